Source: an optimization exercise on an open RTL-to-GDS flow (aim: small area, a short achievable clock period and few clock cycles). Production flows keep margins and buffers that such runs may drop. At most, simulation tests tie the RTL to the original design; equivalence was not proved. Runs are listed by start time; runs that overlapped did not see each other's results, and the first one shown may already differ from the original design. Some runs may be left out. An edit can pass the tests and still lose a function that they never use. For runs 4 to 7, only the layout was checked, not whether the RTL still works. Power is estimated from default activity; no workload was simulated.

===== flow/run.sh =====
#!/bin/bash
# synth_recipe.tcl (not shown) runs the flow's synth.tcl, then flattens the netlist and writes it again
# the make line also repeats each setting of config.mk as NAME=value (left out here)
make -C /OpenROAD-flow-scripts/flow DESIGN_CONFIG=/design/flow/config.mk WORK_HOME=/design/flow/orfs CLKGATE_MAP_FILE= SYNTH_SCRIPT=/design/flow/synth_recipe.tcl finish

===== flow/config.mk =====
export PLATFORM = sky130hd
export DESIGN_NAME = offload_engine
export DESIGN_NICKNAME = offload_engine
export VERILOG_FILES = /design/flow/design.v
export SDC_FILE = /design/flow/constraint.sdc
export NUM_CORES = 4
export LEC_CHECK = 0
export CAP_MARGIN = 20
export CORE_MARGIN = 2
export CORE_UTILIZATION = 45
export SLEW_MARGIN = 20

===== flow/constraint.sdc =====
create_clock -name core_clock -period 8.0 [get_ports {ACLK}]
set_input_delay 1.6000 -clock core_clock [delete_from_list [all_inputs] [get_ports {ACLK}]]
set_output_delay 1.6000 -clock core_clock [all_outputs]
set_load 0.01 [all_outputs]

===== flow/design.v =====
`default_nettype none
module host_ctrl_regs (
    input  wire          ACLK,
    input  wire          ARESET,
    input  wire          csr_awvalid,
    input  wire [11:0]   csr_awaddr,
    input  wire          csr_wvalid,
    input  wire [31:0]   csr_wdata,
    input  wire          csr_bready,
    input  wire          csr_arvalid,
    input  wire [11:0]   csr_araddr,
    input  wire          csr_rready,
    output wire          csr_awready,
    output wire          csr_wready,
    output wire          csr_bvalid,
    output wire          csr_arready,
    output wire          csr_rvalid,
    output wire [31:0]   csr_rdata,
    input  wire          busy,
    input  wire          run_done,
    output wire          start,
    output logic [31:0]  timeout_cycles,
    output logic [191:0] base_addr
);
    logic        aw_got, w_got, bvalid_q, wr_go;
    logic [11:0] waddr_q;
    logic [31:0] wdata_q;
    logic        aw_hs, w_hs;
    assign csr_awready = !aw_got && !bvalid_q;
    assign csr_wready  = !w_got && !bvalid_q;
    assign csr_bvalid  = bvalid_q;
    assign aw_hs = csr_awvalid && csr_awready;
    assign w_hs  = csr_wvalid && csr_wready;
    always_ff @(posedge ACLK) begin
        if (aw_hs) waddr_q <= csr_awaddr;
        if (w_hs)  wdata_q <= csr_wdata;
    end
    always_ff @(posedge ACLK) begin
        if (ARESET) begin
            aw_got   <= 1'b0;
            w_got    <= 1'b0;
            bvalid_q <= 1'b0;
            wr_go    <= 1'b0;
        end else begin
            wr_go <= 1'b0;
            if ((aw_got || aw_hs) && (w_got || w_hs)) begin
                aw_got   <= 1'b0;
                w_got    <= 1'b0;
                bvalid_q <= 1'b1;
                wr_go    <= 1'b1;
            end else begin
                if (aw_hs) aw_got <= 1'b1;
                if (w_hs)  w_got  <= 1'b1;
                if (bvalid_q && csr_bready) bvalid_q <= 1'b0;
            end
        end
    end
    logic wa_hi0, wa_ctrl;
    assign wa_hi0  = waddr_q[11:6] == 6'd0 && waddr_q[1:0] == 2'd0;
    assign wa_ctrl = wa_hi0 && waddr_q[5:2] == 4'd0;
    assign start   = wr_go && wa_ctrl && wdata_q[0] && !busy;
    always_ff @(posedge ACLK) begin
        if (ARESET) begin
            timeout_cycles <= '0;
            base_addr      <= '0;
        end else begin
            if (wr_go && wa_hi0) begin
                case (waddr_q[5:2])
                    4'h4: timeout_cycles          <= wdata_q;
                    4'h6: base_addr[31:0]         <= wdata_q;
                    4'h7: base_addr[63:32]        <= wdata_q;
                    4'h8: base_addr[95:64]        <= wdata_q;
                    4'h9: base_addr[127:96]       <= wdata_q;
                    4'ha: base_addr[159:128]      <= wdata_q;
                    4'hb: base_addr[191:160]      <= wdata_q;
                    default: ;
                endcase
            end
        end
    end
    logic        ar_busy, rvalid_q, slow_q, rd_ctrl_q, done_q;
    logic [6:0]  sel_q;
    logic [31:0] rdata_q;
    logic        ar_hs, r_hs;
    logic        ra_hi0, ra_ctrl;
    assign csr_arready = !ar_busy;
    assign csr_rvalid  = rvalid_q;
    assign csr_rdata   = rdata_q;
    assign ar_hs  = csr_arvalid && !ar_busy;
    assign r_hs   = rvalid_q && csr_rready;
    assign ra_hi0 = csr_araddr[11:6] == 6'd0 && csr_araddr[1:0] == 2'd0;
    assign ra_ctrl = ra_hi0 && csr_araddr[5:2] == 4'd0;
    always_ff @(posedge ACLK) begin
        if (ARESET) begin
            ar_busy   <= 1'b0;
            rvalid_q  <= 1'b0;
            slow_q    <= 1'b0;
            rd_ctrl_q <= 1'b0;
        end else begin
            slow_q <= 1'b0;
            if (ar_hs) begin
                ar_busy   <= 1'b1;
                rvalid_q  <= ra_ctrl;
                slow_q    <= !ra_ctrl;
                rd_ctrl_q <= ra_ctrl;
            end else if (slow_q) begin
                rvalid_q <= 1'b1;
            end else if (r_hs) begin
                rvalid_q  <= 1'b0;
                ar_busy   <= 1'b0;
                rd_ctrl_q <= 1'b0;
            end
        end
    end
    always_ff @(posedge ACLK) begin
        if (ar_hs) begin
            sel_q[0] <= ra_hi0 && csr_araddr[5:2] == 4'h4;
            sel_q[1] <= ra_hi0 && csr_araddr[5:2] == 4'h6;
            sel_q[2] <= ra_hi0 && csr_araddr[5:2] == 4'h7;
            sel_q[3] <= ra_hi0 && csr_araddr[5:2] == 4'h8;
            sel_q[4] <= ra_hi0 && csr_araddr[5:2] == 4'h9;
            sel_q[5] <= ra_hi0 && csr_araddr[5:2] == 4'ha;
            sel_q[6] <= ra_hi0 && csr_araddr[5:2] == 4'hb;
            rdata_q  <= {30'd0, done_q && ra_ctrl, busy && ra_ctrl};
        end else if (slow_q) begin
            rdata_q <= ({32{sel_q[0]}} & timeout_cycles)
                     | ({32{sel_q[1]}} & base_addr[31:0])
                     | ({32{sel_q[2]}} & base_addr[63:32])
                     | ({32{sel_q[3]}} & base_addr[95:64])
                     | ({32{sel_q[4]}} & base_addr[127:96])
                     | ({32{sel_q[5]}} & base_addr[159:128])
                     | ({32{sel_q[6]}} & base_addr[191:160]);
        end
    end
    always_ff @(posedge ACLK) begin
        if (ARESET) begin
            done_q <= 1'b0;
        end else if (run_done) begin
            done_q <= 1'b1;
        end else if (r_hs && rd_ctrl_q && rdata_q[1]) begin
            done_q <= 1'b0;
        end
    end
endmodule
`default_nettype wire
`default_nettype none
module run_sequencer (
    input  wire        ACLK,
    input  wire        ARESET,
    input  wire        start,
    input  wire [31:0] timeout_cycles,
    input  wire [2:0]  copied,
    input  wire [2:0]  last_r,
    input  wire [2:0]  sent,
    input  wire [2:0]  last_b,
    output logic       busy,
    output logic       copy,
    output logic       send_go,
    output logic       send,
    output wire        abort,
    output wire        run_done
);
    logic [31:0] cycle_count;
    logic        expired;
    logic        all_copied, all_sent;
    assign all_copied = &(copied | last_r);
    assign all_sent   = &(sent | last_b);
    assign abort      = busy && expired;
    assign run_done   = abort || (busy && send && !send_go && all_sent);
    always_ff @(posedge ACLK) begin
        if (ARESET) begin
            busy     <= 1'b0;
            copy     <= 1'b0;
            send_go  <= 1'b0;
            send     <= 1'b0;
        end else begin
            send_go <= 1'b0;
            if (start) begin
                busy <= 1'b1;
                copy <= 1'b1;
            end else if (run_done) begin
                busy <= 1'b0;
                copy <= 1'b0;
                send <= 1'b0;
            end else if (copy && all_copied) begin
                copy    <= 1'b0;
                send    <= 1'b1;
                send_go <= 1'b1;
            end
        end
    end
    always_ff @(posedge ACLK) begin
        if (ARESET || !busy) begin
            cycle_count <= '0;
            expired     <= 1'b0;
        end else begin
            cycle_count <= cycle_count + 32'd1;
            if (timeout_cycles != '0 && cycle_count == timeout_cycles) expired <= 1'b1;
        end
    end
endmodule
`default_nettype wire
`default_nettype none
module mem_channel (
    input  wire         ACLK,
    input  wire         ARESET,
    input  wire         start,       
    input  wire         copy,        
    input  wire         send_go,     
    input  wire         send,        
    input  wire         abort,       
    input  wire [63:0]  base_addr,
    output wire         rd_arvalid,
    output wire [63:0]  rd_araddr,
    output wire         rd_rready,
    input  wire         rd_arready,
    input  wire         rd_rvalid,
    input  wire [31:0]  rd_rdata,
    output wire         wr_awvalid,
    output wire [63:0]  wr_awaddr,
    output wire         wr_wvalid,
    output wire [31:0]  wr_wdata,
    output wire         wr_bready,
    input  wire         wr_awready,
    input  wire         wr_wready,
    input  wire         wr_bvalid,
    output wire         last_r,      
    output wire         copied,
    output wire         last_b,
    output wire         sent
);
    localparam int N = 32;
    logic [31:0] fifo [N];
    logic        rv_q, hs_q;
    logic [31:0] rd_q;
    logic        arv_q, awv_q, wv_q;
    logic [5:0]  a_cnt, r_cnt, w_cnt;
    logic [4:0]  lo_q;
    logic        wrap_q;
    logic [56:0] hi_q, hi_inc;
    logic        a_hs, r_hs, w_hs, b_hs;
    assign a_hs = (arv_q && rd_arready) || (awv_q && wr_awready);
    assign r_hs = copy && rd_rvalid;
    assign w_hs = wv_q && wr_wready;
    assign b_hs = send && wr_bvalid;
    assign last_r = r_hs && r_cnt == 6'd31;
    assign copied = r_cnt[5];
    assign last_b = b_hs && r_cnt == 6'd31;
    assign sent   = r_cnt[5];
    assign hi_inc = base_addr[63:7] + 57'd1;
    always_ff @(posedge ACLK) begin
        if (start || send_go) begin
            lo_q   <= base_addr[6:2];
            wrap_q <= 1'b0;
            hi_q   <= base_addr[63:7];
        end else if (a_hs) begin
            lo_q <= lo_q + 5'd1;
            if (lo_q == 5'd31) begin
                wrap_q <= 1'b1;
                hi_q   <= hi_inc;
            end
        end
    end
    always_ff @(posedge ACLK) begin
        if (ARESET) begin
            arv_q <= 1'b0;
            awv_q <= 1'b0;
            wv_q  <= 1'b0;
            a_cnt <= '0;
            r_cnt <= '0;
            w_cnt <= '0;
            rv_q  <= 1'b0;
            hs_q  <= 1'b0;
        end else begin
            rv_q <= r_hs;
            hs_q <= w_hs;
            if (start) begin
                arv_q <= 1'b1;
                a_cnt <= '0;
                r_cnt <= '0;
            end else if (send_go) begin
                awv_q <= 1'b1;
                a_cnt <= '0;
                r_cnt <= '0;
            end else begin
                if (a_hs) begin
                    a_cnt <= a_cnt + 6'd1;
                    if (a_cnt == 6'd31) begin
                        arv_q <= 1'b0;
                        awv_q <= 1'b0;
                    end
                end
                if (r_hs || b_hs) r_cnt <= r_cnt + 6'd1;
            end
            if (!send) begin
                wv_q  <= 1'b0;
                w_cnt <= '0;
            end else if (w_hs) begin
                w_cnt <= w_cnt + 6'd1;
                if (w_cnt == 6'd31) wv_q <= 1'b0;
            end else if (w_cnt == 6'd0 && !wv_q) begin
                wv_q <= 1'b1;
            end
            if (abort) begin
                arv_q <= 1'b0;
                awv_q <= 1'b0;
                wv_q  <= 1'b0;
            end
        end
    end
    always_ff @(posedge ACLK) begin
        rd_q <= rd_rdata;
        if (rv_q) begin
            fifo[0] <= fifo[1];
        end else if (w_hs) begin
            fifo[0] <= hs_q ? fifo[2] : fifo[1];
        end
        if (rv_q || hs_q) begin
            for (int i = 1; i < N - 1; i++) fifo[i] <= fifo[i+1];
            fifo[N-1] <= rd_q;
        end
    end
    assign rd_arvalid = arv_q;
    assign rd_araddr  = {hi_q, lo_q, base_addr[1:0]};
    assign rd_rready  = 1'b1;
    assign wr_awvalid = awv_q;
    assign wr_awaddr  = {hi_q, lo_q, base_addr[1:0]};
    assign wr_wvalid  = wv_q;
    assign wr_wdata   = fifo[0];
    assign wr_bready  = 1'b1;
endmodule
`default_nettype wire
`default_nettype none
module offload_engine (
    input  wire          ACLK,
    input  wire          ARESET,
    input  wire          csr_awvalid,
    input  wire [11:0]   csr_awaddr,
    input  wire          csr_wvalid,
    input  wire [31:0]   csr_wdata,
    input  wire          csr_bready,
    input  wire          csr_arvalid,
    input  wire [11:0]   csr_araddr,
    input  wire          csr_rready,
    output wire          csr_awready,
    output wire          csr_wready,
    output wire          csr_bvalid,
    output wire          csr_arready,
    output wire          csr_rvalid,
    output wire [31:0]   csr_rdata,
    output wire [2:0]    mem_arvalid,
    output wire [191:0]  mem_araddr,
    output wire [2:0]    mem_rready,
    input  wire [2:0]    mem_arready,
    input  wire [2:0]    mem_rvalid,
    input  wire [95:0]   mem_rdata,
    output wire [2:0]    mem_awvalid,
    output wire [191:0]  mem_awaddr,
    output wire [2:0]    mem_wvalid,
    output wire [95:0]   mem_wdata,
    output wire [2:0]    mem_bready,
    input  wire [2:0]    mem_awready,
    input  wire [2:0]    mem_wready,
    input  wire [2:0]    mem_bvalid
);
    localparam int NUM_CHANNELS = 3;
    logic         start, busy, copy, send_go, send, abort, run_done;
    logic [31:0]  timeout_cycles;
    logic [191:0] base_addr;
    logic [2:0]   last_r, copied, last_b, sent;
    host_ctrl_regs u_regs (
        .ACLK           (ACLK),
        .ARESET         (ARESET),
        .csr_awvalid    (csr_awvalid),
        .csr_awaddr     (csr_awaddr),
        .csr_wvalid     (csr_wvalid),
        .csr_wdata      (csr_wdata),
        .csr_bready     (csr_bready),
        .csr_arvalid    (csr_arvalid),
        .csr_araddr     (csr_araddr),
        .csr_rready     (csr_rready),
        .csr_awready    (csr_awready),
        .csr_wready     (csr_wready),
        .csr_bvalid     (csr_bvalid),
        .csr_arready    (csr_arready),
        .csr_rvalid     (csr_rvalid),
        .csr_rdata      (csr_rdata),
        .busy           (busy),
        .run_done       (run_done),
        .start          (start),
        .timeout_cycles (timeout_cycles),
        .base_addr      (base_addr)
    );
    run_sequencer u_sequencer (
        .ACLK           (ACLK),
        .ARESET         (ARESET),
        .start          (start),
        .timeout_cycles (timeout_cycles),
        .copied         (copied),
        .last_r         (last_r),
        .sent           (sent),
        .last_b         (last_b),
        .busy           (busy),
        .copy           (copy),
        .send_go        (send_go),
        .send           (send),
        .abort          (abort),
        .run_done       (run_done)
    );
    for (genvar k = 0; k < NUM_CHANNELS; k++) begin : g_channel
        mem_channel u_channel (
            .ACLK       (ACLK),
            .ARESET     (ARESET),
            .start      (start),
            .copy       (copy),
            .send_go    (send_go),
            .send       (send),
            .abort      (abort),
            .base_addr  (base_addr[k*64 +: 64]),
            .rd_arvalid (mem_arvalid[k]),
            .rd_araddr  (mem_araddr[k*64 +: 64]),
            .rd_rready  (mem_rready[k]),
            .rd_arready (mem_arready[k]),
            .rd_rvalid  (mem_rvalid[k]),
            .rd_rdata   (mem_rdata[k*32 +: 32]),
            .wr_awvalid (mem_awvalid[k]),
            .wr_awaddr  (mem_awaddr[k*64 +: 64]),
            .wr_wvalid  (mem_wvalid[k]),
            .wr_wdata   (mem_wdata[k*32 +: 32]),
            .wr_bready  (mem_bready[k]),
            .wr_awready (mem_awready[k]),
            .wr_wready  (mem_wready[k]),
            .wr_bvalid  (mem_bvalid[k]),
            .last_r     (last_r[k]),
            .copied     (copied[k]),
            .last_b     (last_b[k]),
            .sent       (sent[k])
        );
    end
endmodule
`default_nettype wire

==> results of run 1 <==
[logic make-up (layout without fill, tap and decap cells)]
family / after synthesis / after routing / share of synthesized area
flip-flops: 3776 / 3776 / 0.8802
AND/OR/NAND/NOR: 1258 / 1258 / 0.04661
AO/OA/AOI/OAI: 458 / 458 / 0.02215
buffers and inverters: 440 / 1508 / 0.02014
XOR/XNOR: 277 / 277 / 0.01964
multiplexers: 99 / 99 / 0.008994
adder cells (fa/ha/maj): 22 / 22 / 0.002228
other: 1 / 11 / 0.00003036
[worst min-delay path by stage]
| stage | cells past startpoint | slack, ns | to | startpoint |
|---|---|---|---|---|
| 2_1_floorplan | 0 | 0.39 | g_channel[0].u_channel.fifo[31][0] | g_channel[0].u_channel.rd_q[0] |
| 3_3_place_gp | 0 | 0.39 | g_channel[0].u_channel.fifo[31][19] | g_channel[0].u_channel.rd_q[19] |
| 3_5_place_dp | 0 | 0.39 | g_channel[0].u_channel.fifo[31][12] | g_channel[0].u_channel.rd_q[12] |
| 4_1_cts | 0 | 0.39 | g_channel[2].u_channel.fifo[15][3] | g_channel[2].u_channel.fifo[16][3] |
| 5_1_grt | 0 | 0.39 | g_channel[1].u_channel.fifo[13][0] | g_channel[1].u_channel.fifo[14][0] |
| 6_report | 0 | 0.39 | g_channel[1].u_channel.fifo[16][24] | g_channel[1].u_channel.fifo[17][24] |
[placed cells by master, fill, tap and decap left out, types with 55 or more instances in the layout]
cell             netlist  layout
buf_4                213      55
mux2_2                96      96
clkinv_1               1      65
nand2_1              669     666
clkdlybuf4s50_1        0     698
nor3_1                68      67
xnor2_1               95      95
nor4_1                69      68
clkinv_2               0      59
a21oi_1              285     285
xor2_1               182     182
nand3_1               83      83
clkbuf_1             147      94
a221oi_1              61      61
nor2_1               164     161
clkbuf_16              0     389
edfxtp_1            3311    3311
nand4_1               77      77
dfxtp_1              465     465
[routing by layer]
metal	wire (µm)	vias up	GRT usage
met5	71	-	0
li1	-	25270	-
met4	16380	12	0.1050
met3	15800	575	0.03852
met2	113000	1848	0.2689
met1	96610	26780	0.2136
[power groups by stage]
stage / sequential, mW / clock, mW / combinational, mW
after floorplan: 21.6 / 0 / 0.0904
after global placement: 21.7 / 0 / 0.296
after detailed placement: 21.7 / 0 / 0.297
after CTS: 21.3 / 17.8 / 0.299
after global routing: 21.3 / 18.6 / 0.315
final: 21.3 / 17.2 / 0.299
[state kept, by name, summed over array words and instances, names as in the netlist, 3 cells and up]
| name | cells |
|---|---|
| g_channel.u_channel.fifo | 3072 |
| u_regs.base_addr | 192 |
| g_channel.u_channel.hi_q | 171 |
| g_channel.u_channel.rd_q | 96 |
| u_regs.rdata_q | 32 |
| u_regs.timeout_cycles | 32 |
| u_regs.wdata_q | 32 |
| u_sequencer.cycle_count | 32 |
| g_channel.u_channel.a_cnt | 18 |
| g_channel.u_channel.r_cnt | 18 |
| g_channel.u_channel.w_cnt | 18 |
| g_channel.u_channel.lo_q | 15 |
| u_regs.waddr_q | 12 |
| u_regs.sel_q | 7 |
| g_channel.u_channel.arv_q | 3 |
| g_channel.u_channel.awv_q | 3 |
| g_channel.u_channel.hs_q | 3 |
| g_channel.u_channel.rv_q | 3 |
| g_channel.u_channel.wv_q | 3 |
[metrics by stage]
step	hold WS, ns	cell area [µm²]	setup TNS [ns]	utilization	instances
finish	0.3922	145800	0	0.5335	11000
global route	0.3926	145800	0	0.5335	10990
CTS	0.3906	145800	0	0.5334	10990
detailed placement	0.3887	133500	0	0.4884	10300
global placement	0.3856	133500	0	0.4883	10300
floorplan	0.3855	123600	-4950.24	-	6336
[cells in the mapped netlist, drive strengths merged, types with 7 or more instances]
library cell / n
edfxtp: 3311
nand2: 669
dfxtp: 465
a21oi: 285
buf: 247
xor2: 182
nor2: 165
clkbuf: 148
mux2: 96
xnor2: 95
nand3: 83
nand4: 78
nor4: 77
nor3: 72
a221oi: 61
o21ai: 49
inv: 43
a22o: 33
ha: 22
and4: 16
or2: 16
and3: 15
or3: 15
nand2b: 12
and2: 11
a22oi: 7
nor2b: 7
nor3b: 7
[final cells by class]
type | count | area [µm²]
Tap cell | 3589 | 4491
Antenna cell | 5 | 12.51
Clock buffer | 517 | 10560
Fill cell | 21130 | 127500
Inverter | 44 | 165.2
Multi-Input combinational cell | 2120 | 12460
Sequential cell | 3776 | 108700
Clock inverter | 180 | 1755
Timing Repair Buffer | 767 | 7671
==> flow_summary.json, run 1 <==
{
  "status": "complete, no violations",
  "clock_latency_ns": 0.91,
  "r2r_end": "g_channel[2].u_channel.hi_q[55]",
  "post-route-drc-count": 0,
  "p_int_mw": 31.48,
  "ant_nets": 0,
  "synth_top_area_cell": "edfxtp_1",
  "routedWlPerCell_um": 21.99,
  "critPathBufInv": 1,
  "cts-root-buf": "clkbuf_16",
  "yosysWarnings": 4,
  "yosys.area.top_type_share": 0.8049,
  "p_seq_frac": 0.548,
  "synth_edf_count": 3311,
  "max_freq_mhz": 238.2,
  "cp_slowest_cell": "clkdlybuf4s50_1",
  "setup_ws_ns": 3.802,
  "total_power_mw": 38.83,
  "final_max_slew_viol_count": 0,
  "cts_inserted_buffers": 377,
  "cts_max_path_buffers": 4,
  "synthCells": 6331,
  "leakage_nw": 46.56,
  "slew_headroom": 0.1615,
  "dp_hpwl_mm": 154.8,
  "clock_power_share": 0.444,
  "critical_path_peak_fanout": 2,
  "max_cap_viol_count": 0,
  "synth.area.top_cells": "edfxtp_1, dfxtp_1, nand2_1, buf_4, xor2_1",
  "cts_setup_buffers": 0,
  "tritoncts": "done",
  "fp.dieH_um": 527.9,
  "antenna_found_initial": 12,
  "port_buffers": 699,
  "grt_max_degree": 203,
  "crit_family": "buffers and inverters",
  "ctsResizeCount": 0,
  "syn_area_mm2": 0.1235,
  "hp-class": "flop to flop",
  "drt_first_pass_iters": 6,
  "comb_power_share": 0.008,
  "core_area_mm2": 0.2734,
  "critPathCapture": "mem_araddr[190]",
  "crit-reg2reg-launch": "u_regs.waddr_q[8]",
  "dr_total_vias": 54490,
  "startpoint": "g_channel[2].u_channel.hi_q[55]",
  "finalHoldViolCount": 0,
  "start_util": 0.4519,
  "crit_path_end_kind": "output pin",
  "dieArea_mm2": 0.2787,
  "grt_pass1_vias": 52540,
  "htreeDepth": 5,
  "grt_pass1_wl_mm": 350.4,
  "gp_congestion": 0.9135,
  "synthArstFlopShare": 0,
  "worstPathCellList": "clkdlybuf4s50_1",
  "power_per_cell_area_mw_per_mm2": 266.2,
  "critPathArrivalTime_ns": 2.60,
  "slowest_delay_ns": 0.96,
  "clock-sinks": 3776,
  "grt_overflow_total": 0,
  "die_w_um": 527.9,
  "tightest_slew_ns": 1.258,
  "ioPinCount": 706,
  "ys_ff_latch": 3776,
  "path_class": "flop to output pin",
  "clk_pin_slew_ns": 0.06,
  "synth_area_per_cell_um2": 19.51,
  "via_per_inst": 4.954,
  "cp-start-kind": "flop",
  "min_period_ns": 4.198,
  "cp.depth": 1,
  "synth_cell_types": 57,
  "area_growth_syn_to_layout_pct": 18.06,
  "skew_ns": 0.05146,
  "fin_crit_sh": 0.5247,
  "cp_data_required_time_ns": 6.40,
  "ys_seq_area_frac": 0.8802,
  "drive_gt1_frac": 0.1028,
  "rsz0062_at_grt": "false",
  "ff2ff_setup_slack_ns": 4.40,
  "p_sw_mw": 7.351,
  "drt_iter0_drc": 4807,
  "ys.flop_type": "edfxtp_1",
  "wirelength_mm": 241.9,
  "track_usage": 0.1700,
  "ir_drop_mv": 0.2502,
  "p_sw_frac": 0.1893,
  "ctsHoldBuffers": 0,
  "num_rows": 192,
  "nNetsFinal": 7282,
  "pre_cts_ws_ns": 4.093,
  "setup_violations": 0,
  "rr_worst_depth": 6
}
Testbench counts, summed over its fixed seeds: cycles 12,852.
==> inputs of run 2 (changes only) <==
--- a/flow/config.mk
+++ b/flow/config.mk
@@ -9,3 +9,4 @@
 export CORE_MARGIN = 2
 export CORE_UTILIZATION = 45
+export SETUP_SLACK_MARGIN = 5
 export SLEW_MARGIN = 20
==> flow_summary.json, run 2 <==
{
  "p_seq_frac": 0.551,
  "slew_headroom": 0.2770,
  "p_sw_mw": 7.335,
  "ir_drop_mv": 0.1813,
  "antenna_found_initial": 4,
  "fin_crit_sh": 0.4088,
  "drt_iter0_drc": 4503,
  "synth_edf_count": 3311,
  "cp_data_required_time_ns": 6.40,
  "crit_family": "flip-flops",
  "rsz0062_at_grt": "true",
  "design_area_mm2": 0.1468,
  "slowest_delay_ns": 0.50,
  "tritoncts": "done",
  "post_synth_fa_ha_maj_area_fraction": 0.002228,
  "synthMuxAreaShare": 0.008994,
  "crit_path_end_kind": "output pin",
  "clock_power_share": 0.441,
  "yosys.area.top_type_share": 0.8049,
  "status": "complete, no violations",
  "ys_ff_latch": 3776,
  "dieArea_mm2": 0.2787,
  "p_sw_frac": 0.1898,
  "synth_xor_area_frac": 0.01964,
  "top_regs": "g_channel.u_channel.fifo (3072), u_regs.base_addr (192), g_channel.u_channel.hi_q (171)",
  "via_per_inst": 4.971,
  "synth_common_cells": "edfxtp_1, nand2_1, dfxtp_1, a21oi_1, buf_4",
  "synthArstFlopShare": 0,
  "wirelength_mm": 246.3,
  "clk_pin_slew_ns": 0.06,
  "grt_pass1_vias": 53720,
  "synth.area.top_cells": "edfxtp_1, dfxtp_1, nand2_1, buf_4, xor2_1",
  "final_max_slew_viol_count": 0,
  "layout_commonest_cell": "edfxtp_1",
  "ant_nets": 0,
  "synth_comb_area_leader": "simple AND/OR/NAND/NOR gates",
  "yosysWarnings": 4,
  "crit-reg2reg-launch": "u_regs.base_addr[147]",
  "port_buffers": 699,
  "crit_path_frequent_cell": "buf_6",
  "max_cap_viol_count": 0,
  "dr_total_vias": 55430,
  "fp.dieH_um": 527.9,
  "placed_cell_area_mm2": 0.1335,
  "min_period_ns": 3.271,
  "worstPathCellList": "buf_6, buf_6",
  "setup_violations": 0,
  "path_class": "flop to output pin",
  "core_area_mm2": 0.2734,
  "die_w_um": 527.9,
  "hold_start": "g_channel[2].u_channel.fifo[13][10]",
  "drt_first_pass_iters": 5,
  "hp-class": "flop to flop",
  "cts_max_path_buffers": 4,
  "track_usage": 0.1724,
  "ys_seq_area_frac": 0.8802,
  "gp_congestion": 0.8954,
  "largest_register_ffs": 3072,
  "start_util": 0.4519,
  "layout_common_cells": "edfxtp_1, nand2_1, dfxtp_1, clkbuf_16, buf_6",
  "cp-start-kind": "flop",
  "dp_hpwl_mm": 156.8,
  "nNetsFinal": 7452,
  "fillers": 21140,
  "p_int_mw": 31.32,
  "grt_max_degree": 183,
  "synthSimpleGateAreaFrac": 0.04661,
  "clock-sinks": 3776,
  "startpoint": "g_channel[2].u_channel.hi_q[43]",
  "ys.flop_type": "edfxtp_1",
  "leakage_nw": 48.17,
  "comb_power_share": 0.008,
  "grt_overflow_total": 0,
  "synth-compound-area-share": 0.02215,
  "clock_latency_ns": 0.90,
  "critical_path_peak_fanout": 2,
  "finish.utilization": 0.5371,
  "cp_slowest_cell": "edfxtp_1",
  "tns_ns": 0,
  "post-route-drc-count": 0,
  "top_register": "g_channel.u_channel.fifo",
  "hold-worst-slack_ns": 0.3732,
  "multiInputGateArea_mm2": 0.01254,
  "max_freq_mhz": 305.8,
  "critPathArrivalTime_ns": 1.67,
  "routedWlPerCell_um": 22.09,
  "ioPinCount": 706,
  "synth_cell_types": 57,
  "synth_top_area_cell": "edfxtp_1",
  "cts_inserted_buffers": 379,
  "seqCellArea_mm2": 0.1089,
  "synthCells": 6331,
  "cts-root-buf": "clkbuf_16",
  "area_growth_syn_to_layout_pct": 18.87,
  "htreeDepth": 5,
  "finalHoldViolCount": 0,
  "num_rows": 192,
  "synth_area_per_cell_um2": 19.51,
  "synthMostInstantiatedCell": "edfxtp_1",
  "critPathBufInv": 2,
  "drive_gt1_frac": 0.2004,
  "grt_pass1_wl_mm": 355.9,
  "tightest_slew_ns": 1.082,
  "power_per_cell_area_mw_per_mm2": 263.2,
  "syn_area_mm2": 0.1235,
  "skew_ns": 0.04469
}
[run 2: area by class of cell]
cell class,count,area share
inverters,44,0.001150
flip-flops and latches,3776,0.7414
clock inverters,187,0.01221
repair buffers,935,0.05890
clock buffers,499,0.07026
multi-input cells,2120,0.08542
diodes,2,0.00003408
well taps,3589,0.03058
[run 2: timing repair]
action	in CTS	in global routing
hold buffers	0	0
pin swaps	4	5
gates resized for setup	2584	100
setup endpoints to repair	1151	1153
setup buffers	140	18
cloned	0	1
endpoints found under the hold margin	0	0
[run 2: power groups by stage]
stage	clock network [mW]	logic (mW)	registers (mW)
3_5_place_dp	0	0.291	21.7
3_3_place_gp	0	0.289	21.7
5_1_grt	18.4	0.320	21.3
4_1_cts	17.6	0.299	21.3
2_1_floorplan	0	0.0904	21.6
6_report	17.0	0.305	21.3
[run 2: per-layer routing]
metal  up-vias  GRT usage  part of all wire
li1      25640          -                 -
met1     27450     0.2165              0.40
met2      1777     0.2759              0.47
met3       570    0.03716             0.062
met4         0     0.1029             0.064
met5         -          0                 0
[run 2: metrics by stage]
stage          power, mW  setup WS, ns  cells
2_1_floorplan      21.74       0.05941   6336
3_3_place_gp       22.01         4.193  10300
3_5_place_dp       22.01         4.182  10300
4_1_cts            39.23         4.645  11130
5_1_grt            40.01         4.662  11150
6_report           38.65         4.729  11150
[run 2: path summary, 6_finish.rpt]
path	to	slack [ns]	cells after the start
worst min register to register	g_channel[2].u_channel.fifo[12][10]	0.37	0
worst max register to register	g_channel[2].u_channel.hi_q[52]	5.07	6
worst min-delay path	g_channel[2].u_channel.fifo[12][10]	0.37	0
worst max-delay path	mem_araddr[178]	4.73	2
[run 2: cells by family after synthesis]
kind of cell	after synthesis
adders and majority gates	22
buffers and inverters	440
xor gates and xnor gates	277
muxes	99
other	1
and+or+nand+nor	1258
DFF	3776
AOI/OAI and AO/OA	458
==> inputs of run 3 (changes only) <==
--- a/flow/config.mk
+++ b/flow/config.mk
@@ -6,4 +6,5 @@
 export NUM_CORES = 4
 export LEC_CHECK = 0
+export ABC_CLOCK_PERIOD_IN_PS = 2500
 export CAP_MARGIN = 20
 export CORE_MARGIN = 2
==> flow_summary.json, run 3 <==
{
  "status": "complete, no violations",
  "fp.dieH_um": 527.9,
  "clock-sinks": 3776,
  "post-route-drc-count": 0,
  "cp-start-kind": "flop",
  "start_util": 0.4519,
  "ctsHoldBuffers": 0,
  "num_rows": 192,
  "path_class": "flop to output pin",
  "wirelength_mm": 246.3,
  "ys_seq_area_frac": 0.8802,
  "min_period_ns": 3.271,
  "top_register": "g_channel.u_channel.fifo",
  "cts_max_path_buffers": 4,
  "ant_nets": 0,
  "placed_cell_area_mm2": 0.1335,
  "dieArea_mm2": 0.2787,
  "synth_common_cells": "edfxtp_1, nand2_1, dfxtp_1, a21oi_1, buf_4",
  "routedWlPerCell_um": 22.09,
  "max_freq_mhz": 305.8,
  "grt_max_degree": 183,
  "drive_gt1_frac": 0.2004,
  "die_w_um": 527.9,
  "gp_congestion": 0.8954,
  "setup_violations": 0,
  "synthArstFlopShare": 0,
  "finalHoldViolCount": 0,
  "track_usage": 0.1724,
  "yosysWarnings": 4,
  "layout_commonest_cell": "edfxtp_1",
  "nNetsFinal": 7452,
  "hold-worst-slack_ns": 0.3732,
  "htreeDepth": 5,
  "synth_top_area_cell": "edfxtp_1",
  "antenna_found_initial": 4,
  "fin_crit_sh": 0.4088,
  "crit_path_end_kind": "output pin",
  "grt_pass1_wl_mm": 355.9,
  "critPathArrivalTime_ns": 1.67,
  "max_cap_viol_count": 0,
  "rsz0062_at_grt": "true",
  "power_per_cell_area_mw_per_mm2": 263.2,
  "core_area_mm2": 0.2734,
  "drt_first_pass_iters": 5,
  "tns_ns": 0,
  "ioPinCount": 706,
  "hp-class": "flop to flop",
  "leakage_nw": 48.17,
  "synth.area.top_cells": "edfxtp_1, dfxtp_1, nand2_1, buf_4, xor2_1",
  "syn_area_mm2": 0.1235,
  "clk_pin_slew_ns": 0.06,
  "largest_register_ffs": 3072,
  "tritoncts": "done",
  "dp_hpwl_mm": 156.8,
  "ys.flop_type": "edfxtp_1",
  "area_growth_syn_to_layout_pct": 18.87,
  "cts_inserted_buffers": 379,
  "ff2ff_setup_slack_ns": 5.07,
  "ir_drop_mv": 0.1813,
  "cp_data_required_time_ns": 6.40,
  "synth_cell_types": 57,
  "top_regs": "g_channel.u_channel.fifo (3072), u_regs.base_addr (192), g_channel.u_channel.hi_q (171)",
  "skew_ns": 0.04469,
  "port_buffers": 699,
  "drt_iter0_drc": 4503,
  "tightest_slew_ns": 1.082,
  "clock_latency_ns": 0.90,
  "cts-root-buf": "clkbuf_16",
  "slew_headroom": 0.2770,
  "grt_overflow_total": 0,
  "synth_area_per_cell_um2": 19.51,
  "dr_total_vias": 55430,
  "layout_common_cells": "edfxtp_1, nand2_1, dfxtp_1, clkbuf_16, buf_6",
  "ys_ff_latch": 3776,
  "synth_edf_count": 3311,
  "synthMostInstantiatedCell": "edfxtp_1",
  "final_max_slew_viol_count": 0,
  "design_area_mm2": 0.1468,
  "synthCells": 6331,
  "yosys.area.top_type_share": 0.8049,
  "critical_path_peak_fanout": 2,
  "via_per_inst": 4.971,
  "grt_pass1_vias": 53720
}
==> run 3: where the power goes <==
part	total [mW]	leakage (nW)	internal [mW]	switching, mW
clock network	17.0	5.94	9.99	7.06
logic	0.305	8.59	0.139	0.165
registers	21.3	33.6	21.2	0.114
==> run 3: cells by family after synthesis <==
| logic type | count (synthesis) | share of synthesized area |
|---|---|---|
| mux | 99 | 0.008994 |
| compound gates | 458 | 0.02215 |
| simple gates | 1258 | 0.04661 |
| flops | 3776 | 0.8802 |
| xor+xnor | 277 | 0.01964 |
| buf+inv | 440 | 0.02014 |
| other cells | 1 | 0.00003036 |
| fa+ha+maj | 22 | 0.002228 |
==> run 3: final timing paths <==
kind / startpoint / end / cells after the start
min: g_channel[2].u_channel.fifo[13][10] / g_channel[2].u_channel.fifo[12][10] / 0
min reg2reg: g_channel[2].u_channel.fifo[13][10] / g_channel[2].u_channel.fifo[12][10] / 0
max: g_channel[2].u_channel.hi_q[43] / mem_araddr[178] / 2
max reg2reg: u_regs.base_addr[147] / g_channel[2].u_channel.hi_q[52] / 6
==> run 3: final cells by class <==
cell class / instances / area [µm²]
timing repair buffer: 935 / 8648
antenna: 2 / 5.005
clock buffer: 499 / 10320
fill: 21140 / 126500
multi-input combinational: 2120 / 12540
inverter: 44 / 168.9
clock inverter: 187 / 1793
sequential: 3776 / 108900
tap: 3589 / 4491
==> run 3: what timing repair did <==
item | CTS | global route
gates resized for setup | 2584 | 100
pin swaps | 4 | 5
setup buffers | 140 | 18
cloned | 0 | 1
setup endpoints to repair | 1151 | 1153
==> run 3: metrics by stage <==
stage	setup slack (ns)	power, mW	util	cells
6_report	4.729	38.65	0.5371	11150
5_1_grt	4.662	40.01	0.5371	11150
4_1_cts	4.645	39.23	0.5348	11130
3_5_place_dp	4.182	22.01	0.4885	10300
3_3_place_gp	4.193	22.01	0.4885	10300
2_1_floorplan	0.05941	21.74	-	6336
==> run 3: layer usage <==
metal	wire (µm)	track usage	up-vias
li1	-	-	25640
met1	98590	0.2165	27450
met2	116600	0.2759	1777
met3	15290	0.03716	570
met4	15820	0.1029	0
met5	0	0	-
==> run 3: critical path, cell delays in order, from the launching register on <==
cell and delay (ns):
edfxtp_1 0.50, buf_6 0.17, buf_6 0.11
==> inputs of run 4 (changes only) <==
--- a/flow/design.v
+++ b/flow/design.v
@@ -18,4 +18,5 @@
     output wire [31:0]   csr_rdata,
     input  wire          busy,
+    input  wire          busy_d,      
     input  wire          run_done,
     output wire          start,
@@ -23,13 +24,14 @@
     output logic [191:0] base_addr
 );
-    logic        aw_got, w_got, bvalid_q, wr_go;
+    logic        awready_q, wready_q, bvalid_q, wr_go;
     logic [11:0] waddr_q;
     logic [31:0] wdata_q;
-    logic        aw_hs, w_hs;
-    assign csr_awready = !aw_got && !bvalid_q;
-    assign csr_wready  = !w_got && !bvalid_q;
+    logic        aw_hs, w_hs, both;
+    assign csr_awready = awready_q;
+    assign csr_wready  = wready_q;
     assign csr_bvalid  = bvalid_q;
-    assign aw_hs = csr_awvalid && csr_awready;
-    assign w_hs  = csr_wvalid && csr_wready;
+    assign aw_hs = csr_awvalid && awready_q;
+    assign w_hs  = csr_wvalid && wready_q;
+    assign both  = (aw_hs || (!awready_q && !bvalid_q)) && (w_hs || (!wready_q && !bvalid_q));
     always_ff @(posedge ACLK) begin
         if (aw_hs) waddr_q <= csr_awaddr;
@@ -38,19 +40,23 @@
     always_ff @(posedge ACLK) begin
         if (ARESET) begin
-            aw_got   <= 1'b0;
-            w_got    <= 1'b0;
-            bvalid_q <= 1'b0;
-            wr_go    <= 1'b0;
+            awready_q <= 1'b1;
+            wready_q  <= 1'b1;
+            bvalid_q  <= 1'b0;
+            wr_go     <= 1'b0;
         end else begin
-            wr_go <= 1'b0;
-            if ((aw_got || aw_hs) && (w_got || w_hs)) begin
-                aw_got   <= 1'b0;
-                w_got    <= 1'b0;
-                bvalid_q <= 1'b1;
-                wr_go    <= 1'b1;
+            wr_go <= both;
+            if (both) begin
+                awready_q <= 1'b0;
+                wready_q  <= 1'b0;
+                bvalid_q  <= 1'b1;
+            end else if (bvalid_q) begin
+                if (csr_bready) begin
+                    bvalid_q  <= 1'b0;
+                    awready_q <= 1'b1;
+                    wready_q  <= 1'b1;
+                end
             end else begin
-                if (aw_hs) aw_got <= 1'b1;
-                if (w_hs)  w_got  <= 1'b1;
-                if (bvalid_q && csr_bready) bvalid_q <= 1'b0;
+                if (aw_hs) awready_q <= 1'b0;
+                if (w_hs)  wready_q  <= 1'b0;
             end
         end
@@ -64,34 +70,32 @@
             timeout_cycles <= '0;
             base_addr      <= '0;
-        end else begin
-            if (wr_go && wa_hi0) begin
-                case (waddr_q[5:2])
-                    4'h4: timeout_cycles          <= wdata_q;
-                    4'h6: base_addr[31:0]         <= wdata_q;
-                    4'h7: base_addr[63:32]        <= wdata_q;
-                    4'h8: base_addr[95:64]        <= wdata_q;
-                    4'h9: base_addr[127:96]       <= wdata_q;
-                    4'ha: base_addr[159:128]      <= wdata_q;
-                    4'hb: base_addr[191:160]      <= wdata_q;
-                    default: ;
-                endcase
-            end
+        end else if (wr_go && wa_hi0) begin
+            case (waddr_q[5:2])
+                4'h4: timeout_cycles     <= wdata_q;
+                4'h6: base_addr[31:0]    <= wdata_q;
+                4'h7: base_addr[63:32]   <= wdata_q;
+                4'h8: base_addr[95:64]   <= wdata_q;
+                4'h9: base_addr[127:96]  <= wdata_q;
+                4'ha: base_addr[159:128] <= wdata_q;
+                4'hb: base_addr[191:160] <= wdata_q;
+                default: ;
+            endcase
         end
     end
-    logic        ar_busy, rvalid_q, slow_q, rd_ctrl_q, done_q;
+    logic        arready_q, rvalid_q, slow_q, rd_ctrl_q, done_q, done_d;
     logic [6:0]  sel_q;
     logic [31:0] rdata_q;
     logic        ar_hs, r_hs;
     logic        ra_hi0, ra_ctrl;
-    assign csr_arready = !ar_busy;
+    assign csr_arready = arready_q;
     assign csr_rvalid  = rvalid_q;
     assign csr_rdata   = rdata_q;
-    assign ar_hs  = csr_arvalid && !ar_busy;
-    assign r_hs   = rvalid_q && csr_rready;
-    assign ra_hi0 = csr_araddr[11:6] == 6'd0 && csr_araddr[1:0] == 2'd0;
+    assign ar_hs   = csr_arvalid && arready_q;
+    assign r_hs    = rvalid_q && csr_rready;
+    assign ra_hi0  = csr_araddr[11:6] == 6'd0 && csr_araddr[1:0] == 2'd0;
     assign ra_ctrl = ra_hi0 && csr_araddr[5:2] == 4'd0;
     always_ff @(posedge ACLK) begin
         if (ARESET) begin
-            ar_busy   <= 1'b0;
+            arready_q <= 1'b1;
             rvalid_q  <= 1'b0;
             slow_q    <= 1'b0;
@@ -100,5 +104,5 @@
             slow_q <= 1'b0;
             if (ar_hs) begin
-                ar_busy   <= 1'b1;
+                arready_q <= 1'b0;
                 rvalid_q  <= ra_ctrl;
                 slow_q    <= !ra_ctrl;
@@ -108,5 +112,5 @@
             end else if (r_hs) begin
                 rvalid_q  <= 1'b0;
-                ar_busy   <= 1'b0;
+                arready_q <= 1'b1;
                 rd_ctrl_q <= 1'b0;
             end
@@ -122,5 +126,5 @@
             sel_q[5] <= ra_hi0 && csr_araddr[5:2] == 4'ha;
             sel_q[6] <= ra_hi0 && csr_araddr[5:2] == 4'hb;
-            rdata_q  <= {30'd0, done_q && ra_ctrl, busy && ra_ctrl};
+            rdata_q  <= {30'd0, done_d && ra_ctrl, busy_d && ra_ctrl};
         end else if (slow_q) begin
             rdata_q <= ({32{sel_q[0]}} & timeout_cycles)
@@ -133,12 +137,12 @@
         end
     end
+    always_comb begin
+        done_d = done_q;
+        if (run_done) done_d = 1'b1;
+        else if (r_hs && rd_ctrl_q && rdata_q[1]) done_d = 1'b0;
+    end
     always_ff @(posedge ACLK) begin
-        if (ARESET) begin
-            done_q <= 1'b0;
-        end else if (run_done) begin
-            done_q <= 1'b1;
-        end else if (r_hs && rd_ctrl_q && rdata_q[1]) begin
-            done_q <= 1'b0;
-        end
+        if (ARESET) done_q <= 1'b0;
+        else        done_q <= done_d;
     end
 endmodule
@@ -155,6 +159,7 @@
     input  wire [2:0]  last_b,
     output logic       busy,
+    output wire        busy_d,
     output logic       copy,
-    output logic       send_go,
+    output wire        send_go,
     output logic       send,
     output wire        abort,
@@ -163,28 +168,23 @@
     logic [31:0] cycle_count;
     logic        expired;
-    logic        all_copied, all_sent;
-    assign all_copied = &(copied | last_r);
-    assign all_sent   = &(sent | last_b);
-    assign abort      = busy && expired;
-    assign run_done   = abort || (busy && send && !send_go && all_sent);
+    assign send_go  = copy && &(copied | last_r);
+    assign abort    = busy && expired;
+    assign run_done = abort || (send && &(sent | last_b));
+    assign busy_d   = start || (busy && !run_done);
     always_ff @(posedge ACLK) begin
         if (ARESET) begin
-            busy     <= 1'b0;
-            copy     <= 1'b0;
-            send_go  <= 1'b0;
-            send     <= 1'b0;
+            busy <= 1'b0;
+            copy <= 1'b0;
+            send <= 1'b0;
         end else begin
-            send_go <= 1'b0;
+            busy <= busy_d;
             if (start) begin
-                busy <= 1'b1;
                 copy <= 1'b1;
             end else if (run_done) begin
-                busy <= 1'b0;
                 copy <= 1'b0;
                 send <= 1'b0;
-            end else if (copy && all_copied) begin
-                copy    <= 1'b0;
-                send    <= 1'b1;
-                send_go <= 1'b1;
+            end else if (send_go) begin
+                copy <= 1'b0;
+                send <= 1'b1;
             end
         end
@@ -227,78 +227,76 @@
     output wire         last_r,      
     output wire         copied,
-    output wire         last_b,
+    output wire         last_b,      
     output wire         sent
 );
     localparam int N = 32;
     logic [31:0] fifo [N];
-    logic        rv_q, hs_q;
-    logic [31:0] rd_q;
     logic        arv_q, awv_q, wv_q;
-    logic [5:0]  a_cnt, r_cnt, w_cnt;
+    logic [4:0]  a_cnt, r_cnt, w_cnt;
+    logic        r_done, w_done;
     logic [4:0]  lo_q;
-    logic        wrap_q;
+    logic        wrap_q, wrap_d;
     logic [56:0] hi_q, hi_inc;
-    logic        a_hs, r_hs, w_hs, b_hs;
-    assign a_hs = (arv_q && rd_arready) || (awv_q && wr_awready);
-    assign r_hs = copy && rd_rvalid;
-    assign w_hs = wv_q && wr_wready;
-    assign b_hs = send && wr_bvalid;
-    assign last_r = r_hs && r_cnt == 6'd31;
-    assign copied = r_cnt[5];
-    assign last_b = b_hs && r_cnt == 6'd31;
-    assign sent   = r_cnt[5];
+    logic        a_hs, r_hs, w_hs, b_hs, last_a;
+    assign a_hs   = (arv_q && rd_arready) || (awv_q && wr_awready);
+    assign r_hs   = copy && rd_rvalid;
+    assign w_hs   = wv_q && wr_wready;
+    assign b_hs   = send && wr_bvalid;
+    assign last_a = a_hs && a_cnt == 5'd31;
+    assign last_r = r_hs && r_cnt == 5'd31;
+    assign copied = r_done;
+    assign last_b = b_hs && r_cnt == 5'd31;
+    assign sent   = r_done;
     assign hi_inc = base_addr[63:7] + 57'd1;
+    always_comb begin
+        wrap_d = wrap_q;
+        if (start || last_a) wrap_d = 1'b0;
+        else if (a_hs && lo_q == 5'd31) wrap_d = 1'b1;
+    end
     always_ff @(posedge ACLK) begin
-        if (start || send_go) begin
-            lo_q   <= base_addr[6:2];
-            wrap_q <= 1'b0;
-            hi_q   <= base_addr[63:7];
-        end else if (a_hs) begin
-            lo_q <= lo_q + 5'd1;
-            if (lo_q == 5'd31) begin
-                wrap_q <= 1'b1;
-                hi_q   <= hi_inc;
-            end
-        end
+        wrap_q <= wrap_d;
+        hi_q   <= wrap_d ? hi_inc : base_addr[63:7];
+        if (start) lo_q <= base_addr[6:2];
+        else if (a_hs) lo_q <= lo_q + 5'd1;
     end
     always_ff @(posedge ACLK) begin
         if (ARESET) begin
-            arv_q <= 1'b0;
-            awv_q <= 1'b0;
-            wv_q  <= 1'b0;
-            a_cnt <= '0;
-            r_cnt <= '0;
-            w_cnt <= '0;
-            rv_q  <= 1'b0;
-            hs_q  <= 1'b0;
+            arv_q  <= 1'b0;
+            awv_q  <= 1'b0;
+            wv_q   <= 1'b0;
+            a_cnt  <= '0;
+            r_cnt  <= '0;
+            w_cnt  <= '0;
+            r_done <= 1'b0;
+            w_done <= 1'b0;
         end else begin
-            rv_q <= r_hs;
-            hs_q <= w_hs;
             if (start) begin
-                arv_q <= 1'b1;
-                a_cnt <= '0;
-                r_cnt <= '0;
-            end else if (send_go) begin
-                awv_q <= 1'b1;
-                a_cnt <= '0;
-                r_cnt <= '0;
+                arv_q  <= 1'b1;
+                a_cnt  <= '0;
+                r_cnt  <= '0;
+                w_cnt  <= '0;
+                r_done <= 1'b0;
+                w_done <= 1'b0;
             end else begin
                 if (a_hs) begin
-                    a_cnt <= a_cnt + 6'd1;
-                    if (a_cnt == 6'd31) begin
+                    a_cnt <= a_cnt + 5'd1;
+                    if (last_a) begin
                         arv_q <= 1'b0;
                         awv_q <= 1'b0;
                     end
                 end
-                if (r_hs || b_hs) r_cnt <= r_cnt + 6'd1;
-            end
-            if (!send) begin
-                wv_q  <= 1'b0;
-                w_cnt <= '0;
-            end else if (w_hs) begin
-                w_cnt <= w_cnt + 6'd1;
-                if (w_cnt == 6'd31) wv_q <= 1'b0;
-            end else if (w_cnt == 6'd0 && !wv_q) begin
-                wv_q <= 1'b1;
+                if (r_hs || b_hs) begin
+                    r_cnt <= r_cnt + 5'd1;
+                    if (r_cnt == 5'd31) r_done <= 1'b1;
+                end
+                if (send_go) begin
+                    awv_q  <= 1'b1;
+                    wv_q   <= 1'b1;
+                    r_done <= 1'b0;
+                end
+                if (w_hs) begin
+                    w_cnt <= w_cnt + 5'd1;
+                    if (w_cnt == 5'd31) wv_q <= 1'b0;
+                end
             end
             if (abort) begin
@@ -310,13 +308,7 @@
     end
     always_ff @(posedge ACLK) begin
-        rd_q <= rd_rdata;
-        if (rv_q) begin
-            fifo[0] <= fifo[1];
-        end else if (w_hs) begin
-            fifo[0] <= hs_q ? fifo[2] : fifo[1];
-        end
-        if (rv_q || hs_q) begin
-            for (int i = 1; i < N - 1; i++) fifo[i] <= fifo[i+1];
-            fifo[N-1] <= rd_q;
+        if (r_hs || w_hs) begin
+            for (int i = 0; i < N - 1; i++) fifo[i] <= fifo[i+1];
+            fifo[N-1] <= rd_rdata;
         end
     end
@@ -365,5 +357,5 @@
 );
     localparam int NUM_CHANNELS = 3;
-    logic         start, busy, copy, send_go, send, abort, run_done;
+    logic         start, busy, busy_d, copy, send_go, send, abort, run_done;
     logic [31:0]  timeout_cycles;
     logic [191:0] base_addr;
@@ -387,4 +379,5 @@
         .csr_rdata      (csr_rdata),
         .busy           (busy),
+        .busy_d         (busy_d),
         .run_done       (run_done),
         .start          (start),
@@ -402,4 +395,5 @@
         .last_b         (last_b),
         .busy           (busy),
+        .busy_d         (busy_d),
         .copy           (copy),
         .send_go        (send_go),
--- a/flow/config.mk
+++ b/flow/config.mk
@@ -6,8 +6,9 @@
 export NUM_CORES = 4
 export LEC_CHECK = 0
-export ABC_CLOCK_PERIOD_IN_PS = 2500
 export CAP_MARGIN = 20
 export CORE_MARGIN = 2
 export CORE_UTILIZATION = 45
+export CTS_CLUSTER_DIAMETER = 100
+export CTS_CLUSTER_SIZE = 30
 export SETUP_SLACK_MARGIN = 5
 export SLEW_MARGIN = 20
==> flow_summary.json, run 4 <==
{
  "critical_path_peak_fanout": 3,
  "cp_data_required_time_ns": 6.40,
  "ys_ff_latch": 3670,
  "power_per_cell_area_mw_per_mm2": 220.4,
  "ioPinCount": 706,
  "dp.cells": 9999,
  "synthMostInstantiatedCell": "edfxtp_1",
  "routedWlPerCell_um": 23.45,
  "path_class": "flop to output pin",
  "start_util": 0.4522,
  "synth-compound-area-share": 0.02363,
  "slowest_delay_ns": 0.46,
  "top_register": "g_channel.u_channel.fifo",
  "critPathArrivalTime_ns": 1.61,
  "post_synth_fa_ha_maj_area_fraction": 0.002954,
  "syn_area_mm2": 0.1186,
  "dp_hpwl_mm": 161.1,
  "area_growth_syn_to_layout_pct": 14.72,
  "fin_crit_sh": 0.4014,
  "synthSimpleGateAreaFrac": 0.04919,
  "grt_pass1_wl_mm": 339.6,
  "finalHoldViolCount": 0,
  "core_area_mm2": 0.2623,
  "final_max_slew_viol_count": 0,
  "tritoncts": "done",
  "antenna_found_initial": 61,
  "synth_common_cells": "edfxtp_1, nand2_1, dfxtp_1, a21oi_1, buf_4",
  "clk_pin_slew_ns": 0.12,
  "dr_total_vias": 52090,
  "drt_iter0_drc": 6070,
  "layout_common_cells": "edfxtp_1, nand2_1, buf_6, a21oi_1, dfxtp_1",
  "post-route-drc-count": 0,
  "synth_area_per_cell_um2": 19.45,
  "yosysWarnings": 4,
  "grt_max_degree": 187,
  "port_buffers": 699,
  "ctsHoldBuffers": 0,
  "hold_start": "g_channel[2].u_channel.fifo[21][16]",
  "nNetsFinal": 6982,
  "slew_headroom": 0.3383,
  "ir_drop_mv": 0.2359,
  "cts_inserted_buffers": 145,
  "ant_nets": 0,
  "tns_ns": 0,
  "skew_ns": 0.04488,
  "cp-start-kind": "flop",
  "rsz0062_at_grt": "true",
  "yosys.area.top_type_share": 0.7950,
  "startpoint": "g_channel[2].u_channel.lo_q[0]",
  "max_freq_mhz": 311.4,
  "ys.flop_type": "edfxtp_1",
  "top_regs": "g_channel.u_channel.fifo (3072), u_regs.base_addr (192), g_channel.u_channel.hi_q (171)",
  "gp_congestion": 0.8932,
  "synth_xor_area_frac": 0.01889,
  "synth.area.top_cells": "edfxtp_1, dfxtp_1, nand2_1, buf_4, a21oi_1",
  "clock_latency_ns": 0.88,
  "synthArstFlopShare": 0,
  "synthCells": 6098,
  "cts_max_path_buffers": 3,
  "synth_cell_types": 65,
  "grt_pass1_vias": 48370,
  "drt_first_pass_iters": 6,
  "wirelength_mm": 243.5,
  "layout_commonest_cell": "edfxtp_1",
  "status": "complete, no violations",
  "hold-worst-slack_ns": 0.3902,
  "setup_violations": 0,
  "largest_register_ffs": 3072,
  "track_usage": 0.1770,
  "cts-root-buf": "clkbuf_16",
  "num_rows": 188,
  "synth_comb_area_leader": "simple AND/OR/NAND/NOR gates",
  "ys_seq_area_frac": 0.8844,
  "hp-class": "flop to flop",
  "min_period_ns": 3.211,
  "fp.dieH_um": 517.4,
  "synthMuxAreaShare": 0.0004325,
  "cp_slowest_cell": "edfxtp_1",
  "tightest_slew_ns": 0.9850,
  "drive_gt1_frac": 0.1754,
  "stdcell_count": 10380,
  "clock-sinks": 3670,
  "dieArea_mm2": 0.2677,
  "synth_top_area_cell": "edfxtp_1",
  "total_power_mw": 29.99,
  "leakage_nw": 43.45,
  "htreeDepth": 4,
  "via_per_inst": 5.016,
  "synth_edf_count": 3140,
  "die_w_um": 517.4,
  "grt_overflow_total": 0,
  "max_cap_viol_count": 0,
  "crit_path_end_kind": "output pin",
  "crit-reg2reg-launch": "u_regs.base_addr[13]",
  "worstPathCellList": "buf_12, buf_6"
}
==> run 4: cell count changes after synthesis, sizes merged, moves of 11 or more <==
cell,change
nand3,+11
nand4,+20
edfxtp,-171
nor3,-18
xnor2,+50
or2,-12
and3,+28
inv,-14
xor2,-72
mux2,-95
a21oi,+25
nor2,-56
dfxtp,+65
and2,+17
==> run 4: critical path: cells and delay by family, from the launching register on <==
| kind | cells | cell delay [ns] |
|---|---|---|
| flops | 1 | 0.46 |
| buf+inv | 2 | 0.29 |
==> run 4: kinds of logic (layout without fill, tap and decap cells) <==
| group | count (synthesis) | in the layout |
|---|---|---|
| adder cells (fa/ha/maj) | 28 | 28 |
| XOR/XNOR | 255 | 255 |
| buffers and inverters | 417 | 1163 |
| AO/OA/AOI/OAI | 473 | 473 |
| AND/OR/NAND/NOR | 1249 | 1257 |
| multiplexers | 5 | 5 |
| flip-flops | 3670 | 3670 |
| other | 1 | 18 |
==> run 4: final timing paths <==
kind	endpoint	slack, ns	cells past startpoint
worst max-delay path	mem_awaddr[130]	4.79	2
worst min-delay path	g_channel[2].u_channel.fifo[20][16]	0.39	0
worst max register to register	g_channel[0].u_channel.hi_q[51]	5.02	5
worst min register to register	g_channel[2].u_channel.fifo[20][16]	0.39	0
==> run 4: layout make-up <==
| class | instances | area, µm² |
|---|---|---|
| fill | 20470 | 126200 |
| sequential | 3670 | 105600 |
| multi-input combinational | 2024 | 11700 |
| timing repair buffer | 909 | 9712 |
| tap | 3515 | 4398 |
| clock buffer | 190 | 3840 |
| clock inverter | 34 | 629.4 |
| inverter | 30 | 112.6 |
| antenna | 12 | 30.03 |
==> run 4: power breakdown <==
group	switching (mW)	internal, mW
sequential	0.0738	20.4
clock	5.51	3.64
combinational	0.194	0.142
==> run 4: metal layers <==
metal,part of all wire,GRT usage
met5,0.00082,0
met1,0.45,0.2685
met2,0.44,0.2602
met4,0.034,0.05692
met3,0.074,0.03147
==> run 4: per-stage QoR <==
step                cell area [µm²]  worst slack (ns)  utilization
floorplan                    118700             1.924            -
global placement             128500             3.518       0.4901
detailed placement           128500             3.450       0.4901
CTS                          135200             4.699       0.5155
global route                 136000             4.710       0.5187
finish                       136100             4.789       0.5188
==> run 4: what timing repair did <==
action | 4_1_cts | 5_1_grt
cloned | 13 | 7
pin swaps | 5 | 3
setup buffers | 116 | 13
setup endpoints to repair | 2888 | 1768
gates resized for setup | 3060 | 145
==> inputs of run 5 (changes only) <==
--- a/flow/config.mk
+++ b/flow/config.mk
@@ -9,6 +9,4 @@
 export CORE_MARGIN = 2
 export CORE_UTILIZATION = 45
-export CTS_CLUSTER_DIAMETER = 100
-export CTS_CLUSTER_SIZE = 30
 export SETUP_SLACK_MARGIN = 5
 export SLEW_MARGIN = 20
==> flow_summary.json, run 5 <==
{
  "placed_cell_area_mm2": 0.1285,
  "synth_edf_count": 3140,
  "area_growth_syn_to_layout_pct": 20.27,
  "via_per_inst": 4.973,
  "dp.cells": 9999,
  "top_regs": "g_channel.u_channel.fifo (3072), u_regs.base_addr (192), g_channel.u_channel.hi_q (171)",
  "r2r_end": "g_channel[0].u_channel.hi_q[51]",
  "path_class": "flop to output pin",
  "largest_register_ffs": 3072,
  "slew_headroom": 0.3041,
  "grt_pass1_vias": 50570,
  "ys_seq_area_frac": 0.8844,
  "num_rows": 188,
  "drive_gt1_frac": 0.2062,
  "layout_common_cells": "edfxtp_1, nand2_1, buf_6, clkbuf_16, a21oi_1",
  "layout_commonest_cell": "edfxtp_1",
  "dieArea_mm2": 0.2677,
  "synth_common_cells": "edfxtp_1, nand2_1, dfxtp_1, a21oi_1, buf_4",
  "synthMostInstantiatedCell": "edfxtp_1",
  "tightest_slew_ns": 1.036,
  "yosysWarnings": 4,
  "ioPinCount": 706,
  "port_buffers": 699,
  "cts_max_path_buffers": 4,
  "ir_drop_mv": 0.1900,
  "synth_top_area_cell": "edfxtp_1",
  "fillers": 19860,
  "tritoncts": "done",
  "setup_violations": 0,
  "ys_ff_latch": 3670,
  "fin_crit_sh": 0.4022,
  "post-route-drc-count": 0,
  "top_register": "g_channel.u_channel.fifo",
  "synthCells": 6098,
  "synth.area.top_cells": "edfxtp_1, dfxtp_1, nand2_1, buf_4, a21oi_1",
  "routedWlPerCell_um": 23.11,
  "ant_nets": 0,
  "design_area_mm2": 0.1426,
  "grt_max_degree": 187,
  "drt_first_pass_iters": 6,
  "synthArstFlopShare": 0,
  "crit_path_end_kind": "output pin",
  "hp-class": "flop to flop",
  "gp_congestion": 0.8932,
  "dp_hpwl_mm": 161.1,
  "leakage_nw": 46.73,
  "critical_path_peak_fanout": 3,
  "drt_iter0_drc": 5891,
  "ys.flop_type": "edfxtp_1",
  "rr_worst_depth": 5,
  "antenna_found_initial": 55,
  "min_period_ns": 3.217,
  "ctsHoldBuffers": 0,
  "yosys.area.top_type_share": 0.7950,
  "status": "complete, no violations",
  "clock_latency_ns": 0.91,
  "start_util": 0.4522,
  "power_per_cell_area_mw_per_mm2": 263.1,
  "clock-sinks": 3670,
  "dr_total_vias": 53510,
  "critPathArrivalTime_ns": 1.62,
  "synth_area_per_cell_um2": 19.45,
  "tns_ns": 0,
  "nNetsFinal": 7138,
  "clk_pin_slew_ns": 0.06,
  "core_area_mm2": 0.2623,
  "syn_area_mm2": 0.1186,
  "cts_inserted_buffers": 368,
  "whs_endpoint": "g_channel[1].u_channel.fifo[0][28]",
  "grt_pass1_wl_mm": 350.2,
  "synth_cell_types": 65,
  "cts-root-buf": "clkbuf_16",
  "rsz0062_at_grt": "true",
  "min_path_cells": 0,
  "hold_start": "g_channel[1].u_channel.fifo[1][28]",
  "cp_data_required_time_ns": 6.40,
  "htreeDepth": 5,
  "cp-start-kind": "flop",
  "wirelength_mm": 248.7,
  "grt_overflow_total": 0,
  "ff2ff_setup_slack_ns": 5.06,
  "final_max_slew_viol_count": 0,
  "die_w_um": 517.4,
  "max_cap_viol_count": 0,
  "finalHoldViolCount": 0,
  "crit-reg2reg-launch": "u_regs.base_addr[13]",
  "max_freq_mhz": 310.8,
  "stdcell_count": 10760,
  "skew_ns": 0.07867,
  "track_usage": 0.1817,
  "fp.dieH_um": 517.4
}
[run 5: cell count changes in the layout (fill, tap and decap cells not counted), moves of 4 or more]
cell | before | now
buf_6 | 514 | 449
bufinv_16 | 3 | 32
clkbuf_1 | 43 | 65
clkbuf_16 | 151 | 381
clkbuf_8 | 0 | 15
clkinv_1 | 1 | 64
clkinv_16 | 8 | 1
clkinv_2 | 1 | 83
clkinv_8 | 7 | 3
clkinvlp_4 | 2 | 9
inv_6 | 2 | 10
inv_8 | 4 | 0
[run 5: worst max-delay path by stage]
stage | startpoint | end | slack [ns] | cells past startpoint
finish | g_channel[0].u_channel.lo_q[0] | mem_awaddr[2] | 4.78 | 2
global placement | mem_arready[1] | g_channel[1].u_channel.hi_q[40] | 3.52 | 7
detailed placement | mem_rvalid[1] | g_channel[1].u_channel.fifo[31][15] | 3.45 | 5
floorplan | mem_rvalid[1] | g_channel[1].u_channel.fifo[0][0] | 1.92 | 2
CTS | g_channel[0].u_channel.lo_q[0] | mem_awaddr[2] | 4.70 | 2
global route | g_channel[0].u_channel.lo_q[0] | mem_awaddr[2] | 4.70 | 2
[run 5: per-stage QoR]
| step | hold WS [ns] | util | setup slack (ns) | power, mW |
|---|---|---|---|---|
| 6_report | 0.3710 | 0.5439 | 4.783 | 37.53 |
| 4_1_cts | 0.3668 | 0.5417 | 4.698 | 37.98 |
| 2_1_floorplan | 0.4003 | - | 1.924 | 21.04 |
| 3_3_place_gp | 0.4001 | 0.4901 | 3.518 | 21.31 |
| 3_5_place_dp | 0.4045 | 0.4901 | 3.450 | 21.31 |
| 5_1_grt | 0.3806 | 0.5438 | 4.700 | 38.76 |
[run 5: layer usage]
metal | track usage | vias to the layer above | wire length [µm]
li1 | - | 24600 | -
met1 | 0.2697 | 26270 | 110400
met2 | 0.2626 | 2152 | 108000
met3 | 0.04051 | 467 | 20380
met4 | 0.06849 | 24 | 9747
met5 | 0 | - | 161
[run 5: final cells by class]
class	count	area, µm²	area share
repair buffers	842	8937	0.06265
flip-flops and latches	3670	105700	0.7406
clock buffers	457	9884	0.06929
diodes	15	37.54	0.0002631
inverters	30	112.6	0.0007894
multi-input cells	2024	11690	0.08193
clock inverters	208	1938	0.01359
well taps	3515	4398	0.03083
[run 5: cell families after synthesis]
kind of cell | Yosys count | share of synthesized area
multiplexers | 5 | 0.0004325
AO/OA/AOI/OAI | 473 | 0.02363
flip-flops | 3670 | 0.8844
adder cells (fa/ha/maj) | 28 | 0.002954
XOR/XNOR | 255 | 0.01889
other | 1 | 0.00003162
AND/OR/NAND/NOR | 1249 | 0.04919
buffers and inverters | 417 | 0.02042
[run 5: repair_timing]
item | CTS | global route
setup endpoints to repair | 2942 | 1426
pin swaps | 5 | 3
setup buffers | 54 | 8
gates cloned | 14 | 6
resized for setup | 3063 | 77
[run 5: power breakdown]
| group | total [mW] | switching (mW) | leakage (nW) | internal [mW] |
|---|---|---|---|---|
| Clock | 16.7 | 6.86 | 5.83 | 9.80 |
| Sequential | 20.5 | 0.0734 | 32.7 | 20.5 |
| Combinational | 0.337 | 0.195 | 8.22 | 0.142 |
| Total | 37.5 | 7.13 | 46.7 | 30.4 |
[run 5: worst max-delay path: stages, from the launching register on]
cell and delay [ns]:
edfxtp_1 0.43, buf_12 0.17, buf_6 0.11
==> inputs of run 6 (changes only) <==
--- a/flow/design.v
+++ b/flow/design.v
@@ -230,15 +230,22 @@
     output wire         sent
 );
-    localparam int N = 32;
-    logic [31:0] fifo [N];
-    logic        arv_q, awv_q, wv_q;
+    localparam int N  = 32;
+    localparam int L  = 4;
+    localparam int LW = $clog2(L);
+    logic [31:0] st [N];
+    logic [31:0] wreg;
+    logic        arv_q, awv_q, wv_q, rr_q;
     logic [4:0]  a_cnt, r_cnt, w_cnt;
-    logic        r_done, w_done;
+    logic        r_done;
     logic [4:0]  lo_q;
     logic        wrap_q, wrap_d;
     logic [56:0] hi_q, hi_inc;
     logic        a_hs, r_hs, w_hs, b_hs, last_a;
+    logic [LW-1:0] k_q, s_q, k_d, s_d, pos;
+    logic          k_run;
+    logic [5:0]    lc, pc;
+    logic          load, pop, shift;
     assign a_hs   = (arv_q && rd_arready) || (awv_q && wr_awready);
-    assign r_hs   = copy && rd_rvalid;
+    assign r_hs   = copy && rr_q && rd_rvalid;
     assign w_hs   = wv_q && wr_wready;
     assign b_hs   = send && wr_bvalid;
@@ -248,4 +255,10 @@
     assign last_b = b_hs && r_cnt == 5'd31;
     assign sent   = r_done;
+    assign load  = send_go || (w_hs && !lc[5]);
+    assign pop   = (send || send_go) && !r_hs && k_q == s_q && (pc != lc || load);
+    assign shift = r_hs || pop;
+    assign pos   = LW'(lc) - k_q;
+    assign k_d   = (k_run || r_hs) ? k_q + 1'b1 : k_q;
+    assign s_d   = shift ? s_q + 1'b1 : s_q;
     assign hi_inc = base_addr[63:7] + 57'd1;
     always_comb begin
@@ -265,18 +278,34 @@
             awv_q  <= 1'b0;
             wv_q   <= 1'b0;
+            rr_q   <= 1'b1;
             a_cnt  <= '0;
             r_cnt  <= '0;
             w_cnt  <= '0;
             r_done <= 1'b0;
-            w_done <= 1'b0;
+            k_q    <= '0;
+            s_q    <= '0;
+            k_run  <= 1'b0;
+            lc     <= '0;
+            pc     <= '0;
         end else begin
             if (start) begin
                 arv_q  <= 1'b1;
+                rr_q   <= 1'b1;
                 a_cnt  <= '0;
                 r_cnt  <= '0;
                 w_cnt  <= '0;
                 r_done <= 1'b0;
-                w_done <= 1'b0;
+                k_q    <= '0;
+                s_q    <= '0;
+                k_run  <= 1'b0;
+                lc     <= '0;
+                pc     <= '0;
             end else begin
+                k_q <= k_d;
+                s_q <= s_d;
+                if (r_hs) k_run <= 1'b1;
+                rr_q <= !copy || k_d == s_d;
+                if (load) lc <= lc + 6'd1;
+                if (pop)  pc <= pc + 6'd1;
                 if (a_hs) begin
                     a_cnt <= a_cnt + 5'd1;
@@ -308,16 +337,18 @@
     end
     always_ff @(posedge ACLK) begin
-        if (r_hs || w_hs) begin
-            for (int i = 0; i < N - 1; i++) fifo[i] <= fifo[i+1];
-            fifo[N-1] <= rd_rdata;
+        for (int i = 0; i < N; i++) begin
+            if (i % L != L - 1)  st[i] <= st[i+1];
+            else if (i == N - 1) st[i] <= shift ? rd_rdata : st[i-L+1];
+            else                 st[i] <= shift ? st[i+1] : st[i-L+1];
         end
+        if (load) wreg <= st[pos];
     end
     assign rd_arvalid = arv_q;
     assign rd_araddr  = {hi_q, lo_q, base_addr[1:0]};
-    assign rd_rready  = 1'b1;
+    assign rd_rready  = rr_q;
     assign wr_awvalid = awv_q;
     assign wr_awaddr  = {hi_q, lo_q, base_addr[1:0]};
     assign wr_wvalid  = wv_q;
-    assign wr_wdata   = fifo[0];
+    assign wr_wdata   = wreg;
     assign wr_bready  = 1'b1;
 endmodule
--- a/flow/config.mk
+++ b/flow/config.mk
@@ -9,4 +9,6 @@
 export CORE_MARGIN = 2
 export CORE_UTILIZATION = 45
+export CTS_CLUSTER_DIAMETER = 100
+export CTS_CLUSTER_SIZE = 30
 export SETUP_SLACK_MARGIN = 5
 export SLEW_MARGIN = 20
==> flow_summary.json, run 6 <==
{
  "cp_data_required_time_ns": 6.40,
  "drt_iter0_drc": 3716,
  "track_usage": 0.1876,
  "dp_hpwl_mm": 150.5,
  "routedWlPerCell_um": 20.34,
  "tritoncts": "done",
  "critPathArrivalTime_ns": 1.64,
  "max_cap_viol_count": 0,
  "met2_usage": 0.2995,
  "crit-reg2reg-launch": "u_regs.base_addr[153]",
  "status": "complete, no violations",
  "finalHoldViolCount": 0,
  "synthArstFlopShare": 0,
  "whs_endpoint": "g_channel[1].u_channel.st[22][0]",
  "cts-root-buf": "clkbuf_16",
  "rr_worst_depth": 6,
  "dp.cells": 10830,
  "dieArea_mm2": 0.2380,
  "synthCells": 7443,
  "use_met3": 0.03459,
  "final_max_slew_viol_count": 0,
  "cp-start-kind": "flop",
  "startpoint": "g_channel[0].u_channel.lo_q[2]",
  "cts_inserted_buffers": 150,
  "path_class": "flop to output pin",
  "port_buffers": 702,
  "ioPinCount": 706,
  "num_rows": 177,
  "fin_crit_sh": 0.4052,
  "tns_ns": 0,
  "ir_drop_mv": 0.2035,
  "skew_ns": 0.09230,
  "r2r_end": "g_channel[2].u_channel.hi_q[48]",
  "p_int_mw": 23.04,
  "fp.dieH_um": 487.9,
  "clock-sinks": 3820,
  "hp-class": "flop to flop",
  "finish.utilization": 0.5272,
  "start_util": 0.4527,
  "clk_pin_slew_ns": 0.12,
  "rsz0062_at_grt": "true",
  "ant_nets": 0,
  "post-route-drc-count": 0,
  "p_sw_frac": 0.2064,
  "met1_usage": 0.2539,
  "comb_power_share": 0.012,
  "syn_area_mm2": 0.1054,
  "ff2ff_setup_slack_ns": 5.01,
  "core_area_mm2": 0.2328,
  "power_per_cell_area_mw_per_mm2": 236.6,
  "ys.flop_type": "dfxtp_1",
  "slew_headroom": 0.2524,
  "p_seq_frac": 0.666,
  "post_synth_fa_ha_maj_area_fraction": 0.004489,
  "hold_start": "g_channel[1].u_channel.st[23][0]",
  "top_regs": "g_channel.u_channel.st (3072), u_regs.base_addr (192), g_channel.u_channel.hi_q (171)",
  "layout_commonest_cell": "dfxtp_1",
  "area_growth_syn_to_layout_pct": 16.46,
  "via_per_inst": 4.837,
  "antenna_found_initial": 27,
  "synthMostInstantiatedCell": "dfxtp_1",
  "yosys.area.top_type_share": 0.6947,
  "tightest_slew_ns": 1.121,
  "synth-compound-area-share": 0.03069,
  "stdcell_count": 11300,
  "grt_pass1_vias": 53380,
  "top_register": "g_channel.u_channel.st",
  "min_path_cells": 0,
  "drive_gt1_frac": 0.2695,
  "grt_max_degree": 97,
  "synth_cell_types": 76,
  "grt_overflow_total": 0,
  "gp_congestion": 0.9041,
  "synth.area.top_cells": "dfxtp_1, mux2_2, edfxtp_1, mux2_4, nand2_1",
  "ctsHoldBuffers": 0,
  "wirelength_mm": 229.9,
  "dr_total_vias": 54670,
  "layout_common_cells": "dfxtp_1, nand2_1, mux2_2, buf_6, a21oi_1",
  "yosysWarnings": 4,
  "p_sw_mw": 5.992,
  "die_w_um": 487.9,
  "drt_first_pass_iters": 6,
  "synthSimpleGateAreaFrac": 0.05641,
  "grt_pass1_wl_mm": 338.5,
  "max_freq_mhz": 308.5,
  "leakage_nw": 48.75,
  "synth_edf_count": 164,
  "critical_path_peak_fanout": 2,
  "clock_power_share": 0.322,
  "setup_violations": 0,
  "synth_comb_area_leader": "multiplexers",
  "clock_latency_ns": 0.89,
  "crit_path_end_kind": "output pin",
  "synth_area_per_cell_um2": 14.16,
  "synth_top_area_cell": "dfxtp_1",
  "ys_seq_area_frac": 0.7414,
  "synth_xor_area_frac": 0.02667,
  "fillers": 19250,
  "cts_max_path_buffers": 3,
  "min_period_ns": 3.242,
  "synth_common_cells": "dfxtp_1, nand2_1, mux2_2, a21oi_1, buf_4",
  "grt-busiest-layer": "met2",
  "nNetsFinal": 8304,
  "htreeDepth": 4,
  "ys_ff_latch": 3820,
  "largest_register_ffs": 3072,
  "synthMuxAreaShare": 0.1106
}
==> run 6: changes by cell type after synthesis, sizes merged, moves of 24 or more <==
cell,delta
mux2,+769
buf,+85
nand2,+24
nor3,+28
nor2,+85
nor4,-41
xor2,+72
mux4,+96
dfxtp,+3126
edfxtp,-2976
==> run 6: worst max-delay path by stage <==
stage                                                    to  slack, ns  cells after the start
final                                         mem_araddr[4]       4.76                      3
after global routing                          mem_araddr[5]       4.66                      3
after CTS                                     mem_awaddr[4]       4.58                      2
after detailed placement  g_channel[2].u_channel.st[15][28]       2.80                      8
after global placement      g_channel[2].u_channel.st[7][2]       2.81                      8
after floorplan            g_channel[0].u_channel.st[11][0]       4.63                      8
==> run 6: critical path, cell delays in order, from the launching register on <==
cell and delay (ns):
edfxtp_1 0.43, buf_6 0.14, buf_6 0.11, buf_6 0.11
==> run 6: logic make-up after synthesis <==
logic type | after synthesis
flops | 3820
simple gates | 1312
mux | 873
buf+inv | 542
compound gates | 537
xor+xnor | 320
fa+ha+maj | 38
other cells | 1
==> run 6: per-stage QoR <==
stage               instance area, µm²  setup WS [ns]  hold WS (ns)  power [mW]
floorplan                       106200          4.634        0.3096       19.86
global placement                114300          2.810        0.3095       20.12
detailed placement              114300          2.800        0.3121       20.12
CTS                             121800          4.579        0.2990       29.37
global route                    122700          4.664        0.3021       30.08
finish                          122700          4.758        0.3009       29.03
==> run 6: final cells by class <==
type,count,area [µm²],share of cell area
diodes,9,22.52,0.0001835
inverters,50,187.7,0.001530
multi-input cells,3090,24970,0.2035
clock buffers,194,3983,0.03246
flip-flops and latches,3820,78690,0.6413
repair buffers,981,10460,0.08525
well taps,3132,3919,0.03194
clock inverters,28,479.2,0.003905
==> run 6: power groups by stage <==
stage / logic (mW) / clock network (mW) / registers, mW
global placement: 0.312 / 0 / 19.8
global route: 0.357 / 10.4 / 19.4
CTS: 0.332 / 9.69 / 19.3
floorplan: 0.115 / 0 / 19.7
finish: 0.338 / 9.35 / 19.3
detailed placement: 0.317 / 0 / 19.8
==> run 6: repair_timing <==
item | CTS | global route
resized for setup | 3079 | 125
setup endpoints to repair | 1504 | 1244
setup buffers | 182 | 23
pin swaps | 21 | 11
cloned | 29 | 6
==> run 6: layer usage <==
layer / vias up / part of all wire
met3: 378 / 0.059
met2: 1469 / 0.46
met4: 8 / 0.036
li1: 26080 / -
met5: - / 0.00023
met1: 26740 / 0.44
==> inputs of run 7 (changes only) <==
--- a/flow/config.mk
+++ b/flow/config.mk
@@ -9,6 +9,6 @@
 export CORE_MARGIN = 2
 export CORE_UTILIZATION = 45
-export CTS_CLUSTER_DIAMETER = 100
-export CTS_CLUSTER_SIZE = 30
+export CTS_CLUSTER_DIAMETER = 90
+export CTS_CLUSTER_SIZE = 24
 export SETUP_SLACK_MARGIN = 5
 export SLEW_MARGIN = 20
==> flow_summary.json, run 7 <==
{
  "min_period_ns": 3.243,
  "ant_nets": 0,
  "clock_latency_ns": 0.90,
  "slew_headroom": 0.2661,
  "ctsHoldBuffers": 0,
  "critPathArrivalTime_ns": 1.64,
  "antenna_found_initial": 26,
  "synth_area_per_cell_um2": 14.16,
  "track_usage": 0.1874,
  "synthArstFlopShare": 0,
  "crit_family": "flip-flops",
  "core_area_mm2": 0.2328,
  "critical_path_peak_fanout": 2,
  "hp-class": "flop to flop",
  "crit_path_end_kind": "output pin",
  "drt_iter0_drc": 3695,
  "max_cap_viol_count": 0,
  "start_util": 0.4527,
  "synth_common_cells": "dfxtp_1, nand2_1, mux2_2, a21oi_1, buf_4",
  "path_class": "flop to output pin",
  "clk_pin_slew_ns": 0.09,
  "leakage_nw": 49.06,
  "worstPathCellList": "buf_6, buf_6, buf_6",
  "grt_overflow_total": 0,
  "final_max_slew_viol_count": 0,
  "die_w_um": 487.9,
  "ioPinCount": 706,
  "drive_gt1_frac": 0.2726,
  "htreeDepth": 4,
  "fp.dieH_um": 487.9,
  "synth_top_area_cell": "dfxtp_1",
  "synthCells": 7443,
  "syn_area_mm2": 0.1054,
  "nNetsFinal": 8324,
  "status": "complete, no violations",
  "synth_cell_types": 76,
  "max_freq_mhz": 308.4,
  "dr_total_vias": 54750,
  "cts-root-buf": "clkbuf_16",
  "stdcell_count": 11340,
  "layout_commonest_cell": "dfxtp_1",
  "wirelength_mm": 229.0,
  "synth_edf_count": 164,
  "ys.flop_type": "dfxtp_1",
  "dieArea_mm2": 0.2380,
  "cp-start-kind": "flop",
  "top_regs": "g_channel.u_channel.st (3072), u_regs.base_addr (192), g_channel.u_channel.hi_q (171)",
  "power_per_cell_area_mw_per_mm2": 243.0,
  "largest_register_ffs": 3072,
  "clock-sinks": 3820,
  "yosysWarnings": 4,
  "grt_pass1_wl_mm": 338.5,
  "top_register": "g_channel.u_channel.st",
  "post-route-drc-count": 0,
  "seqCellArea_mm2": 0.07869,
  "rsz0062_at_grt": "true",
  "drt_first_pass_iters": 6,
  "tightest_slew_ns": 1.101,
  "cp_data_required_time_ns": 6.40,
  "slowest_delay_ns": 0.43,
  "critPathBufInv": 3,
  "setup_violations": 0,
  "num_rows": 177,
  "tritoncts": "done",
  "area_growth_syn_to_layout_pct": 17.15,
  "finalHoldViolCount": 0,
  "via_per_inst": 4.828,
  "port_buffers": 702,
  "dp_hpwl_mm": 150.5,
  "cts_max_path_buffers": 3,
  "multiInputGateArea_mm2": 0.02493,
  "layout_common_cells": "dfxtp_1, nand2_1, mux2_2, buf_6, a21oi_1",
  "synthMostInstantiatedCell": "dfxtp_1",
  "cts_inserted_buffers": 183,
  "synth.area.top_cells": "dfxtp_1, mux2_2, edfxtp_1, mux2_4, nand2_1",
  "fillers": 19240,
  "yosys.area.top_type_share": 0.6947,
  "ys_seq_area_frac": 0.7414,
  "dp.cells": 10830,
  "routedWlPerCell_um": 20.19,
  "skew_ns": 0.06478,
  "fin_crit_sh": 0.4054,
  "cp_slowest_cell": "edfxtp_1",
  "ys_ff_latch": 3820,
  "tns_ns": 0,
  "grt_pass1_vias": 53600,
  "ir_drop_mv": 0.1952,
  "grt_max_degree": 97,
  "pre_cts_ws_ns": 2.800,
  "crit_path_frequent_cell": "buf_6",
  "setup_ws_ns": 4.757,
  "gp_congestion": 0.9041
}
## run 7: cell counts after synthesis
Identical to the previous run, type by type.
## run 7: worst reg2reg max path: stages, from the launching register on
cell	delay, ns
dfxtp_1	0.51
nand4_1	0.37
or3_1	0.55
nor4_4	0.42
nand3_2	0.35
nor3_1	0.32
xor2_1	0.33
## run 7: power breakdown
part / internal [mW] / switching, mW / total, mW
combinational: 0.159 / 0.177 / 0.336
sequential: 19.2 / 0.130 / 19.3
clock: 4.49 / 5.84 / 10.3
## run 7: through the flow
stage          hold WS [ns]  power, mW  area [µm²]  utilization
6_report             0.2994      30.00      123400       0.5303
5_1_grt              0.3019      31.10      123400       0.5302
4_1_cts              0.2915      30.36      122500       0.5264
3_5_place_dp         0.3121      20.12      114300       0.4910
3_3_place_gp         0.3095      20.12      114300       0.4909
2_1_floorplan        0.3096      19.86      106200            -
## run 7: final cells by class
class	instances	share of cell area
sequential	3820	0.6375
multi-input combinational	3088	0.2020
timing repair buffer	970	0.08303
clock buffer	234	0.03957
tap	3132	0.03175
clock inverter	33	0.004389
inverter	50	0.001521
antenna	12	0.0002433
## run 7: logic make-up after synthesis
kind of cell | synth area share
muxes | 0.1106
buffers and inverters | 0.02969
and+or+nand+nor | 0.05641
adders and majority gates | 0.004489
other | 0.00003559
DFF | 0.7414
xor gates and xnor gates | 0.02667
AOI/OAI and AO/OA | 0.03069
## run 7: final timing paths
check | start | slack (ns) | depth (start not counted) | end
min | g_channel[2].u_channel.st[27][29] | 0.30 | 0 | g_channel[2].u_channel.st[26][29]
max | g_channel[2].u_channel.lo_q[3] | 4.76 | 3 | mem_araddr[133]
max reg2reg | u_regs.base_addr[153] | 5.04 | 6 | g_channel[2].u_channel.hi_q[48]
min reg2reg | g_channel[2].u_channel.st[27][29] | 0.30 | 0 | g_channel[2].u_channel.st[26][29]
## run 7: repair_timing
item	4_1_cts	5_1_grt
setup buffers	164	35
endpoints found under the setup margin	1483	999
endpoints found under the hold margin	0	0
gates resized for setup	3075	113
cloned	23	5
pin swaps	21	12
## run 7: routing by layer
layer | GRT usage | vias to the layer above | wire, µm
li1 | - | 26120 | -
met1 | 0.2520 | 26710 | 100900
met2 | 0.2956 | 1517 | 104400
met3 | 0.03486 | 398 | 13810
met4 | 0.08088 | 4 | 9817
met5 | 0 | - | 24

-- separate check: timing with driven ports --
In the flow no input, the clock included, has a driving cell. The finished layouts below were timed again as built, in two steps.
Step 1: set_driving_cell puts a clkbuf_16 on ACLK and a buf_2 on each other input, an assumption about the parent block.
Step 2 adds t to the input delays and takes it off the output delays; t is the mean of the earliest and latest rising clock arrival at the registers after step 1. Input paths then give back, and output paths get back, about the clock's delay inside the block.
a / b / c = no drivers / after step 1 / after step 2; a / b = the first two.
run | shift t [ns] | slack for setup (ns) | hold WS [ns] | worst setup path after step 2 | slew at the worst register clock pin (ns)
run 1 | 0.963 | 3.802 / 3.716 / 4.081 | 0.392 / 0.392 / 0.392 | input to register | 0.07 / 0.07
run 2 | 0.961 | 4.729 / 4.645 / 4.208 | 0.373 / 0.373 / 0.373 | input to register | 0.07 / 0.07
run 3 | 0.961 | 4.729 / 4.645 / 4.208 | 0.373 / 0.373 / 0.373 | input to register | 0.07 / 0.07
run 4 | 0.947 | 4.789 / 4.694 / 4.013 | 0.390 / 0.390 / 0.390 | input to register | 0.12 / 0.12
run 5 | 0.968 | 4.783 / 4.690 / 4.009 | 0.371 / 0.371 / 0.371 | input to register | 0.07 / 0.07
run 6 | 0.930 | 4.758 / 4.675 / 4.039 | 0.301 / 0.301 / 0.301 | input to register | 0.12 / 0.12
run 7 | 0.946 | 4.757 / 4.672 / 4.031 | 0.299 / 0.299 / 0.299 | input to register | 0.10 / 0.10
After both steps setup and hold are still met in every run listed. The setup slack of run 4, which loses most, moves by -0.095 ns with the drivers and by -0.776 ns with both steps.
